Source: an optimization exercise on an open RTL-to-GDS flow (aim: small area, a short achievable clock period and few clock cycles per item). Production flows keep margins and buffers that such runs may drop. At most, simulation tests tie the RTL to the original design; equivalence was not proved. Order is by start time. A run may have started before the one above it ended, and the first run may already hold edits. The series may have gaps, and a smaller design here may also do less where the tests do not look. No functional check of the RTL was part of runs 2 and 3.

**config.mk**
```make
export PLATFORM = sky130hd
export DESIGN_NAME = floor_cast_texel_generator
export DESIGN_NICKNAME = floor_cast_texel_generator
export VERILOG_FILES = /design/flow/design.v
export SDC_FILE = /design/flow/constraint.sdc
export NUM_CORES = 4
export LEC_CHECK = 0
export CAP_MARGIN = 20
export CORE_MARGIN = 2
export CORE_UTILIZATION = 40
export SLEW_MARGIN = 20
```
**constraint.sdc**
```tcl
create_clock -name core_clock -period 10.0 [get_ports {clk}]
set_input_delay 2.0000 -clock core_clock [delete_from_list [all_inputs] [get_ports {clk}]]
set_output_delay 2.0000 -clock core_clock [all_outputs]
set_load 0.01 [all_outputs]
```
**design.v**
```verilog
package fctg_pkg;
  localparam int SCREEN_W  = 640;
  localparam int SCREEN_H  = 480;
  localparam int TEX_W     = 64;
  localparam int TEX_H     = 64;
  localparam int FRAC_BITS = 16;
  localparam int ROW_W      = 9;
  localparam int COL_W      = 10;
  localparam int TEX_X_W    = $clog2(TEX_W);
  localparam int TEX_Y_W    = $clog2(TEX_H);
  localparam int SHADE_W    = 9;
  localparam int CFG_IDX_W  = 3;
  localparam int CFG_DATA_W = 24;
  localparam int VEC_W      = 18;
  localparam int CAM_W      = 24;
  localparam int WORLD_W    = 40;
  localparam int HALF_H   = SCREEN_H / 2;
  localparam int DIST_SAT = HALF_H << FRAC_BITS;
  localparam int DIST_W   = 24;
  localparam int DIV_N_W   = 24;
  localparam int DIV_D_W   = 9;
  localparam int DIV_CNT_W = $clog2(DIV_N_W + 1);
  localparam int MUL_A_W = DIST_W + 1;
  localparam int MUL_B_W = 24;
  localparam int MUL_P_W = MUL_A_W + MUL_B_W;
  localparam int SW_SHIFT         = 7;
  localparam int SW_ODD           = SCREEN_W >> SW_SHIFT;
  localparam int STEP_SHIFT       = FRAC_BITS + SW_SHIFT;
  localparam int STEP_OFS_EXP     = 19;
  localparam int STEP_OFS         = 1 << STEP_OFS_EXP;
  localparam int STEP_BIAS        = SW_ODD << STEP_OFS_EXP;
  localparam int STEP_RECIP_SHIFT = 25;
  localparam int STEP_RECIP       = ((1 << STEP_RECIP_SHIFT) + SW_ODD - 1) / SW_ODD;
  localparam int SHADE_K       = 1966;
  localparam int SHADE_MIN     = 77;
  localparam int SHADE_ONE     = 256;
  localparam int SHADE_SHIFT   = FRAC_BITS + 8;
  localparam int SHADE_MAX_DIM = SHADE_ONE - SHADE_MIN;
  localparam int DIR_X_RST   = 1 << FRAC_BITS;
  localparam int PLANE_Y_RST = 43254;
  typedef enum logic [CFG_IDX_W-1:0] {
    CFG_DIR_X,
    CFG_DIR_Y,
    CFG_PLANE_X,
    CFG_PLANE_Y,
    CFG_CAM_X,
    CFG_CAM_Y
  } cfg_idx_t;
  typedef struct packed {
    logic               start;
    logic [DIV_N_W-1:0] dividend;
    logic [DIV_D_W-1:0] divisor;
  } div_req_t;
  typedef struct packed {
    logic               done;
    logic [DIV_N_W-1:0] quotient;
  } div_rsp_t;
endpackage
import fctg_pkg::*;
module fctg_div (
  input  logic     clk,
  input  logic     rst,
  input  logic               req_start,
  input  logic [DIV_N_W-1:0] req_dividend,
  input  logic [DIV_D_W-1:0] req_divisor,
  output logic               rsp_done,
  output logic [DIV_N_W-1:0] rsp_quotient
);
  logic                 run;
  logic                 done;
  logic [DIV_CNT_W-1:0] cnt;
  logic [DIV_D_W-1:0]   rem;
  logic [DIV_D_W-1:0]   dsr;
  logic [DIV_N_W-1:0]   quo;
  logic [DIV_D_W:0]     trial;
  logic                 fits;
  always_comb begin
    trial = {rem, quo[DIV_N_W-1]};
    fits  = trial >= {1'b0, dsr};
  end
  always_ff @(posedge clk) begin
    if (rst) begin
      run  <= 1'b0;
      done <= 1'b0;
      cnt  <= '0;
    end else begin
      done <= 1'b0;
      if (req_start) begin
        run <= 1'b1;
        cnt <= DIV_CNT_W'(DIV_N_W);
        rem <= '0;
        quo <= req_dividend;
        dsr <= req_divisor;
      end else if (run) begin
        rem <= fits ? DIV_D_W'(trial - {1'b0, dsr}) : trial[DIV_D_W-1:0];
        quo <= {quo[DIV_N_W-2:0], fits};
        cnt <= cnt - 1'b1;
        if (cnt == DIV_CNT_W'(1)) begin
          run  <= 1'b0;
          done <= 1'b1;
        end
      end
    end
  end
  assign rsp_done     = done;
  assign rsp_quotient = quo;
endmodule
import fctg_pkg::*;
module fctg_mul (
  input  logic                      clk,
  input  logic signed [MUL_A_W-1:0] a,
  input  logic signed [MUL_B_W-1:0] b,
  output logic signed [MUL_P_W-1:0] p
);
  logic signed [MUL_P_W-1:0] prod;
  assign prod = a * b;
  always_ff @(posedge clk) begin
    p <= prod;
  end
endmodule
import fctg_pkg::*;
module floor_cast_texel_generator (
  input  logic               clk,
  input  logic               rst,
  input  logic               pixel_valid,
  output logic               pixel_ready,
  input  logic [ROW_W-1:0]   pixel_row,
  input  logic [COL_W-1:0]   pixel_column,
  output logic               texel_valid,
  input  logic               texel_ready,
  output logic [ROW_W-1:0]   texel_out_row,
  output logic [COL_W-1:0]   texel_out_column,
  output logic [TEX_X_W-1:0] texel_tex_x,
  output logic [TEX_Y_W-1:0] texel_tex_y,
  output logic [SHADE_W-1:0] texel_shade,
  output logic               texel_is_floor,
  input  logic                  cfg_valid,
  output logic                  cfg_ready,
  input  logic [CFG_IDX_W-1:0]  cfg_index,
  input  logic [CFG_DATA_W-1:0] cfg_data
);
  typedef enum logic [2:0] {
    ST_IDLE,
    ST_DIST,
    ST_MUL,
    ST_POST,
    ST_RECIP,
    ST_STEP,
    ST_FINISH
  } state_t;
  typedef enum logic [2:0] {
    PH_SX,
    PH_SY,
    PH_WX,
    PH_WY,
    PH_SH
  } phase_t;
  state_t st;
  phase_t phase;
  logic signed [VEC_W-1:0] dir_x, dir_y, plane_x, plane_y;
  logic [CAM_W-1:0]        cam_x, cam_y;
  logic [WORLD_W-1:0] world_x, world_y, step_x, step_y;
  logic [SHADE_W-1:0] row_shade;
  logic [DIST_W-1:0]  row_dist;
  logic [DIV_N_W-1:0] step_arg;
  logic [ROW_W-1:0]   pend_row;
  logic [COL_W-1:0]   pend_col;
  logic               ov;
  logic [ROW_W-1:0]   o_row;
  logic [COL_W-1:0]   o_col;
  logic [TEX_X_W-1:0] o_tx;
  logic [TEX_Y_W-1:0] o_ty;
  logic [SHADE_W-1:0] o_shade;
  logic               o_floor;
  logic                      div_start;
  logic [DIV_N_W-1:0]        div_dividend;
  logic [DIV_D_W-1:0]        div_divisor;
  logic                      div_done;
  logic [DIV_N_W-1:0]        div_quotient;
  logic signed [MUL_A_W-1:0] mul_a;
  logic signed [MUL_B_W-1:0] mul_b;
  logic signed [MUL_P_W-1:0] mul_p;
  logic               acc;
  logic               floor_row;
  logic [ROW_W-1:0]   vp;
  logic [DIV_N_W-1:0] step_num;
  logic [WORLD_W-1:0] step_val;
  logic [WORLD_W-1:0] world_val;
  logic [MUL_P_W-SHADE_SHIFT-1:0] dim;
  logic [SHADE_W-1:0] shade_val;
  fctg_div u_div (
    .clk (clk),
    .rst (rst),
    .req_start    (div_start),
    .req_dividend (div_dividend),
    .req_divisor  (div_divisor),
    .rsp_done     (div_done),
    .rsp_quotient (div_quotient)
  );
  fctg_mul u_mul (
    .clk (clk),
    .a   (mul_a),
    .b   (mul_b),
    .p   (mul_p)
  );
  assign pixel_ready = (st == ST_IDLE) && (!ov || texel_ready);
  assign acc         = pixel_valid && pixel_ready;
  assign cfg_ready   = 1'b1;
  assign floor_row   = pixel_row >= ROW_W'(HALF_H);
  assign vp          = pixel_row - ROW_W'(HALF_H);
  assign mul_a = (st == ST_RECIP) ? $signed({1'b0, step_arg}) : $signed({1'b0, row_dist});
  always_comb begin
    if (st == ST_RECIP) begin
      mul_b = MUL_B_W'(STEP_RECIP);
    end else begin
      unique case (phase)
        PH_SX:   mul_b = MUL_B_W'(plane_x) <<< 1;
        PH_SY:   mul_b = MUL_B_W'(plane_y) <<< 1;
        PH_WX:   mul_b = MUL_B_W'(dir_x) - MUL_B_W'(plane_x);
        PH_WY:   mul_b = MUL_B_W'(dir_y) - MUL_B_W'(plane_y);
        PH_SH:   mul_b = MUL_B_W'(SHADE_K);
        default: mul_b = '0;
      endcase
    end
  end
  always_comb begin
    step_num  = DIV_N_W'($signed(mul_p[MUL_P_W-1:STEP_SHIFT])) + DIV_N_W'(STEP_BIAS);
    step_val  = WORLD_W'(mul_p[MUL_P_W-1:STEP_RECIP_SHIFT]) - WORLD_W'(STEP_OFS);
    world_val = WORLD_W'($signed(mul_p[MUL_P_W-1:FRAC_BITS]))
              + WORLD_W'((phase == PH_WX) ? cam_x : cam_y);
    dim       = mul_p[MUL_P_W-1:SHADE_SHIFT];
    shade_val = (dim > SHADE_MAX_DIM) ? SHADE_W'(SHADE_MIN) : SHADE_W'(SHADE_ONE - dim);
  end
  always_ff @(posedge clk) begin
    if (rst) begin
      st            <= ST_IDLE;
      phase         <= PH_SX;
      ov            <= 1'b0;
      div_start <= 1'b0;
      dir_x         <= VEC_W'(DIR_X_RST);
      dir_y         <= '0;
      plane_x       <= '0;
      plane_y       <= VEC_W'(PLANE_Y_RST);
      cam_x         <= '0;
      cam_y         <= '0;
      world_x       <= '0;
      world_y       <= '0;
      step_x        <= '0;
      step_y        <= '0;
      row_shade     <= SHADE_W'(SHADE_ONE);
    end else begin
      div_start <= 1'b0;
      if (ov && texel_ready) begin
        ov <= 1'b0;
      end
      if (cfg_valid) begin
        unique case (cfg_index)
          CFG_DIR_X:   dir_x   <= cfg_data[VEC_W-1:0];
          CFG_DIR_Y:   dir_y   <= cfg_data[VEC_W-1:0];
          CFG_PLANE_X: plane_x <= cfg_data[VEC_W-1:0];
          CFG_PLANE_Y: plane_y <= cfg_data[VEC_W-1:0];
          CFG_CAM_X:   cam_x   <= cfg_data[CAM_W-1:0];
          CFG_CAM_Y:   cam_y   <= cfg_data[CAM_W-1:0];
          default: ;
        endcase
      end
      unique case (st)
        ST_IDLE: begin
          if (acc) begin
            if (!floor_row) begin
              ov      <= 1'b1;
              o_row   <= pixel_row;
              o_col   <= pixel_column;
              o_tx    <= '0;
              o_ty    <= '0;
              o_shade <= '0;
              o_floor <= 1'b0;
            end else if (pixel_column == '0) begin
              pend_row <= pixel_row;
              pend_col <= pixel_column;
              phase    <= PH_SX;
              if (vp == '0) begin
                row_dist <= DIST_W'(DIST_SAT);
                st       <= ST_MUL;
              end else begin
                div_start    <= 1'b1;
                div_dividend <= DIV_N_W'(DIST_SAT);
                div_divisor  <= vp;
                st               <= ST_DIST;
              end
            end else begin
              ov      <= 1'b1;
              o_row   <= pixel_row;
              o_col   <= pixel_column;
              o_tx    <= world_x[FRAC_BITS-1 -: TEX_X_W];
              o_ty    <= world_y[FRAC_BITS-1 -: TEX_Y_W];
              o_shade <= row_shade;
              o_floor <= 1'b1;
              world_x <= world_x + step_x;
              world_y <= world_y + step_y;
            end
          end
        end
        ST_DIST: begin
          if (div_done) begin
            row_dist <= div_quotient[DIST_W-1:0];
            st       <= ST_MUL;
          end
        end
        ST_MUL: begin
          st <= ST_POST;
        end
        ST_POST: begin
          unique case (phase)
            PH_SX, PH_SY: begin
              step_arg <= step_num;
              st       <= ST_RECIP;
            end
            PH_WX: begin
              world_x <= world_val;
              phase   <= PH_WY;
              st      <= ST_MUL;
            end
            PH_WY: begin
              world_y <= world_val;
              phase   <= PH_SH;
              st      <= ST_MUL;
            end
            PH_SH: begin
              row_shade <= shade_val;
              st        <= ST_FINISH;
            end
            default: st <= ST_IDLE;
          endcase
        end
        ST_RECIP: begin
          st <= ST_STEP;
        end
        ST_STEP: begin
          if (phase == PH_SX) begin
            step_x <= step_val;
            phase  <= PH_SY;
          end else begin
            step_y <= step_val;
            phase  <= PH_WX;
          end
          st <= ST_MUL;
        end
        ST_FINISH: begin
          ov      <= 1'b1;
          o_row   <= pend_row;
          o_col   <= pend_col;
          o_tx    <= world_x[FRAC_BITS-1 -: TEX_X_W];
          o_ty    <= world_y[FRAC_BITS-1 -: TEX_Y_W];
          o_shade <= row_shade;
          o_floor <= 1'b1;
          world_x <= world_x + step_x;
          world_y <= world_y + step_y;
          st      <= ST_IDLE;
        end
        default: st <= ST_IDLE;
      endcase
    end
  end
  assign texel_valid      = ov;
  assign texel_out_row    = o_row;
  assign texel_out_column = o_col;
  assign texel_tex_x      = o_tx;
  assign texel_tex_y      = o_ty;
  assign texel_shade      = o_shade;
  assign texel_is_floor   = o_floor;
endmodule
```
**run.sh**
```bash
#!/bin/bash
# synth_recipe.tcl (not shown) runs the flow's synth.tcl, then flattens the netlist and writes it again
# the make line also repeats each setting of config.mk as NAME=value (left out here)
make -C /OpenROAD-flow-scripts/flow DESIGN_CONFIG=/design/flow/config.mk WORK_HOME=/design/flow/orfs CLKGATE_MAP_FILE= SYNTH_SCRIPT=/design/flow/synth_recipe.tcl finish
```
==> results of run 1 <==
==> per-stage QoR <==
stage / std cells / hold WS [ns]
6_report: 5522 / 0.416
5_1_grt: 5521 / 0.426
4_1_cts: 5519 / 0.414
3_5_place_dp: 5449 / 0.405
3_3_place_gp: 5449 / 0.404
2_1_floorplan: 4179 / 0.400
==> routing by layer <==
| layer | vias to the layer above | part of all wire | global-route usage |
|---|---|---|---|
| met5 | - | 0.00012 | 0 |
| met4 | 2 | 0.031 | 0.0682 |
| met3 | 163 | 0.064 | 0.0285 |
| met2 | 846 | 0.46 | 0.368 |
| met1 | 14300 | 0.44 | 0.321 |
| li1 | 13400 | - | - |
==> worst max path at each step <==
stage	end	depth (start not counted)	slack, ns
after global routing	u_mul.p[47]$_DFF_P_	36	0.02
after global placement	u_mul.p[48]$_DFF_P_	38	0.35
final	u_mul.p[39]$_DFF_P_	34	0.53
after detailed placement	u_mul.p[48]$_DFF_P_	37	0.25
after floorplan	u_mul.p[46]$_DFF_P_	36	1.08
after CTS	u_mul.p[48]$_DFF_P_	38	0.18
==> logic make-up (layout without fill, tap and decap cells) <==
family | count (synthesis) | in the layout | synth area share
xor+xnor | 116 | 116 | 0.0273
simple gates | 1482 | 1482 | 0.172
buf+inv | 827 | 926 | 0.0838
mux | 59 | 59 | 0.0169
flops | 384 | 384 | 0.250
fa+ha+maj | 779 | 779 | 0.360
compound gates | 531 | 531 | 0.0897
other cells | 1 | 2 | 0.000101
==> layout make-up <==
cell class | count | area, um2
clock inverters | 17 | 229
clock buffers | 53 | 1080
well taps | 1243 | 1560
multi-input cells | 2968 | 24900
diodes | 1 | 2.50
flip-flops and latches | 384 | 9280
fillers | 9106 | 50600
repair buffers | 196 | 1740
inverters | 660 | 2480
==> worst max-delay path: cells and delay by family, from the launching register on <==
| kind | cells | cell delay [ns] |
|---|---|---|
| adder cells (fa/ha/maj) | 10 | 4.44 |
| AO/OA/AOI/OAI | 15 | 3.05 |
| AND/OR/NAND/NOR | 3 | 0.81 |
| buffers and inverters | 5 | 0.54 |
| flip-flops | 1 | 0.36 |
| XOR/XNOR | 1 | 0.16 |
==> synthesized netlist by cell type, drive strengths merged (8+ instances only) <==
cell,n,area (um2)
nand2,860,3230
inv,659,2470
fa,487,9750
ha,292,3650
nor2,262,983
a21oi,226,1130
dfxtp,225,4500
edfxtp,159,4770
clkbuf,151,567
and2,91,569
o21ai,80,404
xnor2,70,613
nor3,59,305
a21o,50,375
xor2,46,403
nand3,42,210
mux2i,38,380
nor2b,38,238
a211oi,33,260
nand2b,23,144
mux2,20,225
and3,19,119
or2,17,106
buf,16,70.1
o21a,16,120
or3,16,100
nand3b,14,105
o211ai,14,105
a311oi,13,114
nor4,13,81.3
nand4,12,75.1
o21bai,12,90.1
a31oi,10,62.6
a211o,9,78.8
a22oi,8,60.1
o31ai,8,60.1
==> timing repair <==
action / 4_1_cts / 5_1_grt
setup buffers: 0 / 2
endpoints found under the setup margin: 0 / 23
resized for setup: 0 / 15
==> state kept, by name, indices dropped and copies added, names as in the netlist, 16 cells and up <==
name	count
step_arg	24
step_x	16
world_x	16
plane_y	18
dir_x	18
dir_y	18
step_y	16
u_mul.p	33
plane_x	18
row_dist	24
cam_x	16
u_div.quo	24
cam_y	16
world_y	16
==> flow_metrics.env, run 1 <==
export IMPL_outcome="finished clean"
export IMPL_antenna_found_initial=4
export IMPL_cts_max_level=2
export IMPL_initial_core_util=0.404
export IMPL_finalWorstSetupSlack_ns=0.527
export IMPL_r2r_slack_ns=0.53
export IMPL_place_congestion=0.875
export IMPL_slowest_delay_ns=0.56
export IMPL_path_max_fanout=12
export IMPL_rsz0062_at_grt="false"
export IMPL_critPathRequiredTime_ns=10.43
export IMPL_clock_latency_ns=0.56
export IMPL_syn_to_final_growth_pct=11.1
export IMPL_place_ws_ns=0.254
export IMPL_remaining_drc_errors=0
export IMPL_final_layout_size_suffix_gt1_frac=0.0570
export IMPL_startpoint="plane_x[0]$_SDFFE_PP0P_"
export IMPL_hpwlAfterDp_um=82800
export IMPL_cts_max_path_buffers=3
export IMPL_via_count=28700
export IMPL_critPathKind="flop to flop"
export IMPL_drtPass1Iterations=5
export IMPL_fin_util=0.449
export IMPL_drv_cap=0
export IMPL_final_cell_mix="nand2_1 (860), inv_1 (659), fa_1 (487)"
export IMPL_min_period_ns=9.47
export IMPL_cts_tree="done"
export IMPL_io_pin_count=95
export IMPL_yosysWarnings=3
export IMPL_tightest_slew_ns=1.05
export IMPL_grt_overflow_total=0
export IMPL_placement_io_buffers=87
export IMPL_clk_pin_slew_ns=0.06
export IMPL_grt_max_degree=79
export IMPL_async_flop_share=0
export IMPL_synth_nets=5009
export IMPL_drtIter0Drc=2307
export IMPL_min_to="u_div.dsr[4]$_DFFE_PP_"
export IMPL_syn_avg_cell_area_um2=8.90
export IMPL_finClkSkew_ns=0.0282
export IMPL_chipHeight_um=309
export IMPL_crit_top_cell="fa_1"
export IMPL_place_area_mm2=0.0399
export IMPL_final_common_cell="nand2_1"
export IMPL_hp_class="flop to flop"
export IMPL_rr_endpoint="u_mul.p[39]$_DFF_P_"
export IMPL_r2r_start="plane_x[0]$_SDFFE_PP0P_"
export IMPL_rows=111
export IMPL_cts_hold_buf=0
export IMPL_ys_flop_type="dfxtp_1"
export IMPL_nets=5079
export IMPL_totalWireLength_um=106000
export IMPL_grt_total_usage=0.228
export IMPL_cp_end_kind="flop"
export IMPL_stdcell_area_mm2=0.0413
export IMPL_synth_area_mm2=0.0372
export IMPL_crit_slowest_cell="fa_1"
export IMPL_drv_slew=0
export IMPL_synth_cell_types=79
export IMPL_grt_pass1_wl_um=169000
export IMPL_wl_per_cell_um=19.2
export IMPL_min_delay_start="div_divisor[4]$_DFFE_PP_"
export IMPL_r2r_cells=34
export IMPL_fmax_mhz=106
export IMPL_hold_depth=0
export IMPL_synth_cells=4179
export IMPL_viasPerCell=5.20
export IMPL_synth_seq_area_share=0.250
export IMPL_setup_viol=0
export IMPL_critPathLaunchType="flop"
export IMPL_grt_pass1_vias=29100
export IMPL_root_buffer="clkbuf_16"
export IMPL_die_w_um=309
export IMPL_slew_headroom=0.299
export IMPL_clkSinkCount=384
export IMPL_postRouteAntennaNets=0
export IMPL_tns_ns=0
export IMPL_ys_ff_latch=384
export IMPL_core_mm2=0.0919
export IMPL_synth_enable_flop_cells=159
export IMPL_cts_buffers=39
export IMPL_worstPathArrival_ns=9.90
export IMPL_fin_crit_sh=0.947
export IMPL_hold_viol_final=0
export IMPL_dieArea_mm2=0.0954
Testbench counts, summed over its fixed seeds: cycles 43,592, items 40,960.
Power of run 1 is not shown: the default activity estimate is doubtful for this run.
==> run 2: changes to the inputs <==
==> design.v (replaced) <==
package fctg_pkg;
  localparam int SCREEN_W  = 640;
  localparam int SCREEN_H  = 480;
  localparam int TEX_W     = 64;
  localparam int TEX_H     = 64;
  localparam int FRAC_BITS = 16;
  localparam int ROW_W      = 9;
  localparam int COL_W      = 10;
  localparam int TEX_X_W    = $clog2(TEX_W);
  localparam int TEX_Y_W    = $clog2(TEX_H);
  localparam int SHADE_W    = 9;
  localparam int CFG_IDX_W  = 3;
  localparam int CFG_DATA_W = 24;
  localparam int VEC_W      = 18;
  localparam int CAM_W      = 24;
  localparam int WORLD_W    = 40;
  localparam int HALF_H   = SCREEN_H / 2;
  localparam int DIST_SAT = HALF_H << FRAC_BITS;
  localparam int DIST_W   = 24;
  localparam int DIV_N_W   = 24;
  localparam int DIV_D_W   = 9;
  localparam int DIV_CNT_W = $clog2(DIV_N_W + 1);
  localparam int MUL_A_W = DIST_W + 1;
  localparam int MUL_B_W = 24;
  localparam int MUL_P_W = MUL_A_W + MUL_B_W;
  localparam int SW_SHIFT         = 7;
  localparam int SW_ODD           = SCREEN_W >> SW_SHIFT;
  localparam int STEP_SHIFT       = FRAC_BITS + SW_SHIFT;
  localparam int STEP_OFS_EXP     = 19;
  localparam int STEP_OFS         = 1 << STEP_OFS_EXP;
  localparam int STEP_BIAS        = SW_ODD << STEP_OFS_EXP;
  localparam int STEP_RECIP_SHIFT = 25;
  localparam int STEP_RECIP       = ((1 << STEP_RECIP_SHIFT) + SW_ODD - 1) / SW_ODD;
  localparam int SHADE_K       = 1966;
  localparam int SHADE_MIN     = 77;
  localparam int SHADE_ONE     = 256;
  localparam int SHADE_SHIFT   = FRAC_BITS + 8;
  localparam int SHADE_MAX_DIM = SHADE_ONE - SHADE_MIN;
  localparam int DIR_X_RST   = 1 << FRAC_BITS;
  localparam int PLANE_Y_RST = 43254;
  typedef enum logic [CFG_IDX_W-1:0] {
    CFG_DIR_X,
    CFG_DIR_Y,
    CFG_PLANE_X,
    CFG_PLANE_Y,
    CFG_CAM_X,
    CFG_CAM_Y
  } cfg_idx_t;
  typedef struct packed {
    logic               start;
    logic [DIV_N_W-1:0] dividend;
    logic [DIV_D_W-1:0] divisor;
  } div_req_t;
  typedef struct packed {
    logic               done;
    logic [DIV_N_W-1:0] quotient;
  } div_rsp_t;
endpackage
import fctg_pkg::*;
module floor_cast_texel_generator (
  input  logic               clk,
  input  logic               rst,
  input  logic               pixel_valid,
  output logic               pixel_ready,
  input  logic [ROW_W-1:0]   pixel_row,
  input  logic [COL_W-1:0]   pixel_column,
  output logic               texel_valid,
  input  logic               texel_ready,
  output logic [ROW_W-1:0]   texel_out_row,
  output logic [COL_W-1:0]   texel_out_column,
  output logic [TEX_X_W-1:0] texel_tex_x,
  output logic [TEX_Y_W-1:0] texel_tex_y,
  output logic [SHADE_W-1:0] texel_shade,
  output logic               texel_is_floor,
  input  logic                  cfg_valid,
  output logic                  cfg_ready,
  input  logic [CFG_IDX_W-1:0]  cfg_index,
  input  logic [CFG_DATA_W-1:0] cfg_data
);
  localparam logic [2:0] PH_DIV = 3'd0;
  localparam logic [2:0] PH_SX  = 3'd1;
  localparam logic [2:0] PH_SY  = 3'd2;
  localparam logic [2:0] PH_WX  = 3'd3;
  localparam logic [2:0] PH_WY  = 3'd4;
  localparam logic [2:0] PH_SH  = 3'd5;
  logic signed [17:0] dir_x, dir_y, plane_x, plane_y;
  logic [15:0]        cam_x, cam_y;
  logic [15:0] wx, wy, sx, sy;
  logic [8:0]  shade;
  logic        pv, pw;
  logic [8:0]  p_row;
  logic [9:0]  p_col;
  logic        ov;
  logic [8:0]  o_row;
  logic [9:0]  o_col;
  logic [5:0]  o_tx, o_ty;
  logic [8:0]  o_shade;
  logic        o_floor;
  logic [2:0]  ph;
  logic [4:0]  cnt;
  logic [23:0] dq;
  logic [8:0]  rem;
  logic [27:0] acc;
  logic [2:0]  r5;
  logic        mb;
  logic out_free, acc_px, in_c0f, move, load_out;
  logic [8:0] s_row;
  logic [9:0] s_col;
  logic       s_floor;
  assign pixel_ready = ~pv;
  assign cfg_ready   = 1'b1;
  assign out_free    = ~ov | texel_ready;
  assign acc_px      = pixel_valid & ~pv;
  assign in_c0f      = (pixel_row >= 9'd240) & (pixel_column == 10'd0);
  assign move        = pv & ~pw & out_free;
  assign load_out    = move | (acc_px & ~in_c0f & out_free);
  assign s_row       = pv ? p_row : pixel_row;
  assign s_col       = pv ? p_col : pixel_column;
  assign s_floor     = s_row >= 9'd240;
  logic [8:0]  v, vd;
  logic [9:0]  trial, tdiff;
  logic        fits;
  logic [4:0]  bi;
  logic        bpx, bpy, bdx, bdy, bp, bd, mdiff, mbit, neg, camsel;
  logic [28:0] e, addend, sum;
  logic [27:0] acc_n;
  logic [15:0] camv;
  logic        last;
  logic [10:0] k1966;
  logic [19:0] qu;
  logic        qs;
  logic [4:0]  r0t;
  logic [2:0]  r0;
  logic [3:0]  t5;
  logic        q5;
  logic [11:0] dim;
  logic [8:0]  shade_n;
  assign v     = p_row - 9'd240;
  assign vd    = (v == 9'd0) ? 9'd1 : v;
  assign trial = {rem, (cnt < 5'd4)};
  assign tdiff = trial - {1'b0, vd};
  assign fits  = trial >= {1'b0, vd};
  assign bi    = (cnt > 5'd17) ? 5'd17 : cnt;
  assign bpx   = plane_x[bi];
  assign bpy   = plane_y[bi];
  assign bdx   = dir_x[bi];
  assign bdy   = dir_y[bi];
  assign bp    = (ph == PH_SX || ph == PH_WX) ? bpx : bpy;
  assign bd    = (ph == PH_WX) ? bdx : bdy;
  assign mdiff = bd ^ bp ^ mb;
  assign k1966 = 11'd1966;
  always_comb begin
    last   = 1'b0;
    mbit   = 1'b0;
    neg    = 1'b0;
    camsel = 1'b0;
    unique case (ph)
      PH_DIV: last = (cnt == 5'd23);
      PH_SX, PH_SY: begin
        last = (cnt == 5'd17);
        mbit = bp;
        neg  = (cnt == 5'd17);
      end
      PH_WX, PH_WY: begin
        last   = (cnt == 5'd19);
        mbit   = (cnt != 5'd19) & mdiff;
        neg    = (cnt == 5'd18);
        camsel = (cnt == 5'd19);
      end
      PH_SH: begin
        last = (cnt == 5'd10);
        mbit = k1966[cnt[3:0]];
      end
      default: ;
    endcase
  end
  assign camv   = (ph == PH_WX) ? cam_x : cam_y;
  assign e      = {2'b00, dq, 3'b000};
  assign addend = mbit ? (neg ? ~e : e) : (camsel ? {13'd0, camv} : 29'd0);
  assign sum    = {acc[27], acc} + addend + {28'd0, mbit & neg};
  assign acc_n  = sum[28:1];
  assign qu  = acc_n[26:7];
  assign qs  = acc_n[27];
  assign r0t = {1'b0, qu[19:16]} + (qs ? 5'd4 : 5'd0);
  assign r0  = (r0t >= 5'd15) ? 3'(r0t - 5'd15) :
               (r0t >= 5'd10) ? 3'(r0t - 5'd10) :
               (r0t >= 5'd5)  ? 3'(r0t - 5'd5)  : r0t[2:0];
  assign t5 = {r5, (ph == PH_SY) ? sx[15] : sy[15]};
  assign q5 = t5 >= 4'd5;
  assign dim     = acc_n[27:16];
  assign shade_n = (dim > 12'd179) ? 9'd77 : 9'(12'd256 - dim);
  always_ff @(posedge clk) begin
    if (rst) begin
      pv      <= 1'b0;
      pw      <= 1'b0;
      ov      <= 1'b0;
      dir_x   <= 18'sd65536;
      dir_y   <= '0;
      plane_x <= '0;
      plane_y <= 18'sd43254;
      cam_x   <= '0;
      cam_y   <= '0;
      wx      <= '0;
      wy      <= '0;
      sx      <= '0;
      sy      <= '0;
      shade   <= 9'd256;
    end else begin
      if (cfg_valid) begin
        unique case (cfg_index)
          3'd0: dir_x   <= cfg_data[17:0];
          3'd1: dir_y   <= cfg_data[17:0];
          3'd2: plane_x <= cfg_data[17:0];
          3'd3: plane_y <= cfg_data[17:0];
          3'd4: cam_x   <= cfg_data[15:0];
          3'd5: cam_y   <= cfg_data[15:0];
          default: ;
        endcase
      end
      if (load_out) begin
        ov      <= 1'b1;
        o_row   <= s_row;
        o_col   <= s_col;
        o_floor <= s_floor;
        o_tx    <= s_floor ? wx[15:10] : 6'd0;
        o_ty    <= s_floor ? wy[15:10] : 6'd0;
        o_shade <= s_floor ? shade : 9'd0;
        if (s_floor) begin
          wx <= wx + sx;
          wy <= wy + sy;
        end
      end else if (texel_ready) begin
        ov <= 1'b0;
      end
      if (move) begin
        pv <= 1'b0;
      end else if (acc_px & (in_c0f | ~out_free)) begin
        pv    <= 1'b1;
        pw    <= in_c0f;
        p_row <= pixel_row;
        p_col <= pixel_column;
      end
      if (pw) begin
        cnt <= last ? 5'd0 : cnt + 5'd1;
        unique case (ph)
          PH_DIV: begin
            rem <= fits ? tdiff[8:0] : trial[8:0];
            dq  <= {dq[22:0], fits};
            acc <= '0;
            mb  <= 1'b0;
            if (last) ph <= PH_SX;
          end
          PH_SX: begin
            acc <= last ? 28'd0 : acc_n;
            if (last) begin
              sx <= qu[15:0];
              r5 <= r0;
              ph <= PH_SY;
            end
          end
          PH_SY: begin
            acc <= last ? 28'd0 : acc_n;
            if (cnt < 5'd16) begin
              r5 <= q5 ? 3'(t5 - 4'd5) : t5[2:0];
              sx <= {sx[14:0], q5};
            end
            if (last) begin
              sy <= qu[15:0];
              r5 <= r0;
              ph <= PH_WX;
            end
          end
          PH_WX, PH_WY: begin
            acc <= last ? 28'd0 : acc_n;
            mb  <= last ? 1'b0 : ((~bd & bp) | (~(bd ^ bp) & mb));
            if (ph == PH_WX && cnt < 5'd16) begin
              r5 <= q5 ? 3'(t5 - 4'd5) : t5[2:0];
              sy <= {sy[14:0], q5};
            end
            if (last) begin
              if (ph == PH_WX) begin
                wx <= sum[15:0];
                ph <= PH_WY;
              end else begin
                wy <= sum[15:0];
                ph <= PH_SH;
              end
            end
          end
          PH_SH: begin
            acc <= acc_n;
            if (last) begin
              shade <= shade_n;
              pw    <= 1'b0;
            end
          end
          default: ;
        endcase
      end else begin
        ph  <= PH_DIV;
        cnt <= 5'd0;
        rem <= '0;
      end
    end
  end
  assign texel_valid      = ov;
  assign texel_out_row    = o_row;
  assign texel_out_column = o_col;
  assign texel_tex_x      = o_tx;
  assign texel_tex_y      = o_ty;
  assign texel_shade      = o_shade;
  assign texel_is_floor   = o_floor;
endmodule
==> run 2 against run 1 <==
  * Clock skew increased by 0.0041 ns
  * First-iteration DRC count decreased by 59%
  * Sequential share of layout area increased by 15 points
  * Synthesized cell count decreased by 55%
  * Clock-buffer cell count decreased by 4
  * Cell count decreased by 54%
  * Core utilization increased by 1.9 points
  * Critical path depth increased by 1
  * Flip-flop and latch count decreased by 71
  * Die area decreased by 53%
  * Global-route usage decreased by 2.4 points
  * Largest cell class unchanged
==> flow_metrics.env, run 2 <==
export IMPL_outcome="finished clean"
export IMPL_final_fill_count=4203
export IMPL_reg_top3="acc x28, dq x24"
export IMPL_chipHeight_um=212
export IMPL_clock_latency_ns=0.57
export IMPL_async_flop_share=0
export IMPL_viasPerCell=5.48
export IMPL_yosysMostFrequentCell="nand2_1"
export IMPL_synth_mux_area_fraction=0.0583
export IMPL_finClkSkew_ns=0.0324
export IMPL_multiInputGateArea_mm2=0.00915
export IMPL_crit_slowest_cell="edfxtp_1"
export IMPL_largest_register="acc"
export IMPL_grt_max_degree=96
export IMPL_grt_overflow_total=0
export IMPL_drtIter0Drc=938
export IMPL_rsz0062_at_grt="false"
export IMPL_grt_total_usage=0.204
export IMPL_root_buffer="clkbuf_16"
export IMPL_critPathLaunchType="flop"
export IMPL_ys_flop_type="dfxtp_1"
export IMPL_placement_io_buffers=87
export IMPL_r2r_cells=35
export IMPL_synth_compound_area_frac=0.174
export IMPL_place_congestion=0.857
export IMPL_grt_pass1_wl_um=73400
export IMPL_yosysWarnings=1
export IMPL_final_layout_size_suffix_gt1_frac=0.0800
export IMPL_crit_cells=35
export IMPL_ys_ff_latch=313
export IMPL_io_pin_count=95
export IMPL_synth_top_area_frac=0.230
export IMPL_fin_crit_sh=0.921
export IMPL_r2r_start="cnt[1]$_SDFFCE_PP0N_"
export IMPL_final_common_cell="nand2_1"
export IMPL_wl_per_cell_um=17.8
export IMPL_cts_tree="done"
export IMPL_nets=2088
export IMPL_regArea_mm2=0.00760
export IMPL_synth_cell_types=88
export IMPL_crit_path_end="r5[0]$_DFFE_PP_"
export IMPL_hpwlAfterDp_um=31900
export IMPL_startpoint="cnt[1]$_SDFFCE_PP0N_"
export IMPL_min_period_ns=9.21
export IMPL_final_cell_mix="nand2_1 (327), dfxtp_1 (180), a21oi_1 (162)"
export IMPL_syn_avg_cell_area_um2=9.16
export IMPL_synthAdderAreaFrac=0.0677
export IMPL_synth_comb_area_leader="simple AND/OR/NAND/NOR gates"
export IMPL_synth_cells=1895
export IMPL_worstPathArrival_ns=9.58
export IMPL_fmax_mhz=109
export IMPL_critical_path_top_delay_family="compound AO/OA/AOI/OAI gates"
export IMPL_remaining_drc_errors=0
export IMPL_hp_class="flop to flop"
export IMPL_cp_end_kind="flop"
export IMPL_rows=76
export IMPL_via_count=14000
export IMPL_synth_area_mm2=0.0174
export IMPL_synth_xor_area_share=0.0419
export IMPL_synth_nets=2037
export IMPL_totalWireLength_um=45600
export IMPL_path_max_fanout=10
export IMPL_synth_enable_flop_cells=133
export IMPL_tns_ns=0
export IMPL_synth_common_cells="nand2_1 (327), dfxtp_1 (180), a21oi_1 (163)"
export IMPL_drtPass1Iterations=5
export IMPL_slew_headroom=0.166
export IMPL_yosys_top_cells_area="edfxtp_1 (23%), dfxtp_1 (21%), nand2_1 (7.1%)"
export IMPL_largest_reg_flops=28
export IMPL_cts_max_path_buffers=3
export IMPL_tightest_slew_ns=1.24
export IMPL_dieArea_mm2=0.0451
export IMPL_fin_util=0.468
export IMPL_hold_viol_final=0
export IMPL_die_w_um=212
export IMPL_setup_viol=0
export IMPL_rr_endpoint="r5[0]$_DFFE_PP_"
export IMPL_crit_buf_inv=2
export IMPL_drv_slew=0
export IMPL_place_area_mm2=0.0188
export IMPL_critPathKind="flop to flop"
export IMPL_stdcell_area_mm2=0.0201
export IMPL_slowest_delay_ns=0.53
export IMPL_crit_top_cell="o21ai_0"
export IMPL_synthSimpleGateAreaFrac=0.182
export IMPL_antenna_found_initial=0
export IMPL_grt_pass1_vias=13500
export IMPL_clkSinkCount=313
export IMPL_num_antenna_cells=0
export IMPL_critPathRequiredTime_ns=10.38
export IMPL_drv_cap=0
export IMPL_synth_seq_area_share=0.438
export IMPL_r2r_slack_ns=0.79
export IMPL_initial_core_util=0.404
export IMPL_core_mm2=0.0430
export IMPL_clk_pin_slew_ns=0.06
export IMPL_synth_area_leader_cell="edfxtp_1"
export IMPL_postRouteAntennaNets=0
export IMPL_syn_to_final_growth_pct=15.8
export IMPL_cts_buffers=37
export IMPL_post_cts_buffers=0
export IMPL_cts_max_level=2
==> run 2: cells by family (layout without fill, tap and decap cells) <==
kind of cell | after synthesis | in the layout
simple gates | 695 | 695
mux | 80 | 80
compound gates | 465 | 465
flops | 313 | 313
fa+ha+maj | 91 | 91
buf+inv | 167 | 247
xor+xnor | 83 | 83
other cells | 1 | 1
==> run 2: worst min-delay path by stage <==
stage                                  start                       end  cells past startpoint
floorplan           plane_x[11]$_SDFFE_PP0P_  plane_x[11]$_SDFFE_PP0P_                      2
global placement    plane_x[10]$_SDFFE_PP0P_  plane_x[10]$_SDFFE_PP0P_                      2
detailed placement  plane_y[17]$_SDFFE_PP0P_  plane_y[17]$_SDFFE_PP0P_                      2
CTS                 plane_y[17]$_SDFFE_PP0P_  plane_y[17]$_SDFFE_PP0P_                      2
global route        plane_y[17]$_SDFFE_PP0P_  plane_y[17]$_SDFFE_PP0P_                      2
finish              plane_y[17]$_SDFFE_PP0P_  plane_y[17]$_SDFFE_PP0P_                      2
==> run 2: worst reg2reg max path, delay by kind of cell, from the launching register on <==
kind,cells,cell delay [ns]
AO/OA/AOI/OAI,16,3.45
adder cells (fa/ha/maj),4,1.67
buffers and inverters,2,0.34
flip-flops,1,0.53
multiplexers,4,1.12
AND/OR/NAND/NOR,9,1.91
==> run 2: repair_timing <==
item | CTS | global route
gates resized for setup | 0 | 2
endpoints found under the setup margin | 0 | 1
hold buffers | 0 | 0
==> run 2: layout make-up <==
cell class                 instances  area share
tap                              585      0.0364
inverter                          62      0.0116
clock inverter                    19     0.00927
multi-input combinational       1415       0.455
sequential                       313       0.378
timing repair buffer             117      0.0554
clock buffer                      49      0.0545
==> run 2: through the flow <==
stage / setup slack (ns) / cells / hold WS [ns]
floorplan: 1.88 / 1895 / 0.432
global placement: 0.630 / 2491 / 0.438
global route: 0.191 / 2560 / 0.464
detailed placement: 0.588 / 2491 / 0.443
CTS: 0.555 / 2559 / 0.451
finish: 0.792 / 2560 / 0.449
==> run 2: layer usage <==
layer | wire, um | track usage | up-vias
met1 | 20600 | 0.267 | 6708
met3 | 2280 | 0.0300 | 86
met2 | 21100 | 0.340 | 377
met4 | 1590 | 0.0842 | 0
li1 | - | - | 6862
met5 | 0 | 0 | -
Power of run 2 is not shown: the default activity estimate is doubtful for this run.
==> run 3: changes to the inputs <==
--- a/design.v
+++ b/design.v
@@ -84,6 +84,7 @@
   localparam logic [2:0] PH_WY  = 3'd4;
   localparam logic [2:0] PH_SH  = 3'd5;
-  logic signed [17:0] dir_x, dir_y, plane_x, plane_y;
-  logic [15:0]        cam_x, cam_y;
+  localparam logic [2:0] PH_FIN = 3'd6;
+  logic [17:0] dir_x, dir_y, plane_x, plane_y;
+  logic [15:0] cam_x, cam_y;
   logic [15:0] wx, wy, sx, sy;
   logic [8:0]  shade;
@@ -99,10 +100,11 @@
   logic [2:0]  ph;
   logic [4:0]  cnt;
+  logic        mb;
+  logic c_div, c_nbit, c_first, c_mul, c_m, c_neg, c_camx, c_camy;
+  logic c_ldsx, c_ldsy, c_d5x, c_d5y, c_sh;
   logic [23:0] dq;
-  logic [8:0]  rem;
   logic [27:0] acc;
   logic [2:0]  r5;
-  logic        mb;
-  logic out_free, acc_px, in_c0f, move, load_out;
+  logic out_free, acc_px, in_c0f, move, load_out, step;
   logic [8:0] s_row;
   logic [9:0] s_col;
@@ -118,14 +120,106 @@
   assign s_col       = pv ? p_col : pixel_column;
   assign s_floor     = s_row >= 9'd240;
+  assign step        = load_out & s_floor;
+  logic [17:0] bsel;
+  logic        bpx, bpy, bdx, bdy, bp, bd, mdiff, bnext, lastc;
+  logic [10:0] k1966;
+  always_comb begin
+    for (int i = 0; i < 18; i++) bsel[i] = (cnt == 5'(i)) || (i == 17 && cnt > 5'd17);
+  end
+  assign bpx   = |(plane_x & bsel);
+  assign bpy   = |(plane_y & bsel);
+  assign bdx   = |(dir_x & bsel);
+  assign bdy   = |(dir_y & bsel);
+  assign bp    = (ph == PH_WY) ? bpy : bpx;
+  assign bd    = (ph == PH_WY) ? bdy : bdx;
+  assign mdiff = bd ^ bp ^ mb;
+  assign bnext = (~bd & bp) | (~(bd ^ bp) & mb);
+  assign k1966 = 11'd1966;
+  always_comb begin
+    unique case (ph)
+      PH_DIV:       lastc = (cnt == 5'd23);
+      PH_SX, PH_SY: lastc = (cnt == 5'd17);
+      PH_WX, PH_WY: lastc = (cnt == 5'd19);
+      PH_SH:        lastc = (cnt == 5'd10);
+      PH_FIN:       lastc = 1'b1;
+      default:      lastc = 1'b0;
+    endcase
+  end
+  always_ff @(posedge clk) begin
+    if (rst || !pw) begin
+      ph  <= PH_DIV;
+      cnt <= '0;
+      mb  <= 1'b0;
+    end else begin
+      cnt <= lastc ? 5'd0 : cnt + 5'd1;
+      if (lastc) ph <= ph + 3'd1;
+      mb  <= (lastc || !(ph == PH_WX || ph == PH_WY)) ? 1'b0 : bnext;
+    end
+  end
+  always_ff @(posedge clk) begin
+    if (rst || !pw) begin
+      c_div   <= 1'b0;
+      c_nbit  <= 1'b0;
+      c_first <= 1'b0;
+      c_mul   <= 1'b0;
+      c_m     <= 1'b0;
+      c_neg   <= 1'b0;
+      c_camx  <= 1'b0;
+      c_camy  <= 1'b0;
+      c_ldsx  <= 1'b0;
+      c_ldsy  <= 1'b0;
+      c_d5x   <= 1'b0;
+      c_d5y   <= 1'b0;
+      c_sh    <= 1'b0;
+    end else begin
+      c_div   <= (ph == PH_DIV);
+      c_nbit  <= (cnt < 5'd4);
+      c_first <= (cnt == 5'd0);
+      c_mul   <= (ph == PH_SX) || (ph == PH_SY) || (ph == PH_SH) ||
+                 ((ph == PH_WX || ph == PH_WY) && cnt != 5'd19);
+      unique case (ph)
+        PH_SX:        c_m <= bpx;
+        PH_SY:        c_m <= bpy;
+        PH_WX, PH_WY: c_m <= mdiff && cnt != 5'd19;
+        PH_SH:        c_m <= k1966[cnt[3:0]];
+        default:      c_m <= 1'b0;
+      endcase
+      c_neg   <= ((ph == PH_SX || ph == PH_SY) && cnt == 5'd17) ||
+                 ((ph == PH_WX || ph == PH_WY) && cnt == 5'd18);
+      c_camx  <= (ph == PH_WX) && (cnt == 5'd19);
+      c_camy  <= (ph == PH_WY) && (cnt == 5'd19);
+      c_ldsx  <= (ph == PH_SY) && (cnt == 5'd0);
+      c_ldsy  <= (ph == PH_WX) && (cnt == 5'd0);
+      c_d5x   <= (ph == PH_SY) && (cnt >= 5'd1) && (cnt <= 5'd16);
+      c_d5y   <= (ph == PH_WX) && (cnt >= 5'd1) && (cnt <= 5'd16);
+      c_sh    <= (ph == PH_FIN);
+    end
+  end
   logic [8:0]  v, vd;
-  logic [9:0]  trial, tdiff;
+  logic [9:0]  trial;
+  logic [10:0] tdiff;
   logic        fits;
-  logic [4:0]  bi;
-  logic        bpx, bpy, bdx, bdy, bp, bd, mdiff, mbit, neg, camsel;
-  logic [28:0] e, addend, sum;
-  logic [27:0] acc_n;
+  assign v     = p_row - 9'd240;
+  assign vd    = {v[8:1], v[0] | (v == 9'd0)};
+  assign trial = {c_first ? 9'd0 : acc[8:0], c_nbit};
+  assign tdiff = {1'b0, trial} - {2'b00, vd};
+  assign fits  = ~tdiff[10];
+  logic [27:0] acc_a;
+  logic [31:0] e, b_mul, add_a, add_b;
   logic [15:0] camv;
-  logic        last;
-  logic [10:0] k1966;
+  logic [16:0] lo;
+  logic [15:0] hi;
+  logic [31:0] sum;
+  logic [27:0] acc_n;
+  assign acc_a = c_first ? 28'd0 : acc;
+  assign e     = {5'd0, dq, 3'd0};
+  assign b_mul = c_m ? (c_neg ? ~e : e) : 32'd0;
+  assign camv  = (c_camx ? cam_x : 16'd0) | (c_camy ? cam_y : 16'd0);
+  assign add_a = pw ? {{4{acc_a[27]}}, acc_a} : {wy, wx};
+  assign add_b = pw ? (b_mul | {16'd0, camv}) : {sy, sx};
+  assign lo    = {1'b0, add_a[15:0]} + {1'b0, add_b[15:0]} + {16'd0, c_m & c_neg};
+  assign hi    = add_a[31:16] + add_b[31:16] + {15'd0, pw & lo[16]};
+  assign sum   = {hi, lo[15:0]};
+  assign acc_n = sum[28:1];
   logic [19:0] qu;
   logic        qs;
@@ -134,69 +228,34 @@
   logic [3:0]  t5;
   logic        q5;
-  logic [11:0] dim;
-  logic [8:0]  shade_n;
-  assign v     = p_row - 9'd240;
-  assign vd    = (v == 9'd0) ? 9'd1 : v;
-  assign trial = {rem, (cnt < 5'd4)};
-  assign tdiff = trial - {1'b0, vd};
-  assign fits  = trial >= {1'b0, vd};
-  assign bi    = (cnt > 5'd17) ? 5'd17 : cnt;
-  assign bpx   = plane_x[bi];
-  assign bpy   = plane_y[bi];
-  assign bdx   = dir_x[bi];
-  assign bdy   = dir_y[bi];
-  assign bp    = (ph == PH_SX || ph == PH_WX) ? bpx : bpy;
-  assign bd    = (ph == PH_WX) ? bdx : bdy;
-  assign mdiff = bd ^ bp ^ mb;
-  assign k1966 = 11'd1966;
-  always_comb begin
-    last   = 1'b0;
-    mbit   = 1'b0;
-    neg    = 1'b0;
-    camsel = 1'b0;
-    unique case (ph)
-      PH_DIV: last = (cnt == 5'd23);
-      PH_SX, PH_SY: begin
-        last = (cnt == 5'd17);
-        mbit = bp;
-        neg  = (cnt == 5'd17);
-      end
-      PH_WX, PH_WY: begin
-        last   = (cnt == 5'd19);
-        mbit   = (cnt != 5'd19) & mdiff;
-        neg    = (cnt == 5'd18);
-        camsel = (cnt == 5'd19);
-      end
-      PH_SH: begin
-        last = (cnt == 5'd10);
-        mbit = k1966[cnt[3:0]];
-      end
-      default: ;
-    endcase
-  end
-  assign camv   = (ph == PH_WX) ? cam_x : cam_y;
-  assign e      = {2'b00, dq, 3'b000};
-  assign addend = mbit ? (neg ? ~e : e) : (camsel ? {13'd0, camv} : 29'd0);
-  assign sum    = {acc[27], acc} + addend + {28'd0, mbit & neg};
-  assign acc_n  = sum[28:1];
-  assign qu  = acc_n[26:7];
-  assign qs  = acc_n[27];
+  assign qu  = acc[26:7];
+  assign qs  = acc[27];
   assign r0t = {1'b0, qu[19:16]} + (qs ? 5'd4 : 5'd0);
   assign r0  = (r0t >= 5'd15) ? 3'(r0t - 5'd15) :
                (r0t >= 5'd10) ? 3'(r0t - 5'd10) :
                (r0t >= 5'd5)  ? 3'(r0t - 5'd5)  : r0t[2:0];
-  assign t5 = {r5, (ph == PH_SY) ? sx[15] : sy[15]};
-  assign q5 = t5 >= 4'd5;
-  assign dim     = acc_n[27:16];
+  assign t5  = {r5, c_d5x ? sx[15] : sy[15]};
+  assign q5  = t5 >= 4'd5;
+  logic [11:0] dim;
+  logic [8:0]  shade_n;
+  assign dim     = acc[27:16];
   assign shade_n = (dim > 12'd179) ? 9'd77 : 9'(12'd256 - dim);
   always_ff @(posedge clk) begin
+    if (c_mul) acc <= acc_n;
+    if (c_div) begin
+      acc[8:0] <= fits ? tdiff[8:0] : trial[8:0];
+      dq       <= {dq[22:0], fits};
+    end
+    if (c_ldsx || c_ldsy) r5 <= r0;
+    else if (c_d5x || c_d5y) r5 <= q5 ? 3'(t5 - 4'd5) : t5[2:0];
+  end
+  always_ff @(posedge clk) begin
     if (rst) begin
       pv      <= 1'b0;
       pw      <= 1'b0;
       ov      <= 1'b0;
-      dir_x   <= 18'sd65536;
+      dir_x   <= 18'd65536;
       dir_y   <= '0;
       plane_x <= '0;
-      plane_y <= 18'sd43254;
+      plane_y <= 18'd43254;
       cam_x   <= '0;
       cam_y   <= '0;
@@ -226,8 +285,4 @@
         o_ty    <= s_floor ? wy[15:10] : 6'd0;
         o_shade <= s_floor ? shade : 9'd0;
-        if (s_floor) begin
-          wx <= wx + sx;
-          wy <= wy + sy;
-        end
       end else if (texel_ready) begin
         ov <= 1'b0;
@@ -241,65 +296,13 @@
         p_col <= pixel_column;
       end
-      if (pw) begin
-        cnt <= last ? 5'd0 : cnt + 5'd1;
-        unique case (ph)
-          PH_DIV: begin
-            rem <= fits ? tdiff[8:0] : trial[8:0];
-            dq  <= {dq[22:0], fits};
-            acc <= '0;
-            mb  <= 1'b0;
-            if (last) ph <= PH_SX;
-          end
-          PH_SX: begin
-            acc <= last ? 28'd0 : acc_n;
-            if (last) begin
-              sx <= qu[15:0];
-              r5 <= r0;
-              ph <= PH_SY;
-            end
-          end
-          PH_SY: begin
-            acc <= last ? 28'd0 : acc_n;
-            if (cnt < 5'd16) begin
-              r5 <= q5 ? 3'(t5 - 4'd5) : t5[2:0];
-              sx <= {sx[14:0], q5};
-            end
-            if (last) begin
-              sy <= qu[15:0];
-              r5 <= r0;
-              ph <= PH_WX;
-            end
-          end
-          PH_WX, PH_WY: begin
-            acc <= last ? 28'd0 : acc_n;
-            mb  <= last ? 1'b0 : ((~bd & bp) | (~(bd ^ bp) & mb));
-            if (ph == PH_WX && cnt < 5'd16) begin
-              r5 <= q5 ? 3'(t5 - 4'd5) : t5[2:0];
-              sy <= {sy[14:0], q5};
-            end
-            if (last) begin
-              if (ph == PH_WX) begin
-                wx <= sum[15:0];
-                ph <= PH_WY;
-              end else begin
-                wy <= sum[15:0];
-                ph <= PH_SH;
-              end
-            end
-          end
-          PH_SH: begin
-            acc <= acc_n;
-            if (last) begin
-              shade <= shade_n;
-              pw    <= 1'b0;
-            end
-          end
-          default: ;
-        endcase
-      end else begin
-        ph  <= PH_DIV;
-        cnt <= 5'd0;
-        rem <= '0;
-      end
+      if (c_sh) pw <= 1'b0;
+      if (step || c_camx) wx <= sum[15:0];
+      if (step)           wy <= sum[31:16];
+      else if (c_camy)    wy <= sum[15:0];
+      if (c_ldsx)         sx <= qu[15:0];
+      else if (c_d5x)     sx <= {sx[14:0], q5};
+      if (c_ldsy)         sy <= qu[15:0];
+      else if (c_d5y)     sy <= {sy[14:0], q5};
+      if (c_sh)           shade <= shade_n;
     end
   end
==> run 3 against run 2 <==
  * Flip-flop and latch count is 4 higher
  * Register-to-register slack better by 2.9 ns
  * Routed wire length shrank 6.9%
  * Clock skew fell by 0.0027 ns
  * Hold slack improved by 0.0024 ns
  * Global-route usage shrank 0.18 points
  * Maximum frequency increased by 45%
  * Critical path depth is 17 lower
  * Largest cell class unchanged
==> flow_metrics.env, run 3 <==
export IMPL_min_period_ns=6.34
export IMPL_path_max_fanout=60
export IMPL_slowest_delay_ns=0.71
export IMPL_core_mm2=0.0398
export IMPL_synth_nets=1925
export IMPL_regArea_mm2=0.00750
export IMPL_final_fill_count=3882
export IMPL_cts_tree="done"
export IMPL_clock_latency_ns=0.55
export IMPL_final_cell_mix="nand2_1 (317), dfxtp_1 (200), a21oi_1 (194)"
export IMPL_fin_crit_sh=0.634
export IMPL_antenna_found_initial=0
export IMPL_synth_cell_types=73
export IMPL_grt_pass1_vias=12300
export IMPL_dr_wl_met2_um=19800
export IMPL_multiInputGateArea_mm2=0.00795
export IMPL_synth_common_cells="nand2_1 (317), dfxtp_1 (202), a21oi_1 (194)"
export IMPL_yosysMostFrequentCell="nand2_1"
export IMPL_slew_headroom=0.288
export IMPL_syn_avg_cell_area_um2=8.99
export IMPL_final_layout_size_suffix_gt1_frac=0.0629
export IMPL_place_ws_ns=3.82
export IMPL_post_cts_resized=0
export IMPL_critPathKind="flop to flop"
export IMPL_largest_register="acc"
export IMPL_remaining_drc_errors=0
export IMPL_synth_seq_area_share=0.463
export IMPL_reg_top3="acc x28, dq x24"
export IMPL_cts_max_path_buffers=3
export IMPL_hold_viol_final=0
export IMPL_top_layer_used="met4"
export IMPL_grt_max_degree=75
export IMPL_synth_area_mm2=0.0162
export IMPL_grt_total_usage=0.203
export IMPL_drtIter0Drc=915
export IMPL_rsz0062_at_grt="false"
export IMPL_hpwlAfterDp_um=29800
export IMPL_worstPathCellList="buf_4 -> mux2_2 -> ha_1 -> a2111o_1 -> nor3_1 -> nor3_1 -> o21a_1 -> o21ai_0 -> a21oi_1 -> fa_1 -> fa_1 -> a21oi_1 -> o211ai_1 -> a2111oi_0 -> o31ai_1 -> a31oi_1 -> xor2_1 -> a211oi_1"
export IMPL_place_congestion=0.892
export IMPL_grt_pass1_wl_um=67400
export IMPL_postRouteAntennaNets=0
export IMPL_rows=73
export IMPL_wl_met3_um=2490
export IMPL_placement_io_buffers=87
export IMPL_place_area_mm2=0.0174
export IMPL_initial_core_util=0.407
export IMPL_clkSinkCount=317
export IMPL_worst_hold_slack_ns=0.451
export IMPL_num_antenna_cells=0
export IMPL_dieArea_mm2=0.0421
export IMPL_cp_end_kind="flop"
export IMPL_setup_viol=0
export IMPL_ys_ff_latch=317
export IMPL_clk_pin_slew_ns=0.06
export IMPL_fmax_mhz=158
export IMPL_synth_area_leader_cell="dfxtp_1"
export IMPL_totalWireLength_um=42500
export IMPL_drtPass1Iterations=6
export IMPL_cts_max_level=2
export IMPL_finalWorstSetupSlack_ns=3.66
export IMPL_tightest_slew_ns=1.07
export IMPL_critPathRequiredTime_ns=10.43
export IMPL_wl_per_cell_um=17.8
export IMPL_drv_cap=0
export IMPL_tns_ns=0
export IMPL_worstPathArrival_ns=6.77
export IMPL_post_cts_buffers=0
export IMPL_cts_hold_buf=0
export IMPL_yosys_top_cells_area="dfxtp_1 (25%), edfxtp_1 (21%), nand2_1 (7.3%)"
export IMPL_grt_overflow_total=0
export IMPL_die_w_um=205
export IMPL_crit_buf_inv=1
export IMPL_nets=1957
export IMPL_finClkSkew_ns=0.0297
export IMPL_crit_slowest_cell="dfxtp_2"
export IMPL_syn_to_final_growth_pct=14.4
export IMPL_cts_buffers=35
export IMPL_via_count=12900
export IMPL_wl_met1_um=18900
export IMPL_synth_enable_flop_cells=115
export IMPL_chipHeight_um=205
export IMPL_final_common_cell="nand2_1"
export IMPL_critical_path_top_delay_family="compound AO/OA/AOI/OAI gates"
export IMPL_viasPerCell=5.41
export IMPL_hp_class="flop to flop"
export IMPL_drv_slew=0
export IMPL_synth_cells=1802
export IMPL_yosysWarnings=1
export IMPL_synth_top_area_frac=0.250
export IMPL_stdcell_area_mm2=0.0185
export IMPL_largest_reg_flops=28
export IMPL_outcome="finished clean"
export IMPL_root_buffer="clkbuf_16"
export IMPL_ys_flop_type="dfxtp_1"
export IMPL_critPathLaunchType="flop"
export IMPL_io_pin_count=95
export IMPL_async_flop_share=0
==> run 3: cell count changes in the layout (fill, tap and decap cells not counted), sizes merged, moves of 15 or more <==
| cell | delta |
|---|---|
| ha | -20 |
| edfxtp | -18 |
| dfxtp | +22 |
| mux4 | -15 |
| inv | +20 |
| a211oi | -19 |
| a21oi | +30 |
| o21ai | -29 |
| mux2 | +18 |
| a21o | -23 |
==> run 3: metrics by stage <==
stage,util,instances
global placement,0.437,2321
CTS,0.464,2384
detailed placement,0.437,2321
finish,0.465,2385
global route,0.465,2385
floorplan,-,1802
==> run 3: metal layers <==
metal  GRT usage  vias to the layer above
li1            -                     6382
met1       0.274                     6052
met2       0.332                      397
met3      0.0279                       78
met4      0.0719                        0
met5           0                        -
==> run 3: cell type report <==
class / count / area share
clock buffers: 51 / 0.0522
multi-input cells: 1294 / 0.429
clock inverters: 12 / 0.00655
repair buffers: 103 / 0.0545
inverters: 83 / 0.0168
well taps: 525 / 0.0355
flip-flops and latches: 317 / 0.405
==> run 3: worst paths after layout <==
kind / from / end / slack (ns) / cells past startpoint
worst max-delay path: pw$_SDFFE_PP0P_ / wy[14]$_SDFFE_PP0P_ / 3.66 / 18
worst min register to register: wx[6]$_SDFFE_PP0P_ / wx[6]$_SDFFE_PP0P_ / 0.45 / 2
worst max register to register: pw$_SDFFE_PP0P_ / wy[14]$_SDFFE_PP0P_ / 3.66 / 18
worst min-delay path: wx[6]$_SDFFE_PP0P_ / wx[6]$_SDFFE_PP0P_ / 0.45 / 2
==> run 3: cells by family after synthesis <==
family / after synthesis / synth area share
multiplexers: 82 / 0.0533
buffers and inverters: 191 / 0.0464
flip-flops: 317 / 0.463
AO/OA/AOI/OAI: 426 / 0.164
other: 1 / 0.000232
XOR/XNOR: 67 / 0.0362
adder cells (fa/ha/maj): 72 / 0.0584
AND/OR/NAND/NOR: 646 / 0.179
==> run 3: worst reg2reg max path: cells and delay by family, from the launching register on <==
family / cells / cell delay [ns]
buffers and inverters: 1 / 0.59
muxes: 1 / 0.41
and+or+nand+nor: 2 / 0.52
AOI/OAI and AO/OA: 10 / 2.67
xor gates and xnor gates: 1 / 0.09
adders and majority gates: 3 / 1.24
DFF: 1 / 0.71
Power of run 3 is not shown: the default activity estimate is doubtful for this run.
==> run 4: changes to the inputs <==
--- a/design.v
+++ b/design.v
@@ -102,13 +102,15 @@
   logic        mb;
   logic c_div, c_nbit, c_first, c_mul, c_m, c_neg, c_camx, c_camy;
-  logic c_ldsx, c_ldsy, c_d5x, c_d5y, c_sh;
+  logic c_ldsx, c_ldsy, c_d5x, c_d5y, c_sh, c_x17, c_x18;
   logic [23:0] dq;
   logic [27:0] acc;
   logic [2:0]  r5;
-  logic out_free, acc_px, in_c0f, move, load_out, step;
+  logic out_free, acc_px, in_c0f, move, load_out, step, pv_n;
+  logic pr, st_r;
   logic [8:0] s_row;
   logic [9:0] s_col;
   logic       s_floor;
-  assign pixel_ready = ~pv;
+  logic [15:0] wx_s, wy_s, wx_e, wy_e;
+  assign pixel_ready = pr;
   assign cfg_ready   = 1'b1;
   assign out_free    = ~ov | texel_ready;
@@ -121,4 +123,9 @@
   assign s_floor     = s_row >= 9'd240;
   assign step        = load_out & s_floor;
+  assign pv_n        = move ? 1'b0 : (acc_px & (in_c0f | ~out_free)) ? 1'b1 : pv;
+  assign wx_s        = wx + sx;
+  assign wy_s        = wy + sy;
+  assign wx_e        = st_r ? wx_s : wx;
+  assign wy_e        = st_r ? wy_s : wy;
   logic [17:0] bsel;
   logic        bpx, bpy, bdx, bdy, bp, bd, mdiff, bnext, lastc;
@@ -172,4 +179,6 @@
       c_d5y   <= 1'b0;
       c_sh    <= 1'b0;
+      c_x17   <= 1'b0;
+      c_x18   <= 1'b0;
     end else begin
       c_div   <= (ph == PH_DIV);
@@ -194,4 +203,6 @@
       c_d5y   <= (ph == PH_WX) && (cnt >= 5'd1) && (cnt <= 5'd16);
       c_sh    <= (ph == PH_FIN);
+      c_x17   <= (ph == PH_SX || ph == PH_SY);
+      c_x18   <= (ph == PH_WX || ph == PH_WY);
     end
   end
@@ -200,25 +211,18 @@
   logic [10:0] tdiff;
   logic        fits;
-  assign v     = p_row - 9'd240;
-  assign vd    = {v[8:1], v[0] | (v == 9'd0)};
+  assign v = p_row - 9'd240;
+  always_ff @(posedge clk) vd <= {v[8:1], v[0] | (v == 9'd0)};
   assign trial = {c_first ? 9'd0 : acc[8:0], c_nbit};
   assign tdiff = {1'b0, trial} - {2'b00, vd};
   assign fits  = ~tdiff[10];
   logic [27:0] acc_a;
-  logic [31:0] e, b_mul, add_a, add_b;
+  logic [28:0] b_mul, add_b, sum;
   logic [15:0] camv;
-  logic [16:0] lo;
-  logic [15:0] hi;
-  logic [31:0] sum;
   logic [27:0] acc_n;
-  assign acc_a = c_first ? 28'd0 : acc;
-  assign e     = {5'd0, dq, 3'd0};
-  assign b_mul = c_m ? (c_neg ? ~e : e) : 32'd0;
+  assign acc_a = c_first ? {9'd0, c_x18, c_x17, 17'd0} : acc;
+  assign b_mul = ({2'b00, dq, 3'b000} & {29{c_m}}) ^ {29{c_neg}};
   assign camv  = (c_camx ? cam_x : 16'd0) | (c_camy ? cam_y : 16'd0);
-  assign add_a = pw ? {{4{acc_a[27]}}, acc_a} : {wy, wx};
-  assign add_b = pw ? (b_mul | {16'd0, camv}) : {sy, sx};
-  assign lo    = {1'b0, add_a[15:0]} + {1'b0, add_b[15:0]} + {16'd0, c_m & c_neg};
-  assign hi    = add_a[31:16] + add_b[31:16] + {15'd0, pw & lo[16]};
-  assign sum   = {hi, lo[15:0]};
+  assign add_b = b_mul | {13'd0, camv};
+  assign sum   = {acc_a[27], acc_a} + add_b;
   assign acc_n = sum[28:1];
   logic [19:0] qu;
@@ -241,5 +245,5 @@
   assign shade_n = (dim > 12'd179) ? 9'd77 : 9'(12'd256 - dim);
   always_ff @(posedge clk) begin
-    if (c_mul) acc <= acc_n;
+    acc <= acc_n;
     if (c_div) begin
       acc[8:0] <= fits ? tdiff[8:0] : trial[8:0];
@@ -252,6 +256,8 @@
     if (rst) begin
       pv      <= 1'b0;
+      pr      <= 1'b1;
       pw      <= 1'b0;
       ov      <= 1'b0;
+      st_r    <= 1'b0;
       dir_x   <= 18'd65536;
       dir_y   <= '0;
@@ -277,19 +283,16 @@
         endcase
       end
-      if (load_out) begin
-        ov      <= 1'b1;
+      ov <= load_out | (ov & ~texel_ready);
+      if (out_free) begin
         o_row   <= s_row;
         o_col   <= s_col;
         o_floor <= s_floor;
-        o_tx    <= s_floor ? wx[15:10] : 6'd0;
-        o_ty    <= s_floor ? wy[15:10] : 6'd0;
+        o_tx    <= s_floor ? wx_e[15:10] : 6'd0;
+        o_ty    <= s_floor ? wy_e[15:10] : 6'd0;
         o_shade <= s_floor ? shade : 9'd0;
-      end else if (texel_ready) begin
-        ov <= 1'b0;
       end
-      if (move) begin
-        pv <= 1'b0;
-      end else if (acc_px & (in_c0f | ~out_free)) begin
-        pv    <= 1'b1;
+      pv <= pv_n;
+      pr <= ~pv_n;
+      if (!pv) begin
         pw    <= in_c0f;
         p_row <= pixel_row;
@@ -297,7 +300,7 @@
       end
       if (c_sh) pw <= 1'b0;
-      if (step || c_camx) wx <= sum[15:0];
-      if (step)           wy <= sum[31:16];
-      else if (c_camy)    wy <= sum[15:0];
+      st_r <= step;
+      wx   <= c_camx ? sum[15:0] : wx_e;
+      wy   <= c_camy ? sum[15:0] : wy_e;
       if (c_ldsx)         sx <= qu[15:0];
       else if (c_d5x)     sx <= {sx[14:0], q5};
==> flow/run.sh (new file) <==
#!/bin/bash
set -euo pipefail
bash standard.sh finish SETUP_SLACK_MARGIN=7 > standard.log 2>&1
==> standard.sh (new file) <==
#!/bin/bash
# synth_recipe.tcl (not shown) runs the flow's synth.tcl, then flattens the netlist and writes it again
# the make line also repeats each setting of config.mk as NAME=value (left out here)
make -C /OpenROAD-flow-scripts/flow DESIGN_CONFIG=/design/flow/config.mk WORK_HOME=/design/flow/orfs CLKGATE_MAP_FILE= SYNTH_SCRIPT=/design/flow/synth_recipe.tcl "${@:-finish}"
removed: run.sh
==> run 4 against run 3 <==
  * Synthesized cell count grew 9.3%
  * Critical path depth shrank 17
  * Critical path type is now flop to primary output
  * Sequential share of layout area shrank 5.1 points
  * Cell count grew 12%
  * Core utilization grew 2.8 points
  * Clock skew shrank 0.012 ns
  * Worst setup slack gained 3.2 ns
  * Synthesized area grew 7.3%
  * Highest routed layer unchanged
  * Register-to-register slack gained 3.3 ns
  * Maximum frequency grew 110%
  * First-iteration DRC count shrank 3.7%
==> flow_metrics.env, run 4 <==
export IMPL_r2r_start="c_camy$_SDFF_PP0_"
export IMPL_r2r_slack_ns=7.00
export IMPL_num_antenna_cells=0
export IMPL_die_w_um=212
export IMPL_min_period_ns=3.09
export IMPL_antenna_found_initial=0
export IMPL_critical_path_top_delay_family="flip-flops"
export IMPL_drtIter0Drc=881
export IMPL_grt_overflow_total=0
export IMPL_viasPerCell=5.54
export IMPL_tightest_slew_ns=1.01
export IMPL_r2r_cells=10
export IMPL_clkSinkCount=329
export IMPL_worstPathCellList="buf_2"
export IMPL_drv_cap=0
export IMPL_grt_pass1_wl_um=78900
export IMPL_synth_area_leader_cell="dfxtp_1"
export IMPL_postRouteAntennaNets=0
export IMPL_hpwlAfterDp_um=32300
export IMPL_clk_pin_slew_ns=0.06
export IMPL_via_count=14800
export IMPL_regArea_mm2=0.00749
export IMPL_worstPathArrival_ns=1.09
export IMPL_rsz0062_at_grt="true"
export IMPL_io_pin_count=95
export IMPL_place_congestion=0.902
export IMPL_cp_end_kind="primary output"
export IMPL_final_common_cell="nand2_1"
export IMPL_drv_slew=0
export IMPL_crit_buf_inv=1
export IMPL_final_layout_size_suffix_gt1_frac=0.148
export IMPL_placement_io_buffers=87
export IMPL_critPathKind="flop to primary output"
export IMPL_yosysWarnings=1
export IMPL_hp_class="flop to flop"
export IMPL_syn_avg_cell_area_um2=8.83
export IMPL_cts_max_path_buffers=3
export IMPL_largest_reg_flops=28
export IMPL_grt_total_usage=0.223
export IMPL_reg_top3="acc x28, dq x24"
export IMPL_wl_per_cell_um=18.8
export IMPL_yosys_top_cells_area="dfxtp_1 (28%), edfxtp_1 (15%), ha_1 (6.8%)"
export IMPL_async_flop_share=0
export IMPL_hold_depth=0
export IMPL_root_buffer="clkbuf_16"
export IMPL_hold_viol_final=0
export IMPL_rows=76
export IMPL_ys_ff_latch=329
export IMPL_syn_to_final_growth_pct=21.8
export IMPL_synth_cell_types=74
export IMPL_critPathLaunchType="flop"
export IMPL_tns_ns=0
export IMPL_path_max_fanout=1
export IMPL_setup_viol=0
export IMPL_synth_nets=2120
export IMPL_initial_core_util=0.404
export IMPL_cts_hold_buf=0
export IMPL_multiInputGateArea_mm2=0.00989
export IMPL_synth_enable_flop_cells=87
export IMPL_fmax_mhz=324
export IMPL_synth_area_mm2=0.0174
export IMPL_min_delay_start="p_row[3]$_DFFE_PN_"
export IMPL_final_fill_count=4106
export IMPL_yosysMostFrequentCell="nand2_1"
export IMPL_largest_register="acc"
export IMPL_drtPass1Iterations=5
export IMPL_cts_buffers=39
export IMPL_crit_slowest_cell="edfxtp_1"
export IMPL_core_mm2=0.0430
export IMPL_synth_common_cells="nand2_1 (307), dfxtp_1 (242), a21oi_1 (214)"
export IMPL_min_to="vd[3]$_DFF_P_"
export IMPL_remaining_drc_errors=0
export IMPL_synth_top_area_frac=0.279
export IMPL_outcome="finished clean"
export IMPL_critPathRequiredTime_ns=8.00
export IMPL_worst_hold_slack_ns=0.388
export IMPL_totalWireLength_um=50400
export IMPL_nets=2214
export IMPL_dieArea_mm2=0.0451
export IMPL_cts_max_level=2
export IMPL_chipHeight_um=212
export IMPL_slowest_delay_ns=0.38
export IMPL_grt_max_degree=97
export IMPL_cts_tree="done"
export IMPL_clock_latency_ns=0.57
export IMPL_rr_endpoint="wx[12]$_SDFF_PP0_"
export IMPL_ys_flop_type="dfxtp_1"
export IMPL_layout_cells_non_filler=2678
export IMPL_grt_pass1_vias=14200
export IMPL_final_cell_mix="nand2_1 (303), dfxtp_1 (230), a21oi_1 (207)"
export IMPL_synth_seq_area_share=0.429
export IMPL_slew_headroom=0.329
export IMPL_fin_crit_sh=0.309
export IMPL_synth_cells=1969
export IMPL_dp_cells=2552
export IMPL_finClkSkew_ns=0.0172
## run 4: changes by cell type after synthesis, moves of 15 or more
cell      before  now
a221o_1        2   18
nor2b_1       32   62
edfxtp_1     115   87
xnor2_1       41   61
o21ai_0       55   71
inv_1         82   62
and2_1        27    7
nand2b_1      10   25
ha_1          66   95
dfxtp_1      202  242
nor2_1       139  156
a21oi_1      194  214
## run 4: cell families (layout without fill, tap and decap cells)
family,Yosys count,after routing,share of synthesized area
AND/OR/NAND/NOR,698,701,0.182
AO/OA/AOI/OAI,509,510,0.186
flip-flops,329,329,0.429
buffers and inverters,166,286,0.0368
adder cells (fa/ha/maj),100,100,0.0741
XOR/XNOR,86,86,0.0433
multiplexers,80,80,0.0481
other,1,1,0.000216
## run 4: final cells by class
type / instances / area share
timing repair buffer: 151 / 0.0696
inverter: 64 / 0.0113
sequential: 329 / 0.354
tap: 585 / 0.0346
multi-input combinational: 1478 / 0.467
clock inverter: 10 / 0.00591
clock buffer: 61 / 0.0577
## run 4: what timing repair did
item / CTS / global route
setup endpoints to repair: 270 / 166
gates resized for setup: 287 / 54
cloned: 11 / 0
setup buffers: 31 / 13
pin swaps: 20 / 18
## run 4: layer usage
metal  up-vias  share of wire  global-route usage
met2       364           0.48               0.378
li1       7223              -                   -
met1      7123           0.44               0.283
met4         0          0.042              0.0962
met5         -              0                   0
met3       117          0.045              0.0325
## run 4: how the worst max path moves through the flow
| stage | start | end | slack [ns] | depth (start not counted) |
|---|---|---|---|---|
| final | o_col[2]$_DFFE_PP_ | texel_out_column[2] | 6.91 | 1 |
| after global routing | o_row[2]$_DFFE_PP_ | texel_out_row[2] | 6.86 | 1 |
| after CTS | o_row[0]$_DFFE_PP_ | texel_out_row[0] | 6.88 | 1 |
| after detailed placement | pixel_row[8] | o_ty[4]$_SDFFCE_PN0P_ | 5.81 | 6 |
| after global placement | pixel_row[8] | o_ty[4]$_SDFFCE_PN0P_ | 5.83 | 6 |
| after floorplan | rst | o_col[0]$_DFFE_PP_ | 6.93 | 4 |
## run 4: metrics by stage
stage                     setup WS, ns  utilization  cell area, um2
after floorplan                   6.93            -           17500
after global placement            5.83        0.436           18700
after detailed placement          5.81        0.436           18700
after CTS                         6.88        0.486           20900
after global routing              6.86        0.493           21200
final                             6.91        0.493           21200
Testbench counts for the RTL of run 4, summed over its fixed seeds: cycles 48,264, items 40,960.
Power of run 4 is not shown: the default activity estimate is doubtful for this run.
==> run 5: changes to the inputs <==
--- a/config.mk
+++ b/config.mk
@@ -8,4 +8,6 @@
 export CAP_MARGIN = 20
 export CORE_MARGIN = 2
-export CORE_UTILIZATION = 40
+export CORE_UTILIZATION = 50
+export CTS_CLUSTER_DIAMETER = 100
+export CTS_CLUSTER_SIZE = 25
 export SLEW_MARGIN = 20
==> run 5 against run 4 <==
  * Still clean on timing, DRC and antenna
  * Worst setup slack about the same
  * Critical path depth unchanged
  * First-iteration DRC count up 18%
  * Critical path type unchanged
==> flow_metrics.env, run 5 <==
export IMPL_outcome="finished clean"
export IMPL_synth_nets=2120
export IMPL_yosysWarnings=1
export IMPL_tns_ns=0
export IMPL_reg_top3="acc x28, dq x24"
export IMPL_critPathKind="flop to primary output"
export IMPL_rows=68
export IMPL_min_period_ns=3.09
export IMPL_cp_end_kind="primary output"
export IMPL_cts_max_level=1
export IMPL_hpwlAfterDp_um=31700
export IMPL_synth_area_mm2=0.0174
export IMPL_remaining_drc_errors=0
export IMPL_grt_total_usage=0.266
export IMPL_path_max_fanout=1
export IMPL_grt_pass1_wl_um=76400
export IMPL_synth_mux_area_fraction=0.0481
export IMPL_yosys_top_cells_area="dfxtp_1 (28%), edfxtp_1 (15%), ha_1 (6.8%)"
export IMPL_nets=2186
export IMPL_syn_to_final_growth_pct=16.8
export IMPL_chipHeight_um=190
export IMPL_slowest_delay_ns=0.40
export IMPL_root_buffer="clkbuf_16"
export IMPL_slew_headroom=0.521
export IMPL_via_count=14500
export IMPL_placement_io_buffers=87
export IMPL_antenna_found_initial=1
export IMPL_final_common_cell="nand2_1"
export IMPL_synthAdderAreaFrac=0.0741
export IMPL_yosysMostFrequentCell="nand2_1"
export IMPL_grt_max_degree=100
export IMPL_largest_reg_flops=28
export IMPL_worstPathCellList="buf_2"
export IMPL_hp_class="flop to flop"
export IMPL_critPathLaunchType="flop"
export IMPL_final_cell_mix="nand2_1 (303), dfxtp_1 (229), a21oi_1 (204)"
export IMPL_worstPathArrival_ns=1.09
export IMPL_cts_buffers=17
export IMPL_fmax_mhz=324
export IMPL_rsz0062_at_grt="true"
export IMPL_fin_crit_sh=0.309
export IMPL_synth_common_cells="nand2_1 (307), dfxtp_1 (242), a21oi_1 (214)"
export IMPL_die_w_um=190
export IMPL_dieArea_mm2=0.0363
export IMPL_largest_register="acc"
export IMPL_async_flop_share=0
export IMPL_postRouteAntennaNets=0
export IMPL_cts_tree="done"
export IMPL_synth_top_area_frac=0.279
export IMPL_place_congestion=0.893
export IMPL_synth_enable_flop_cells=87
export IMPL_final_fill_count=3041
export IMPL_initial_core_util=0.506
export IMPL_syn_avg_cell_area_um2=8.83
export IMPL_ys_flop_type="dfxtp_1"
export IMPL_synth_cells=1969
export IMPL_cts_max_path_buffers=3
export IMPL_drtIter0Drc=1038
export IMPL_setup_viol=0
export IMPL_synth_cell_types=74
export IMPL_synthSimpleGateAreaFrac=0.182
export IMPL_drv_slew=0
export IMPL_io_pin_count=95
export IMPL_synth_area_leader_cell="dfxtp_1"
export IMPL_grt_pass1_vias=13700
export IMPL_tightest_slew_ns=0.718
export IMPL_dp_cells=2425
export IMPL_ys_ff_latch=329
export IMPL_place_area_mm2=0.0186
export IMPL_critical_path_top_delay_family="flip-flops"
export IMPL_viasPerCell=5.81
export IMPL_clock_latency_ns=0.55
export IMPL_stdcell_area_mm2=0.0203
export IMPL_drtPass1Iterations=5
export IMPL_synth_comb_area_leader="compound AO/OA/AOI/OAI gates"
export IMPL_num_antenna_cells=0
export IMPL_clkSinkCount=329
export IMPL_synth_xor_area_share=0.0433
export IMPL_layout_cells_non_filler=2500
export IMPL_crit_slowest_cell="edfxtp_1"
export IMPL_finClkSkew_ns=0.0318
export IMPL_final_layout_size_suffix_gt1_frac=0.134
export IMPL_grt_overflow_total=0
export IMPL_wl_per_cell_um=19.5
export IMPL_hold_viol_final=0
export IMPL_clk_pin_slew_ns=0.10
export IMPL_core_mm2=0.0344
export IMPL_drv_cap=0
export IMPL_totalWireLength_um=48700
export IMPL_synth_seq_area_share=0.429
export IMPL_crit_buf_inv=1
export IMPL_critPathRequiredTime_ns=8.00
export IMPL_synth_compound_area_frac=0.186
## run 5: cell counts after synthesis
Identical to the previous run, type by type.
## run 5: timing repair
action | CTS | global route
setup buffers | 27 | 8
pin swaps | 27 | 24
gates resized for setup | 307 | 53
endpoints found under the setup margin | 242 | 199
hold buffers | 0 | 0
gates cloned | 10 | 0
## run 5: cells by family (layout without fill, tap and decap cells)
logic type	count (synthesis)	count (layout)
flip-flops	329	329
adder cells (fa/ha/maj)	100	100
buffers and inverters	166	240
multiplexers	80	80
other	1	1
AND/OR/NAND/NOR	698	699
XOR/XNOR	86	86
AO/OA/AOI/OAI	509	510
## run 5: layer usage
layer / vias to the layer above / part of all wire / global-route usage
li1: 7129 / - / -
met1: 6955 / 0.46 / 0.376
met5: - / 0.00027 / 0
met3: 75 / 0.054 / 0.0248
met2: 363 / 0.46 / 0.442
met4: 2 / 0.021 / 0.0564
## run 5: stage by stage
stage	hold WS, ns	utilization	worst slack [ns]
finish	0.395	0.591	6.91
CTS	0.397	0.581	6.86
detailed placement	0.372	0.541	5.88
global route	0.427	0.591	6.87
global placement	0.381	0.541	5.94
floorplan	0.357	-	6.93
## run 5: area by class of cell
class | instances | area, um2 | share of cell area
sequential | 329 | 7490 | 0.369
tap | 455 | 569 | 0.0280
timing repair buffer | 147 | 1510 | 0.0745
clock inverter | 4 | 32.5 | 0.00160
inverter | 64 | 240 | 0.0118
clock buffer | 25 | 465 | 0.0229
multi-input combinational | 1476 | 9990 | 0.492
## run 5: worst paths after layout
check / startpoint / to / slack, ns / cells after the start
min reg2reg: p_row[2]$_DFFE_PN_ / vd[2]$_DFF_P_ / 0.39 / 0
min: p_row[2]$_DFFE_PN_ / vd[2]$_DFF_P_ / 0.39 / 0
max: o_floor$_DFFE_PP_ / texel_is_floor / 6.91 / 1
max reg2reg: c_neg$_SDFF_PP0_ / acc[22]$_DFF_P_ / 6.96 / 11
Power of run 5 is not shown: the default activity estimate is doubtful for this run.
==> run 6: changes to the inputs <==
--- a/config.mk
+++ b/config.mk
@@ -6,4 +6,5 @@
 export NUM_CORES = 4
 export LEC_CHECK = 0
+export ABC_AREA = 1
 export CAP_MARGIN = 20
 export CORE_MARGIN = 2
==> run 6 against run 5 <==
  * Highest routed layer is now met4
  * First-iteration DRC count up 5.0%
  * Worst setup slack better by 0.021 ns
  * Maximum frequency up 0.70%
  * Still clean on timing, DRC and antenna
  * Hold slack better by 0.020 ns
  * Flip-flop and latch count unchanged
  * Critical path depth unchanged
  * Non-clock buffer count down 12
  * Cell count up 21%
==> flow_metrics.env, run 6 <==
export IMPL_final_common_cell="nand2_1"
export IMPL_crit_cells=1
export IMPL_crit_path_end="texel_out_row[3]"
export IMPL_fin_crit_sh=0.307
export IMPL_hold_viol_final=0
export IMPL_rr_endpoint="c_m$_SDFF_PP0_"
export IMPL_critical_path_top_delay_family="flip-flops"
export IMPL_critPathRequiredTime_ns=8.00
export IMPL_final_layout_size_suffix_gt1_frac=0.0811
export IMPL_reg_top3="acc x28, dq x24"
export IMPL_synth_xor_area_share=0.0207
export IMPL_yosys_top_cells_area="dfxtp_1 (27%), edfxtp_1 (15%), nand2_1 (12%)"
export IMPL_drv_cap=0
export IMPL_tns_ns=0
export IMPL_synth_comb_area_leader="simple AND/OR/NAND/NOR gates"
export IMPL_viasPerCell=5.41
export IMPL_postRouteAntennaNets=0
export IMPL_synth_nets=2605
export IMPL_synth_compound_area_frac=0.111
export IMPL_syn_avg_cell_area_um2=7.24
export IMPL_root_buffer="clkbuf_16"
export IMPL_yosysWarnings=1
export IMPL_critPathLaunchType="flop"
export IMPL_setup_viol=0
export IMPL_synth_cell_types=48
export IMPL_slew_headroom=0.361
export IMPL_ys_flop_type="dfxtp_1"
export IMPL_clock_latency_ns=0.55
export IMPL_synth_area_mm2=0.0178
export IMPL_synth_mux_area_fraction=0
export IMPL_slowest_delay_ns=0.38
export IMPL_chipHeight_um=193
export IMPL_synth_top_area_frac=0.273
export IMPL_cts_max_path_buffers=3
export IMPL_path_max_fanout=1
export IMPL_clkSinkCount=329
export IMPL_dieArea_mm2=0.0371
export IMPL_startpoint="o_row[3]$_DFFE_PP_"
export IMPL_place_congestion=0.904
export IMPL_remaining_drc_errors=0
export IMPL_yosysMostFrequentCell="nand2_1"
export IMPL_fmax_mhz=326
export IMPL_grt_pass1_vias=15300
export IMPL_cts_tree="done"
export IMPL_synth_enable_flop_cells=87
export IMPL_ys_ff_latch=329
export IMPL_tightest_slew_ns=0.958
export IMPL_crit_buf_inv=1
export IMPL_rows=69
export IMPL_initial_core_util=0.503
export IMPL_async_flop_share=0
export IMPL_final_cell_mix="nand2_1 (579), nor2_1 (385), inv_1 (274)"
export IMPL_largest_reg_flops=28
export IMPL_cp_end_kind="primary output"
export IMPL_synth_area_leader_cell="dfxtp_1"
export IMPL_fin_util=0.569
export IMPL_io_pin_count=95
export IMPL_cts_buffers=17
export IMPL_nets=2693
export IMPL_num_antenna_cells=0
export IMPL_crit_slowest_cell="edfxtp_1"
export IMPL_drtPass1Iterations=6
export IMPL_outcome="finished clean"
export IMPL_worstPathCellList="buf_2"
export IMPL_grt_max_degree=57
export IMPL_finClkSkew_ns=0.0300
export IMPL_worstPathArrival_ns=1.07
export IMPL_hp_class="flop to flop"
export IMPL_placement_io_buffers=87
export IMPL_wl_per_cell_um=17.7
export IMPL_grt_overflow_total=0
export IMPL_synth_cells=2454
export IMPL_antenna_found_initial=0
export IMPL_die_w_um=193
export IMPL_via_count=16300
export IMPL_syn_to_final_growth_pct=13.1
export IMPL_min_period_ns=3.07
export IMPL_core_mm2=0.0353
export IMPL_synthAdderAreaFrac=0.0725
export IMPL_cts_max_level=1
export IMPL_totalWireLength_um=53400
export IMPL_drtIter0Drc=1090
export IMPL_synthSimpleGateAreaFrac=0.296
export IMPL_r2r_slack_ns=7.12
export IMPL_r2r_start="cnt[0]$_SDFF_PP0_"
export IMPL_largest_register="acc"
export IMPL_hpwlAfterDp_um=38100
export IMPL_grt_pass1_wl_um=82600
export IMPL_synth_common_cells="nand2_1 (588), nor2_1 (400), inv_1 (283)"
export IMPL_r2r_cells=15
export IMPL_clk_pin_slew_ns=0.11
export IMPL_synth_seq_area_share=0.420
export IMPL_rsz0062_at_grt="true"
export IMPL_drv_slew=0
export IMPL_critPathKind="flop to primary output"
export IMPL_grt_total_usage=0.285
## run 6: cell count changes after synthesis, moves of 35 or more
cell      change
nand2_1     +281
nor2_1      +244
inv_1       +221
nand3_1     +139
a21oi_1     -116
o21ai_0      +90
nor2b_1      -62
mux2i_1      -52
xnor2_1      -51
a211oi_1     -37
o221ai_1     +35
## run 6: what timing repair did
| action | in CTS | in global routing |
|---|---|---|
| gates resized for setup | 234 | 45 |
| setup endpoints to repair | 315 | 149 |
| hold buffers | 0 | 0 |
| pin swaps | 9 | 6 |
| setup buffers | 27 | 3 |
| endpoints found under the hold margin | 0 | 0 |
| gates cloned | 6 | 5 |
## run 6: layout make-up
class,instances,area (um2)
multi-input cells,1755,9120
repair buffers,135,1220
inverters,299,1180
flip-flops and latches,329,7470
well taps,461,577
clock buffers,25,455
clock inverters,5,38.8
repair inverters,5,38.8
fillers,3422,15200
## run 6: worst reg2reg max path: stages (launching register included)
cell and delay (ns):
dfxtp_4 0.38, ha_1 0.23, inv_1 0.13, nor2_1 0.07, ha_1 0.27, nand2_1 0.10
nand3_1 0.17, nor3_2 0.25, nand3_1 0.10, nand2_2 0.14, inv_1 0.07, fa_1 0.46
a32oi_1 0.21, nand3_1 0.10, nand2_1 0.06, inv_1 0.03
## run 6: through the flow
stage          setup WS [ns]  instances  hold slack, ns  instance area, um2
2_1_floorplan           6.85       2454           0.348               17900
3_3_place_gp            5.30       2943           0.357               19100
3_5_place_dp            5.30       2943           0.365               19100
4_1_cts                 6.91       3006           0.415               19800
5_1_grt                 6.88       3014           0.425               20100
6_report                6.93       3014           0.414               20100
## run 6: worst min path at each step
| stage | from | end | slack (ns) | cells past startpoint |
|---|---|---|---|---|
| finish | p_row[2]$_DFFE_PN_ | vd[2]$_DFF_P_ | 0.41 | 0 |
| floorplan | p_row[3]$_DFFE_PN_ | vd[3]$_DFF_P_ | 0.35 | 0 |
| detailed placement | p_row[3]$_DFFE_PN_ | vd[3]$_DFF_P_ | 0.37 | 0 |
| global placement | p_row[3]$_DFFE_PN_ | vd[3]$_DFF_P_ | 0.36 | 0 |
| CTS | p_row[1]$_DFFE_PN_ | vd[1]$_DFF_P_ | 0.41 | 0 |
| global route | p_row[3]$_DFFE_PN_ | vd[3]$_DFF_P_ | 0.43 | 0 |
## run 6: metal layers
layer	track usage	part of all wire	vias up
met2	0.483	0.47	406
li1	-	-	8177
met1	0.385	0.45	7638
met5	0	0	-
met3	0.0278	0.051	78
met4	0.0863	0.030	0
## run 6: kinds of logic after synthesis
| logic type | count (synthesis) |
|---|---|
| fa+ha+maj | 100 |
| other cells | 1 |
| compound gates | 344 |
| buf+inv | 370 |
| flops | 329 |
| xor+xnor | 42 |
| simple gates | 1268 |
Power of run 6 is not shown: the default activity estimate is doubtful for this run.
==> run 7: changes to the inputs <==
--- a/design.v
+++ b/design.v
@@ -101,6 +101,6 @@
   logic [4:0]  cnt;
   logic        mb;
-  logic c_div, c_nbit, c_first, c_mul, c_m, c_neg, c_camx, c_camy;
-  logic c_ldsx, c_ldsy, c_d5x, c_d5y, c_sh, c_x17, c_x18;
+  logic c_div, c_nbit, c_first, c_one, c_two, c_neg, c_camx, c_camy;
+  logic c_ldsx, c_ldsy, c_d5x, c_d5y, c_sh;
   logic [23:0] dq;
   logic [27:0] acc;
@@ -128,25 +128,51 @@
   assign wx_e        = st_r ? wx_s : wx;
   assign wy_e        = st_r ? wy_s : wy;
-  logic [17:0] bsel;
-  logic        bpx, bpy, bdx, bdy, bp, bd, mdiff, bnext, lastc;
-  logic [10:0] k1966;
+  logic [8:0]  osel;
+  logic [9:0]  esel;
+  logic        opx, opy, odx, ody, epx, epy, edx, edy;
+  logic        op, od, ep, ed, m1, b1, m2, b2, y2, y1, lastc;
+  logic        mprev;
+  logic [2:0]  ph_n;
+  logic [4:0]  cnt_n;
+  assign cnt_n = lastc ? 5'd0 : cnt + 5'd1;
+  assign ph_n  = lastc ? ph + 3'd1 : ph;
   always_comb begin
-    for (int i = 0; i < 18; i++) bsel[i] = (cnt == 5'(i)) || (i == 17 && cnt > 5'd17);
+    for (int j = 0; j < 9; j++)  osel[j] = (cnt_n == 5'(j + 1));
+    for (int j = 0; j < 10; j++) esel[j] = (cnt_n == 5'(j));
   end
-  assign bpx   = |(plane_x & bsel);
-  assign bpy   = |(plane_y & bsel);
-  assign bdx   = |(dir_x & bsel);
-  assign bdy   = |(dir_y & bsel);
-  assign bp    = (ph == PH_WY) ? bpy : bpx;
-  assign bd    = (ph == PH_WY) ? bdy : bdx;
-  assign mdiff = bd ^ bp ^ mb;
-  assign bnext = (~bd & bp) | (~(bd ^ bp) & mb);
-  assign k1966 = 11'd1966;
+  always_comb begin
+    opx = 1'b0; opy = 1'b0; odx = 1'b0; ody = 1'b0;
+    for (int j = 0; j < 9; j++) begin
+      opx |= osel[j] & plane_x[2*j+1];
+      opy |= osel[j] & plane_y[2*j+1];
+      odx |= osel[j] & dir_x[2*j+1];
+      ody |= osel[j] & dir_y[2*j+1];
+    end
+    epx = 1'b0; epy = 1'b0; edx = 1'b0; edy = 1'b0;
+    for (int j = 0; j < 10; j++) begin
+      epx |= esel[j] & plane_x[(j == 9) ? 17 : 2*j];
+      epy |= esel[j] & plane_y[(j == 9) ? 17 : 2*j];
+      edx |= esel[j] & dir_x[(j == 9) ? 17 : 2*j];
+      edy |= esel[j] & dir_y[(j == 9) ? 17 : 2*j];
+    end
+  end
+  always_ff @(posedge clk) begin
+    op <= (ph_n == PH_SY || ph_n == PH_WY) ? opy : opx;
+    ep <= (ph_n == PH_SY || ph_n == PH_WY) ? epy : epx;
+    od <= (ph_n == PH_WY) ? ody : odx;
+    ed <= (ph_n == PH_WY) ? edy : edx;
+  end
+  assign m1 = od ^ op ^ mb;
+  assign b1 = (~od & op) | (~(od ^ op) & mb);
+  assign m2 = ed ^ ep ^ b1;
+  assign b2 = (~ed & ep) | (~(ed ^ ep) & b1);
+  assign y1 = (ph == PH_WX || ph == PH_WY) ? m1 : op;
+  assign y2 = (ph == PH_WX || ph == PH_WY) ? m2 : ep;
   always_comb begin
     unique case (ph)
       PH_DIV:       lastc = (cnt == 5'd23);
-      PH_SX, PH_SY: lastc = (cnt == 5'd17);
-      PH_WX, PH_WY: lastc = (cnt == 5'd19);
-      PH_SH:        lastc = (cnt == 5'd10);
+      PH_SX, PH_SY: lastc = (cnt == 5'd9);
+      PH_WX, PH_WY: lastc = (cnt == 5'd10);
+      PH_SH:        lastc = (cnt == 5'd6);
       PH_FIN:       lastc = 1'b1;
       default:      lastc = 1'b0;
@@ -155,11 +181,37 @@
   always_ff @(posedge clk) begin
     if (rst || !pw) begin
-      ph  <= PH_DIV;
-      cnt <= '0;
-      mb  <= 1'b0;
+      ph    <= PH_DIV;
+      cnt   <= '0;
+      mb    <= 1'b0;
+      mprev <= 1'b0;
+    end else begin
+      cnt   <= cnt_n;
+      ph    <= ph_n;
+      mb    <= lastc ? 1'b0 : b2;
+      mprev <= lastc ? 1'b0 : y2;
+    end
+  end
+  logic       d_one, d_two, d_neg, is_mul;
+  logic [2:0] shd;
+  always_comb begin
+    unique case (cnt[2:0])
+      3'd0: shd = 3'b000;   
+      3'd1: shd = 3'b101;   
+      3'd2: shd = 3'b010;   
+      3'd3: shd = 3'b100;   
+      3'd4: shd = 3'b101;   
+      3'd5: shd = 3'b000;   
+      default: shd = 3'b100;   
+    endcase
+  end
+  assign is_mul = (ph == PH_SX) || (ph == PH_SY) ||
+                  ((ph == PH_WX || ph == PH_WY) && cnt != 5'd10);
+  always_comb begin
+    if (ph == PH_SH) begin
+      {d_one, d_two, d_neg} = shd;
     end else begin
-      cnt <= lastc ? 5'd0 : cnt + 5'd1;
-      if (lastc) ph <= ph + 3'd1;
-      mb  <= (lastc || !(ph == PH_WX || ph == PH_WY)) ? 1'b0 : bnext;
+      d_one = is_mul & (y1 ^ mprev);
+      d_two = is_mul & ((y2 & ~y1 & ~mprev) | (~y2 & y1 & mprev));
+      d_neg = is_mul & y2 & ~(y1 & mprev);
     end
   end
@@ -169,6 +221,6 @@
       c_nbit  <= 1'b0;
       c_first <= 1'b0;
-      c_mul   <= 1'b0;
-      c_m     <= 1'b0;
+      c_one   <= 1'b0;
+      c_two   <= 1'b0;
       c_neg   <= 1'b0;
       c_camx  <= 1'b0;
@@ -179,30 +231,18 @@
       c_d5y   <= 1'b0;
       c_sh    <= 1'b0;
-      c_x17   <= 1'b0;
-      c_x18   <= 1'b0;
     end else begin
       c_div   <= (ph == PH_DIV);
       c_nbit  <= (cnt < 5'd4);
       c_first <= (cnt == 5'd0);
-      c_mul   <= (ph == PH_SX) || (ph == PH_SY) || (ph == PH_SH) ||
-                 ((ph == PH_WX || ph == PH_WY) && cnt != 5'd19);
-      unique case (ph)
-        PH_SX:        c_m <= bpx;
-        PH_SY:        c_m <= bpy;
-        PH_WX, PH_WY: c_m <= mdiff && cnt != 5'd19;
-        PH_SH:        c_m <= k1966[cnt[3:0]];
-        default:      c_m <= 1'b0;
-      endcase
-      c_neg   <= ((ph == PH_SX || ph == PH_SY) && cnt == 5'd17) ||
-                 ((ph == PH_WX || ph == PH_WY) && cnt == 5'd18);
-      c_camx  <= (ph == PH_WX) && (cnt == 5'd19);
-      c_camy  <= (ph == PH_WY) && (cnt == 5'd19);
+      c_one   <= d_one;
+      c_two   <= d_two;
+      c_neg   <= d_neg;
+      c_camx  <= (ph == PH_WX) && (cnt == 5'd10);
+      c_camy  <= (ph == PH_WY) && (cnt == 5'd10);
       c_ldsx  <= (ph == PH_SY) && (cnt == 5'd0);
       c_ldsy  <= (ph == PH_WX) && (cnt == 5'd0);
-      c_d5x   <= (ph == PH_SY) && (cnt >= 5'd1) && (cnt <= 5'd16);
-      c_d5y   <= (ph == PH_WX) && (cnt >= 5'd1) && (cnt <= 5'd16);
+      c_d5x   <= (ph == PH_SY) && (cnt >= 5'd1) && (cnt <= 5'd8);
+      c_d5y   <= (ph == PH_WX) && (cnt >= 5'd1) && (cnt <= 5'd8);
       c_sh    <= (ph == PH_FIN);
-      c_x17   <= (ph == PH_SX || ph == PH_SY);
-      c_x18   <= (ph == PH_WX || ph == PH_WY);
     end
   end
@@ -217,20 +257,24 @@
   assign fits  = ~tdiff[10];
   logic [27:0] acc_a;
-  logic [28:0] b_mul, add_b, sum;
+  logic [29:0] e1, e2, b_mul, add_b, sum;
   logic [15:0] camv;
   logic [27:0] acc_n;
-  assign acc_a = c_first ? {9'd0, c_x18, c_x17, 17'd0} : acc;
-  assign b_mul = ({2'b00, dq, 3'b000} & {29{c_m}}) ^ {29{c_neg}};
+  assign acc_a = c_first ? 28'd0 : acc;
+  assign e1    = {3'b000, dq, 3'b000};
+  assign e2    = {2'b00, dq, 4'b0000};
+  assign b_mul = ((e1 & {30{c_one}}) | (e2 & {30{c_two}})) ^ {30{c_neg}};
   assign camv  = (c_camx ? cam_x : 16'd0) | (c_camy ? cam_y : 16'd0);
-  assign add_b = b_mul | {13'd0, camv};
-  assign sum   = {acc_a[27], acc_a} + add_b;
-  assign acc_n = sum[28:1];
+  assign add_b = b_mul | {14'd0, camv};
+  assign sum   = {{2{acc_a[27]}}, acc_a} + add_b + {29'd0, c_neg};
+  assign acc_n = sum[29:2];
   logic [19:0] qu;
   logic        qs;
   logic [4:0]  r0t;
   logic [2:0]  r0;
-  logic [3:0]  t5;
-  logic        q5;
-  assign qu  = acc[26:7];
+  logic [3:0]  t5, t5b;
+  logic        q5, q5b;
+  logic [2:0]  r5a;
+  logic [15:0] d5src;
+  assign qu  = acc[25:6];
   assign qs  = acc[27];
   assign r0t = {1'b0, qu[19:16]} + (qs ? 5'd4 : 5'd0);
@@ -238,9 +282,13 @@
                (r0t >= 5'd10) ? 3'(r0t - 5'd10) :
                (r0t >= 5'd5)  ? 3'(r0t - 5'd5)  : r0t[2:0];
-  assign t5  = {r5, c_d5x ? sx[15] : sy[15]};
+  assign d5src = c_d5x ? sx : sy;
+  assign t5  = {r5, d5src[15]};
   assign q5  = t5 >= 4'd5;
+  assign r5a = q5 ? 3'(t5 - 4'd5) : t5[2:0];
+  assign t5b = {r5a, d5src[14]};
+  assign q5b = t5b >= 4'd5;
   logic [11:0] dim;
   logic [8:0]  shade_n;
-  assign dim     = acc[27:16];
+  assign dim     = acc[25:14];
   assign shade_n = (dim > 12'd179) ? 9'd77 : 9'(12'd256 - dim);
   always_ff @(posedge clk) begin
@@ -251,5 +299,5 @@
     end
     if (c_ldsx || c_ldsy) r5 <= r0;
-    else if (c_d5x || c_d5y) r5 <= q5 ? 3'(t5 - 4'd5) : t5[2:0];
+    else if (c_d5x || c_d5y) r5 <= q5b ? 3'(t5b - 4'd5) : t5b[2:0];
   end
   always_ff @(posedge clk) begin
@@ -304,7 +352,7 @@
       wy   <= c_camy ? sum[15:0] : wy_e;
       if (c_ldsx)         sx <= qu[15:0];
-      else if (c_d5x)     sx <= {sx[14:0], q5};
+      else if (c_d5x)     sx <= {sx[13:0], q5, q5b};
       if (c_ldsy)         sy <= qu[15:0];
-      else if (c_d5y)     sy <= {sy[14:0], q5};
+      else if (c_d5y)     sy <= {sy[13:0], q5, q5b};
       if (c_sh)           shade <= shade_n;
     end
==> run 7 against run 6 <==
  * First-iteration DRC count increased by 13%
  * Synthesized area increased by 0.94%
  * Register-to-register slack got worse by 0.11 ns
  * Die area increased by 0.92%
  * Non-clock buffer count increased by 20
  * Cell area increased by 4.5%
  * Core utilization increased by 2.3 points
  * Maximum frequency increased by 0.48%
  * Critical path type unchanged
  * Largest cell class unchanged
==> flow_metrics.env, run 7 <==
export IMPL_outcome="finished clean"
export IMPL_fin_crit_sh=0.305
export IMPL_min_period_ns=3.05
export IMPL_synth_common_cells="nand2_1 (442), nor2_1 (401), inv_1 (262)"
export IMPL_synth_xor_area_share=0.0376
export IMPL_regArea_mm2=0.00755
export IMPL_grt_pass1_vias=15300
export IMPL_postRouteAntennaNets=0
export IMPL_io_pin_count=95
export IMPL_fin_util=0.592
export IMPL_totalWireLength_um=54500
export IMPL_chipHeight_um=193
export IMPL_synth_cells=2380
export IMPL_final_common_cell="nand2_1"
export IMPL_cts_max_level=1
export IMPL_synth_seq_area_share=0.420
export IMPL_crit_slowest_cell="edfxtp_1"
export IMPL_synth_area_mm2=0.0179
export IMPL_drtPass1Iterations=5
export IMPL_drv_cap=0
export IMPL_worstPathCellList="buf_2"
export IMPL_wl_per_cell_um=18.4
export IMPL_tightest_slew_ns=0.850
export IMPL_critPathLaunchType="flop"
export IMPL_crit_buf_inv=1
export IMPL_largest_register="acc"
export IMPL_nets=2639
export IMPL_synth_cell_types=61
export IMPL_synth_enable_flop_cells=87
export IMPL_yosysWarnings=1
export IMPL_worstPathArrival_ns=1.05
export IMPL_num_antenna_cells=0
export IMPL_final_cell_mix="nand2_1 (425), nor2_1 (388), inv_1 (252)"
export IMPL_synthAdderAreaFrac=0.0736
export IMPL_hold_viol_final=0
export IMPL_rsz0062_at_grt="true"
export IMPL_synth_top_area_frac=0.274
export IMPL_synth_comb_area_leader="simple AND/OR/NAND/NOR gates"
export IMPL_ys_ff_latch=333
export IMPL_yosys_top_cells_area="dfxtp_1 (27%), edfxtp_1 (15%), nand2_1 (9.2%)"
export IMPL_hpwlAfterDp_um=37500
export IMPL_cts_tree="done"
export IMPL_setup_viol=0
export IMPL_cts_buffers=17
export IMPL_dieArea_mm2=0.0374
export IMPL_root_buffer="clkbuf_16"
export IMPL_grt_overflow_total=0
export IMPL_place_congestion=0.915
export IMPL_grt_pass1_wl_um=83600
export IMPL_async_flop_share=0
export IMPL_remaining_drc_errors=0
export IMPL_clkSinkCount=333
export IMPL_fmax_mhz=327
export IMPL_placement_io_buffers=87
export IMPL_reg_top3="acc x28, dq x24"
export IMPL_cts_max_path_buffers=3
export IMPL_synth_mux_area_fraction=0
export IMPL_ys_flop_type="dfxtp_1"
export IMPL_slowest_delay_ns=0.39
export IMPL_die_w_um=193
export IMPL_synth_compound_area_frac=0.145
export IMPL_path_max_fanout=1
export IMPL_largest_reg_flops=28
export IMPL_synth_area_leader_cell="dfxtp_1"
export IMPL_antenna_found_initial=0
export IMPL_synth_nets=2533
export IMPL_syn_avg_cell_area_um2=7.54
export IMPL_critPathRequiredTime_ns=8.00
export IMPL_slew_headroom=0.431
export IMPL_tns_ns=0
export IMPL_cp_end_kind="primary output"
export IMPL_hp_class="flop to flop"
export IMPL_viasPerCell=5.53
export IMPL_grt_total_usage=0.277
export IMPL_initial_core_util=0.506
export IMPL_via_count=16300
export IMPL_clk_pin_slew_ns=0.11
export IMPL_grt_max_degree=49
export IMPL_rows=69
export IMPL_drv_slew=0
export IMPL_multiInputGateArea_mm2=0.00983
export IMPL_drtIter0Drc=1229
export IMPL_yosysMostFrequentCell="nand2_1"
export IMPL_synthSimpleGateAreaFrac=0.248
export IMPL_syn_to_final_growth_pct=17.1
export IMPL_stdcell_area_mm2=0.0210
export IMPL_critical_path_top_delay_family="flip-flops"
export IMPL_final_fill_count=3307
export IMPL_final_layout_size_suffix_gt1_frac=0.123
export IMPL_clock_latency_ns=0.52
export IMPL_core_mm2=0.0355
export IMPL_critPathKind="flop to primary output"
export IMPL_place_area_mm2=0.0192
export IMPL_finClkSkew_ns=0.0215
export IMPL_worst_hold_slack_ns=0.367
-- run 7: cell count changes after synthesis, moves of 17 or more --
cell / delta
nand2_1: -146
nand3_1: -58
o21ai_0: +42
xor2_1: +31
inv_1: -21
o22ai_1: +17
-- run 7: metal layers --
layer	track usage	vias to the layer above	part of all wire	wire [um]
met3	0.0255	96	0.047	2580
met2	0.479	454	0.48	26300
li1	-	8086	-	-
met1	0.366	7705	0.44	23800
met5	0	-	0	0
met4	0.0854	0	0.034	1850
-- run 7: logic make-up (layout without fill, tap and decap cells) --
logic type	Yosys count	in the layout
and+or+nand+nor	1067	1067
AOI/OAI and AO/OA	445	445
buffers and inverters	355	470
DFF	333	333
adders and majority gates	102	102
xor gates and xnor gates	77	77
other	1	1
-- run 7: final cells by class --
cell class,count,area share
clock buffers,26,0.0229
flip-flops and latches,333,0.360
repair buffers,155,0.0644
clock inverters,2,0.00161
inverters,276,0.0527
repair inverters,11,0.00363
well taps,461,0.0275
multi-input cells,1692,0.468
-- run 7: per-stage QoR --
step,setup slack [ns],instances
finish,6.95,2956
global route,6.85,2956
CTS,6.87,2932
detailed placement,4.74,2860
global placement,4.76,2860
floorplan,6.85,2380
-- run 7: final timing paths --
check                                 from                end  slack [ns]  cells past startpoint
setup / recovery  o_shade[1]$_SDFFCE_PN0P_     texel_shade[1]        6.95                      1
hold / removal          p_row[3]$_DFFE_PN_      vd[3]$_DFF_P_        0.37                      0
setup reg to reg          c_two$_SDFF_PP0_  wy[10]$_SDFF_PP0_        7.01                     17
hold reg to reg         p_row[3]$_DFFE_PN_      vd[3]$_DFF_P_        0.37                      0
-- run 7: repair_timing --
action | 4_1_cts | 5_1_grt
setup endpoints to repair | 351 | 216
setup buffers | 35 | 20
gates cloned | 9 | 4
pin swaps | 30 | 36
endpoints found under the hold margin | 0 | 0
resized for setup | 299 | 113
hold buffers | 0 | 0
Testbench counts for the RTL of run 7, summed over its fixed seeds: cycles 45,832, items 40,960.
Power of run 7 is not shown: the default activity estimate is doubtful for this run.
==> run 8: changes to the inputs <==
--- a/design.v
+++ b/design.v
@@ -111,5 +111,5 @@
   logic [9:0] s_col;
   logic       s_floor;
-  logic [15:0] wx_s, wy_s, wx_e, wy_e;
+  logic [15:0] wx_e, wy_e;
   assign pixel_ready = pr;
   assign cfg_ready   = 1'b1;
@@ -124,8 +124,6 @@
   assign step        = load_out & s_floor;
   assign pv_n        = move ? 1'b0 : (acc_px & (in_c0f | ~out_free)) ? 1'b1 : pv;
-  assign wx_s        = wx + sx;
-  assign wy_s        = wy + sy;
-  assign wx_e        = st_r ? wx_s : wx;
-  assign wy_e        = st_r ? wy_s : wy;
+  assign wx_e        = wx + (sx & {16{st_r}});
+  assign wy_e        = wy + (sy & {16{st_r}});
   logic [8:0]  osel;
   logic [9:0]  esel;
@@ -174,5 +172,5 @@
       PH_SX, PH_SY: lastc = (cnt == 5'd9);
       PH_WX, PH_WY: lastc = (cnt == 5'd10);
-      PH_SH:        lastc = (cnt == 5'd6);
+      PH_SH:        lastc = (cnt == 5'd5);
       PH_FIN:       lastc = 1'b1;
       default:      lastc = 1'b0;
@@ -196,11 +194,10 @@
   always_comb begin
     unique case (cnt[2:0])
-      3'd0: shd = 3'b000;   
-      3'd1: shd = 3'b101;   
-      3'd2: shd = 3'b010;   
-      3'd3: shd = 3'b100;   
-      3'd4: shd = 3'b101;   
-      3'd5: shd = 3'b000;   
-      default: shd = 3'b100;   
+      3'd0: shd = 3'b011;   
+      3'd1: shd = 3'b000;   
+      3'd2: shd = 3'b101;   
+      3'd3: shd = 3'b101;   
+      3'd4: shd = 3'b000;   
+      default: shd = 3'b010;   
     endcase
   end
@@ -290,5 +287,5 @@
   logic [11:0] dim;
   logic [8:0]  shade_n;
-  assign dim     = acc[25:14];
+  assign dim     = acc[26:15];
   assign shade_n = (dim > 12'd179) ? 9'd77 : 9'(12'd256 - dim);
   always_ff @(posedge clk) begin
==> run 8 against run 7 <==
  * Clock-buffer cell count rose by 1
  * Global-route usage down 1.6 points
  * Flip-flop and latch count unchanged
  * Critical path type unchanged
  * Largest cell class unchanged
  * Highest routed layer unchanged
==> flow_metrics.env, run 8 <==
export IMPL_outcome="finished clean"
export IMPL_synthAdderAreaFrac=0.0749
export IMPL_cts_max_path_buffers=3
export IMPL_hp_class="flop to flop"
export IMPL_clk_pin_slew_ns=0.10
export IMPL_final_layout_size_suffix_gt1_frac=0.123
export IMPL_tns_ns=0
export IMPL_via_count=15600
export IMPL_final_common_cell="nor2_1"
export IMPL_synth_cells=2328
export IMPL_clock_latency_ns=0.53
export IMPL_finClkSkew_ns=0.0129
export IMPL_cp_end_kind="primary output"
export IMPL_hold_viol_final=0
export IMPL_num_antenna_cells=0
export IMPL_largest_register="acc"
export IMPL_io_pin_count=95
export IMPL_cts_tree="done"
export IMPL_crit_buf_inv=1
export IMPL_critPathLaunchType="flop"
export IMPL_nets=2590
export IMPL_slowest_delay_ns=0.40
export IMPL_critical_path_top_delay_family="flip-flops"
export IMPL_crit_slowest_cell="edfxtp_1"
export IMPL_yosys_top_cells_area="dfxtp_1 (28%), edfxtp_1 (15%), nor2_1 (8.4%)"
export IMPL_async_flop_share=0
export IMPL_fin_crit_sh=0.308
export IMPL_largest_reg_flops=28
export IMPL_grt_overflow_total=0
export IMPL_remaining_drc_errors=0
export IMPL_ys_flop_type="dfxtp_1"
export IMPL_worstPathArrival_ns=1.08
export IMPL_initial_core_util=0.504
export IMPL_yosysMostFrequentCell="nor2_1"
export IMPL_tightest_slew_ns=0.838
export IMPL_syn_avg_cell_area_um2=7.65
export IMPL_synth_xor_area_share=0.0448
export IMPL_synth_comb_area_leader="simple AND/OR/NAND/NOR gates"
export IMPL_rows=69
export IMPL_grt_pass1_vias=14800
export IMPL_die_w_um=193
export IMPL_wl_per_cell_um=17.0
export IMPL_min_period_ns=3.08
export IMPL_clkSinkCount=333
export IMPL_syn_to_final_growth_pct=16.9
export IMPL_synth_area_mm2=0.0178
export IMPL_synth_top_area_frac=0.277
export IMPL_synth_enable_flop_cells=87
export IMPL_regArea_mm2=0.00756
export IMPL_cts_max_level=1
export IMPL_grt_pass1_wl_um=76700
export IMPL_multiInputGateArea_mm2=0.00942
export IMPL_setup_viol=0
export IMPL_root_buffer="clkbuf_16"
export IMPL_synth_compound_area_frac=0.138
export IMPL_synth_nets=2482
export IMPL_path_max_fanout=1
export IMPL_synth_seq_area_share=0.423
export IMPL_chipHeight_um=193
export IMPL_dieArea_mm2=0.0371
export IMPL_viasPerCell=5.36
export IMPL_drv_slew=0
export IMPL_antenna_found_initial=0
export IMPL_placement_io_buffers=87
export IMPL_final_cell_mix="nor2_1 (383), nand2_1 (368), inv_1 (271)"
export IMPL_slew_headroom=0.436
export IMPL_reg_top3="acc x28, dq x24"
export IMPL_totalWireLength_um=49400
export IMPL_cts_buffers=17
export IMPL_synth_area_leader_cell="dfxtp_1"
export IMPL_core_mm2=0.0353
export IMPL_grt_max_degree=51
export IMPL_final_fill_count=3340
export IMPL_drtIter0Drc=1028
export IMPL_synth_cell_types=66
export IMPL_place_congestion=0.882
export IMPL_cts_hold_buf=0
export IMPL_fmax_mhz=325
export IMPL_critPathRequiredTime_ns=8.00
export IMPL_drv_cap=0
export IMPL_critPathKind="flop to primary output"
export IMPL_grt_total_usage=0.260
export IMPL_worstPathCellList="buf_2"
export IMPL_synth_common_cells="nor2_1 (397), nand2_1 (382), inv_1 (284)"
export IMPL_rsz0062_at_grt="true"
export IMPL_ys_ff_latch=333
export IMPL_postRouteAntennaNets=0
export IMPL_yosysWarnings=1
export IMPL_synthSimpleGateAreaFrac=0.235
export IMPL_synth_mux_area_fraction=0.00112
export IMPL_hpwlAfterDp_um=34000
export IMPL_drtPass1Iterations=6
## run 8: cell count changes after synthesis, moves of 6 or more
cell,change
nand3_1,+19
o21ai_0,-14
nand4_1,-21
nand2_1,-60
xnor2_1,+9
nor4_1,-6
inv_1,+22
## run 8: final cells by class
class	count	area share
sequential	333	0.363
tap	461	0.0277
timing repair inverter	7	0.00252
timing repair buffer	161	0.0712
clock inverter	3	0.000962
multi-input combinational	1617	0.452
clock buffer	27	0.0242
inverter	299	0.0581
## run 8: path summary, 6_finish.rpt
check,startpoint,endpoint,slack [ns],cells after the start
max reg2reg,c_two$_SDFF_PP0_,wx[13]$_SDFF_PP0_,7.08,15
min reg2reg,p_row[3]$_DFFE_PN_,vd[3]$_DFF_P_,0.38,0
min,p_row[3]$_DFFE_PN_,vd[3]$_DFF_P_,0.38,0
max,o_col[2]$_DFFE_PP_,texel_out_column[2],6.92,1
## run 8: stage by stage
stage / std cells / util / instance area, um2 / hold slack, ns / setup slack (ns)
after global placement: 2807 / 0.540 / 19100 / 0.358 / 4.92
after CTS: 2874 / 0.568 / 20100 / 0.378 / 6.89
after floorplan: 2328 / - / 17900 / 0.348 / 6.70
after global routing: 2908 / 0.590 / 20800 / 0.395 / 6.87
after detailed placement: 2807 / 0.540 / 19100 / 0.357 / 4.88
final: 2908 / 0.590 / 20800 / 0.378 / 6.92
## run 8: logic make-up after synthesis
| group | after synthesis |
|---|---|
| simple gates | 997 |
| compound gates | 422 |
| buf+inv | 379 |
| flops | 333 |
| fa+ha+maj | 103 |
| xor+xnor | 91 |
| mux | 2 |
| other cells | 1 |
## run 8: timing repair
item                                    CTS  global route
resized for setup                       268           109
pin swaps                                23            29
gates cloned                              8             4
endpoints found under the setup margin  350           213
setup buffers                            29            30
## run 8: layer usage
layer,GRT usage,vias to the layer above,wire (um)
met5,0,-,0
met4,0.0895,0,1840
met3,0.0258,82,1870
met2,0.456,334,24200
met1,0.334,7319,21500
li1,-,7855,-
Testbench counts for the RTL of run 8, summed over its fixed seeds: cycles 45,768, items 40,960.
Power of run 8 is not shown: the default activity estimate is doubtful for this run.
==> run 9: changes to the inputs <==
--- a/config.mk
+++ b/config.mk
@@ -9,5 +9,5 @@
 export CAP_MARGIN = 20
 export CORE_MARGIN = 2
-export CORE_UTILIZATION = 50
+export CORE_UTILIZATION = 60
 export CTS_CLUSTER_DIAMETER = 100
 export CTS_CLUSTER_SIZE = 25
==> run 9 against run 8 <==
  * Via count rose by 0.62%
  * Core utilization rose by 10 points
  * Critical path type unchanged
  * Clock-buffer cell count fell by 1
  * Worst setup slack improved by 0.016 ns
  * Still clean on timing, DRC and antenna
  * Flip-flop and latch count did not move
==> flow_metrics.env, run 9 <==
export IMPL_outcome="finished clean"
export IMPL_cts_hold_buf=0
export IMPL_crit_slowest_cell="edfxtp_1"
export IMPL_grt_total_usage=0.297
export IMPL_final_layout_size_suffix_gt1_frac=0.109
export IMPL_crit_buf_inv=1
export IMPL_largest_register="acc"
export IMPL_reg_top3="acc x28, dq x24"
export IMPL_critPathRequiredTime_ns=8.00
export IMPL_worstPathArrival_ns=1.06
export IMPL_synth_cells=2328
export IMPL_synth_seq_area_share=0.423
export IMPL_r2r_slack_ns=7.03
export IMPL_synth_area_mm2=0.0178
export IMPL_final_cell_mix="nor2_1 (384), nand2_1 (368), inv_1 (270)"
export IMPL_totalWireLength_um=47500
export IMPL_io_pin_count=95
export IMPL_syn_to_final_growth_pct=14.0
export IMPL_worstPathCellList="buf_2"
export IMPL_die_w_um=176
export IMPL_async_flop_share=0
export IMPL_cts_buffers=17
export IMPL_clock_latency_ns=0.53
export IMPL_synth_cell_types=66
export IMPL_yosys_top_cells_area="dfxtp_1 (28%), edfxtp_1 (15%), nor2_1 (8.4%)"
export IMPL_synth_top_area_frac=0.277
export IMPL_grt_overflow_total=0
export IMPL_remaining_drc_errors=0
export IMPL_grt_pass1_vias=14700
export IMPL_path_max_fanout=1
export IMPL_nets=2577
export IMPL_hp_class="flop to flop"
export IMPL_slowest_delay_ns=0.39
export IMPL_placement_io_buffers=87
export IMPL_cts_max_path_buffers=3
export IMPL_drtIter0Drc=1248
export IMPL_synth_compound_area_frac=0.138
export IMPL_drv_slew=0
export IMPL_antenna_found_initial=0
export IMPL_synthAdderAreaFrac=0.0749
export IMPL_synth_nets=2482
export IMPL_slew_headroom=0.365
export IMPL_synth_mux_area_fraction=0.00112
export IMPL_yosysWarnings=1
export IMPL_synth_common_cells="nor2_1 (397), nand2_1 (382), inv_1 (284)"
export IMPL_clk_pin_slew_ns=0.11
export IMPL_num_antenna_cells=0
export IMPL_fmax_mhz=326
export IMPL_initial_core_util=0.606
export IMPL_wl_per_cell_um=16.8
export IMPL_synth_xor_area_share=0.0448
export IMPL_drtPass1Iterations=5
export IMPL_synth_area_leader_cell="dfxtp_1"
export IMPL_synthSimpleGateAreaFrac=0.235
export IMPL_dieArea_mm2=0.0311
export IMPL_cts_max_level=1
export IMPL_final_common_cell="nor2_1"
export IMPL_finClkSkew_ns=0.0221
export IMPL_cts_tree="done"
export IMPL_cp_end_kind="primary output"
export IMPL_viasPerCell=5.56
export IMPL_syn_avg_cell_area_um2=7.65
export IMPL_tns_ns=0
export IMPL_yosysMostFrequentCell="nor2_1"
export IMPL_critPathLaunchType="flop"
export IMPL_via_count=15700
export IMPL_drv_cap=0
export IMPL_synth_enable_flop_cells=87
export IMPL_grt_pass1_wl_um=74400
export IMPL_critPathKind="flop to primary output"
export IMPL_rows=63
export IMPL_tightest_slew_ns=0.953
export IMPL_hold_viol_final=0
export IMPL_fin_crit_sh=0.306
export IMPL_regArea_mm2=0.00755
export IMPL_root_buffer="clkbuf_16"
export IMPL_ys_flop_type="dfxtp_1"
export IMPL_postRouteAntennaNets=0
export IMPL_multiInputGateArea_mm2=0.00923
export IMPL_largest_reg_flops=28
export IMPL_setup_viol=0
export IMPL_synth_comb_area_leader="simple AND/OR/NAND/NOR gates"
export IMPL_place_congestion=0.902
export IMPL_rsz0062_at_grt="true"
export IMPL_critical_path_top_delay_family="flip-flops"
export IMPL_min_period_ns=3.06
export IMPL_ys_ff_latch=333
export IMPL_chipHeight_um=176
export IMPL_grt_max_degree=61
export IMPL_final_fill_count=2514
export IMPL_clkSinkCount=333
export IMPL_hpwlAfterDp_um=32600
export IMPL_core_mm2=0.0294
-- run 9: cell counts after synthesis --
Identical to the previous run, type by type.
-- run 9: path summary, 6_finish.rpt --
| kind | cells past startpoint | endpoint | from |
|---|---|---|---|
| worst max-delay path | 1 | texel_out_row[1] | o_row[1]$_DFFE_PP_ |
| worst min-delay path | 0 | vd[3]$_DFF_P_ | p_row[3]$_DFFE_PN_ |
| worst max register to register | 14 | acc[25]$_DFF_P_ | c_one$_SDFF_PP0_ |
| worst min register to register | 0 | vd[3]$_DFF_P_ | p_row[3]$_DFFE_PN_ |
-- run 9: through the flow --
step / hold WS (ns) / setup slack, ns / util / cell area [um2] / cells
6_report: 0.373 / 6.94 / 0.690 / 20300 / 2821
4_1_cts: 0.379 / 6.92 / 0.674 / 19800 / 2797
3_3_place_gp: 0.354 / 5.04 / 0.645 / 19000 / 2736
5_1_grt: 0.401 / 6.87 / 0.690 / 20300 / 2821
2_1_floorplan: 0.348 / 6.70 / - / 17900 / 2328
3_5_place_dp: 0.358 / 5.01 / 0.645 / 19000 / 2736
-- run 9: logic make-up after synthesis --
logic type	count (synthesis)
AOI/OAI and AO/OA	422
xor gates and xnor gates	91
adders and majority gates	103
buffers and inverters	379
DFF	333
muxes	2
other	1
and+or+nand+nor	997
-- run 9: layer usage --
metal	vias up	share of wire	global-route usage
li1	7834	-	-
met5	-	0	0
met3	123	0.052	0.0284
met2	493	0.48	0.521
met1	7237	0.43	0.381
met4	0	0.040	0.108
-- run 9: worst reg2reg max path, cell delays in order (launching register included) --
cell        delay [ns]
dfxtp_4           0.42
clkinvlp_4        0.19
o22ai_1           0.23
xor2_1            0.19
nand3_1           0.14
ha_1              0.36
nand2_1           0.11
nor2_1            0.19
nand3_1           0.12
nand4_1           0.10
buf_4             0.16
a21boi_2          0.09
buf_4             0.14
o21ai_0           0.24
xor2_1            0.21
-- run 9: timing repair --
item                                    4_1_cts  5_1_grt
gates cloned                                  8        2
endpoints found under the setup margin      347      195
pin swaps                                    16       21
setup buffers                                26       22
gates resized for setup                     254       91
-- run 9: cell type report --
cell class,count,area share
multi-input cells,1617,0.454
flip-flops and latches,333,0.372
inverters,299,0.0596
clock buffers,26,0.0227
repair buffers,148,0.0640
well taps,390,0.0240
repair inverters,7,0.00247
clock inverters,1,0.000801
Power of run 9 is not shown: the default activity estimate is doubtful for this run.
==> run 10: changes to the inputs <==
==> flow/run.sh (replaced) <==
#!/bin/bash
set -euo pipefail
bash standard.sh finish SETUP_SLACK_MARGIN=7 \
  "BUFFER_PORTS_ARGS=-buffer_cell sky130_fd_sc_hd__buf_2" > standard.log 2>&1
==> run 10 against run 9 <==
  * Clock-buffer cell count down 1
  * Still clean on timing, DRC and antenna
  * Sequential share of layout area grew 0.98 points
  * Synthesized cell count unchanged
  * Maximum frequency is 0.97% lower
  * Critical path type unchanged
  * Critical endpoint is now texel_out_row[3]
  * Hold slack improved by 0.011 ns
  * First-iteration DRC count fell by 20%
  * Core utilization down 1.8 points
  * Cell count shrank 1.2%
  * Non-clock buffer count is 33 lower
  * Synthesized area did not move
  * Flip-flop and latch count is the same
==> flow_metrics.env, run 10 <==
export IMPL_crit_buf_inv=1
export IMPL_final_common_cell="nor2_1"
export IMPL_cts_max_level=1
export IMPL_largest_reg_flops=28
export IMPL_ys_ff_latch=333
export IMPL_outcome="finished clean"
export IMPL_reg_top3="acc x28, dq x24"
export IMPL_critPathRequiredTime_ns=8.00
export IMPL_grt_max_degree=108
export IMPL_synth_cell_types=66
export IMPL_yosysMostFrequentCell="nor2_1"
export IMPL_cts_max_path_buffers=3
export IMPL_tightest_slew_ns=0.825
export IMPL_syn_avg_cell_area_um2=7.65
export IMPL_critPathKind="flop to primary output"
export IMPL_clkSinkCount=333
export IMPL_hold_viol_final=0
export IMPL_initial_core_util=0.606
export IMPL_syn_to_final_growth_pct=11.1
export IMPL_totalWireLength_um=46100
export IMPL_crit_slowest_cell="edfxtp_1"
export IMPL_wl_per_cell_um=16.5
export IMPL_drtIter0Drc=997
export IMPL_cts_tree="done"
export IMPL_dieArea_mm2=0.0311
export IMPL_viasPerCell=5.53
export IMPL_r2r_slack_ns=7.04
export IMPL_largest_register="acc"
export IMPL_fmax_mhz=323
export IMPL_fin_crit_sh=0.309
export IMPL_synth_enable_flop_cells=87
export IMPL_crit_cells=1
export IMPL_multiInputGateArea_mm2=0.00928
export IMPL_postRouteAntennaNets=0
export IMPL_final_layout_size_suffix_gt1_frac=0.113
export IMPL_final_cell_mix="nor2_1 (385), nand2_1 (373), inv_1 (277)"
export IMPL_synth_top_area_frac=0.277
export IMPL_io_pin_count=95
export IMPL_slew_headroom=0.445
export IMPL_root_buffer="clkbuf_16"
export IMPL_tns_ns=0
export IMPL_drv_cap=0
export IMPL_hold_depth=0
export IMPL_grt_pass1_vias=14500
export IMPL_critPathLaunchType="flop"
export IMPL_synth_area_mm2=0.0178
export IMPL_r2r_start="c_one$_SDFF_PP0_"
export IMPL_regArea_mm2=0.00755
export IMPL_core_mm2=0.0294
export IMPL_synth_common_cells="nor2_1 (397), nand2_1 (382), inv_1 (284)"
export IMPL_r2r_cells=14
export IMPL_yosys_top_cells_area="dfxtp_1 (28%), edfxtp_1 (15%), nor2_1 (8.4%)"
export IMPL_synth_seq_area_share=0.423
export IMPL_die_w_um=176
export IMPL_async_flop_share=0
export IMPL_chipHeight_um=176
export IMPL_min_delay_start="p_row[3]$_DFFE_PN_"
export IMPL_placement_io_buffers=87
export IMPL_clk_pin_slew_ns=0.10
export IMPL_antenna_found_initial=0
export IMPL_critical_path_top_delay_family="flip-flops"
export IMPL_cp_end_kind="primary output"
export IMPL_min_to="vd[3]$_DFF_P_"
export IMPL_place_congestion=0.879
export IMPL_via_count=15400
export IMPL_rows=63
export IMPL_ys_flop_type="dfxtp_1"
export IMPL_rsz0062_at_grt="true"
export IMPL_finClkSkew_ns=0.0304
export IMPL_synth_nets=2482
export IMPL_min_period_ns=3.09
export IMPL_hp_class="flop to flop"
export IMPL_setup_viol=0
export IMPL_remaining_drc_errors=0
export IMPL_drv_slew=0
export IMPL_grt_overflow_total=0
export IMPL_final_fill_count=2544
export IMPL_clock_latency_ns=0.54
export IMPL_grt_pass1_wl_um=72600
export IMPL_synth_cells=2328
export IMPL_slowest_delay_ns=0.41
export IMPL_grt_total_usage=0.289
export IMPL_drtPass1Iterations=6
export IMPL_nets=2542
export IMPL_hpwlAfterDp_um=32600
export IMPL_cts_hold_buf=0
export IMPL_path_max_fanout=1
export IMPL_cts_buffers=17
export IMPL_rr_endpoint="wx[14]$_SDFF_PP0_"
export IMPL_num_antenna_cells=0
export IMPL_synth_area_leader_cell="dfxtp_1"
export IMPL_worstPathArrival_ns=1.09
export IMPL_worstPathCellList="buf_2"
export IMPL_yosysWarnings=1
run 10: cell types whose count changed in the layout (fill, tap and decap cells not counted), moves of 5 or more:
| cell | delta |
|---|---|
| inv_1 | +7 |
| dlymetal6s2s_1 | -9 |
| buf_2 | +44 |
| ha_4 | +6 |
| clkdlybuf4s50_1 | -31 |
| inv_2 | -6 |
| buf_4 | -24 |
| nand2_1 | +5 |
run 10: what timing repair did:
action	in CTS	in global routing
cloned	5	1
pin swaps	8	11
setup endpoints to repair	213	155
setup buffers	8	10
resized for setup	66	75
run 10: worst max path at each step:
stage,start,to
finish,o_row[3]$_DFFE_PP_,texel_out_row[3]
global route,o_row[3]$_DFFE_PP_,texel_out_row[3]
CTS,o_col[8]$_DFFE_PP_,texel_out_column[8]
detailed placement,rst,pw$_SDFFE_PP0N_
global placement,rst,pw$_SDFFE_PP0N_
floorplan,rst,o_col[0]$_DFFE_PP_
run 10: layer usage:
metal / vias to the layer above / track usage / routed length (um)
met2: 407 / 0.505 / 22500
li1: 7745 / - / -
met5: - / 0 / 0
met3: 98 / 0.0256 / 1870
met4: 0 / 0.108 / 1750
met1: 7173 / 0.374 / 19900
run 10: cell families (layout without fill, tap and decap cells):
logic type,Yosys count,after routing,synth area share
and+or+nand+nor,997,998,0.235
muxes,2,2,0.00112
xor gates and xnor gates,91,91,0.0448
adders and majority gates,103,103,0.0749
other,1,1,0.000211
DFF,333,333,0.423
buffers and inverters,379,447,0.0824
AOI/OAI and AO/OA,422,422,0.138
run 10: metrics by stage:
step	hold WS (ns)	utilization	setup slack, ns	cells	area (um2)
2_1_floorplan	0.348	-	6.70	2328	17900
3_3_place_gp	0.354	0.630	5.33	2735	18500
3_5_place_dp	0.356	0.630	5.31	2735	18500
4_1_cts	0.379	0.659	6.91	2776	19400
5_1_grt	0.388	0.673	6.88	2787	19800
6_report	0.385	0.673	6.91	2787	19800
run 10: final cells by class:
type / instances / area share
repair inverters: 5 / 0.00209
well taps: 390 / 0.0247
multi-input cells: 1617 / 0.469
clock buffers: 25 / 0.0243
repair buffers: 115 / 0.0366
inverters: 299 / 0.0602
flip-flops and latches: 333 / 0.382
clock inverters: 3 / 0.00120
Power of run 10 is not shown: the default activity estimate is doubtful for this run.
==> run 11: changes to the inputs <==
--- a/config.mk
+++ b/config.mk
@@ -9,5 +9,5 @@
 export CAP_MARGIN = 20
 export CORE_MARGIN = 2
-export CORE_UTILIZATION = 60
+export CORE_UTILIZATION = 80
 export CTS_CLUSTER_DIAMETER = 100
 export CTS_CLUSTER_SIZE = 25
==> run 11 against run 10 <==
  * Maximum frequency fell by 2.5%
  * Cell count decreased by 3.9%
  * Cell area down 1.3%
  * Clock-buffer cell count rose by 1
  * Flip-flop and latch count is the same
  * Global-route usage increased by 10 points
  * Clock skew is 0.00057 ns lower
  * Sequential share of layout area increased by 0.49 points
  * Non-clock buffer count is 3 higher
  * Via count is 9.6% higher
  * Core utilization increased by 22 points
==> flow_metrics.env, run 11 <==
export IMPL_min_to="vd[3]$_DFF_P_"
export IMPL_totalWireLength_um=50400
export IMPL_antenna_found_initial=0
export IMPL_via_count=16900
export IMPL_slew_headroom=0.432
export IMPL_hpwlAfterDp_um=33100
export IMPL_clkSinkCount=333
export IMPL_synth_seq_area_share=0.423
export IMPL_reg_top3="acc x28, dq x24"
export IMPL_clk_pin_slew_ns=0.10
export IMPL_grt_total_usage=0.393
export IMPL_critPathKind="flop to flop"
export IMPL_synth_common_cells="nor2_1 (397), nand2_1 (382), inv_1 (284)"
export IMPL_drv_cap=0
export IMPL_rsz0062_at_grt="true"
export IMPL_synth_nets=2482
export IMPL_synth_comb_area_leader="simple AND/OR/NAND/NOR gates"
export IMPL_cp_end_kind="flop"
export IMPL_synth_top_area_frac=0.277
export IMPL_synth_area_mm2=0.0178
export IMPL_setup_viol=0
export IMPL_async_flop_share=0
export IMPL_grt_pass1_vias=15900
export IMPL_largest_register="acc"
export IMPL_cts_max_level=1
export IMPL_cts_tree="done"
export IMPL_drtPass1Iterations=6
export IMPL_largest_reg_flops=28
export IMPL_cts_buffers=17
export IMPL_yosysWarnings=1
export IMPL_initial_core_util=0.816
export IMPL_synth_cells=2328
export IMPL_synth_enable_flop_cells=87
export IMPL_root_buffer="clkbuf_16"
export IMPL_fin_crit_sh=0.317
export IMPL_final_fill_count=1104
export IMPL_cts_max_path_buffers=3
export IMPL_yosys_top_cells_area="dfxtp_1 (28%), edfxtp_1 (15%), nor2_1 (8.4%)"
export IMPL_dieArea_mm2=0.0235
export IMPL_min_period_ns=3.17
export IMPL_nets=2545
export IMPL_viasPerCell=6.31
export IMPL_rows=54
export IMPL_r2r_cells=14
export IMPL_cts_hold_buf=0
export IMPL_ys_flop_type="dfxtp_1"
export IMPL_path_max_fanout=5
export IMPL_tightest_slew_ns=0.845
export IMPL_chipHeight_um=153
export IMPL_grt_max_degree=64
export IMPL_critPathRequiredTime_ns=10.44
export IMPL_hold_depth=0
export IMPL_outcome="finished clean"
export IMPL_grt_pass1_wl_um=76100
export IMPL_grt_overflow_total=0
export IMPL_hp_class="flop to flop"
export IMPL_core_mm2=0.0218
export IMPL_place_congestion=0.916
export IMPL_syn_avg_cell_area_um2=7.65
export IMPL_place_ws_ns=5.47
export IMPL_rr_endpoint="wx[14]$_SDFF_PP0_"
export IMPL_hold_viol_final=0
export IMPL_final_common_cell="nor2_1"
export IMPL_finalWorstSetupSlack_ns=6.83
export IMPL_yosysMostFrequentCell="nor2_1"
export IMPL_ys_ff_latch=333
export IMPL_die_w_um=153
export IMPL_num_antenna_cells=0
export IMPL_r2r_slack_ns=6.83
export IMPL_synth_compound_area_frac=0.138
export IMPL_synthAdderAreaFrac=0.0749
export IMPL_postRouteAntennaNets=0
export IMPL_worstPathArrival_ns=3.61
export IMPL_wl_per_cell_um=18.8
export IMPL_fmax_mhz=315
export IMPL_finClkSkew_ns=0.0298
export IMPL_final_cell_mix="nor2_1 (385), nand2_1 (372), inv_1 (279)"
export IMPL_r2r_start="c_two$_SDFF_PP0_"
export IMPL_syn_to_final_growth_pct=9.63
export IMPL_final_layout_size_suffix_gt1_frac=0.109
export IMPL_tns_ns=0
export IMPL_synth_area_leader_cell="dfxtp_1"
export IMPL_drv_slew=0
export IMPL_critPathLaunchType="flop"
export IMPL_io_pin_count=95
export IMPL_remaining_drc_errors=0
export IMPL_synth_mux_area_fraction=0.00112
export IMPL_drtIter0Drc=1957
export IMPL_synthSimpleGateAreaFrac=0.235
export IMPL_min_delay_start="p_row[3]$_DFFE_PN_"
export IMPL_placement_io_buffers=87
export IMPL_synth_cell_types=66
export IMPL_clock_latency_ns=0.53
export IMPL_synth_xor_area_share=0.0448
-- run 11: cell types whose count changed in the layout (fill, tap and decap cells not counted), moves of 3 or more --
cell	delta
clkbuf_1	+3
o21ai_0	+3
ha_1	+5
buf_4	+3
ha_4	-4
-- run 11: cell type report --
cell class                      count  area (um2)  share of cell area
Multi-Input combinational cell   1617        9210               0.472
Clock inverter                      1        20.0             0.00103
Timing Repair Buffer              118         716              0.0367
Timing Repair inverter              5        38.8             0.00199
Inverter                          299        1180              0.0606
Sequential cell                   333        7550               0.387
Tap cell                          280         350              0.0179
Clock buffer                       26         459              0.0235
-- run 11: worst max-delay path by stage --
stage | depth (start not counted) | to | slack, ns | start
4_1_cts | 6 | c_ldsy$_SDFF_PP0_ | 6.92 | rst
6_report | 14 | wx[14]$_SDFF_PP0_ | 6.83 | c_two$_SDFF_PP0_
3_5_place_dp | 5 | pw$_SDFFE_PP0N_ | 5.47 | rst
2_1_floorplan | 3 | o_col[0]$_DFFE_PP_ | 6.70 | rst
5_1_grt | 14 | wx[14]$_SDFF_PP0_ | 6.74 | c_one$_SDFF_PP0_
3_3_place_gp | 5 | pw$_SDFFE_PP0N_ | 5.50 | rst
-- run 11: cell families (layout without fill, tap and decap cells) --
kind of cell / count (synthesis) / count (layout)
buffers and inverters: 379 / 449
XOR/XNOR: 91 / 91
AO/OA/AOI/OAI: 422 / 422
adder cells (fa/ha/maj): 103 / 103
multiplexers: 2 / 2
AND/OR/NAND/NOR: 997 / 998
flip-flops: 333 / 333
other: 1 / 1
-- run 11: timing repair --
action	4_1_cts	5_1_grt
resized for setup	53	71
pin swaps	5	9
gates cloned	6	0
setup buffers	6	14
setup endpoints to repair	264	181
-- run 11: worst max-delay path, stage by stage (launching register included) --
cell	delay, ns
dfxtp_4	0.45
clkinvlp_4	0.19
o22ai_1	0.24
xor2_1	0.17
nand3_1	0.11
ha_1	0.41
inv_1	0.14
o21bai_1	0.22
a21oi_1	0.12
o21ai_2	0.19
inv_1	0.06
nand2_1	0.14
xor2_2	0.32
o21ai_0	0.13
a31oi_1	0.18
-- run 11: routing by layer --
layer / up-vias / global-route usage / share of wire
met5: - / 0 / 0
met4: 0 / 0.226 / 0.070
met3: 287 / 0.0522 / 0.097
met2: 1106 / 0.672 / 0.48
met1: 7751 / 0.479 / 0.36
li1: 7755 / - / -
-- run 11: per-stage QoR --
stage | instance area, um2 | hold slack [ns] | cells | utilization
final | 19500 | 0.408 | 2679 | 0.894
after global routing | 19500 | 0.409 | 2679 | 0.894
after CTS | 19100 | 0.382 | 2665 | 0.877
after detailed placement | 18400 | 0.360 | 2626 | 0.843
after global placement | 18400 | 0.354 | 2626 | 0.843
after floorplan | 17900 | 0.348 | 2328 | -
Power of run 11 is not shown: the default activity estimate is doubtful for this run.

## afterwards: timing with drivers on the ports
The flow's constraints put no driver on any port. The routed layouts listed below were extracted and timed again, unchanged, in two steps.
Step 1: set_driving_cell puts a clkbuf_16 on clk and a buf_2 on each other input, an assumption about the parent block.
Step 2 moves the port delays by t, midway between the first and last clock arrival at a register: inputs arrive t later, outputs are due t later. That takes back most of the time a late clock gives input paths.
Slacks: no drivers / after step 1 / after step 2; pairs: no drivers / after step 1.
run | shift t [ns] | slack for setup (ns) | worst setup path at the end | clock arrival spread, ns | slew at the worst register clock pin (ns)
run 1 | 0.601 | 0.527 / 0.527 / 0.527 | register to register | 0.028 / 0.028 | 0.08 / 0.08
run 2 | 0.607 | 0.792 / 0.792 / 0.792 | register to register | 0.032 / 0.032 | 0.06 / 0.06
run 3 | 0.585 | 3.662 / 3.662 / 3.662 | register to register | 0.031 / 0.032 | 0.06 / 0.06
run 4 | 0.611 | 6.911 / 6.859 / 6.433 | input to register | 0.019 / 0.019 | 0.06 / 0.06
run 5 | 0.590 | 6.911 / 6.858 / 6.558 | input to register | 0.034 / 0.034 | 0.11 / 0.11
run 6 | 0.588 | 6.932 / 6.876 / 6.527 | input to register | 0.034 / 0.034 | 0.11 / 0.11
run 7 | 0.568 | 6.946 / 6.891 / 6.499 | input to register | 0.021 / 0.022 | 0.11 / 0.11
run 8 | 0.576 | 6.920 / 6.866 / 6.514 | input to register | 0.016 / 0.016 | 0.10 / 0.10
run 9 | 0.569 | 6.936 / 6.883 / 6.459 | input to register | 0.029 / 0.029 | 0.11 / 0.11
run 10 | 0.573 | 6.906 / 6.856 / 6.488 | input to register | 0.031 / 0.030 | 0.11 / 0.11
run 11 | 0.561 | 6.828 / 6.828 / 6.367 | input to register | 0.030 / 0.030 | 0.11 / 0.11
After both steps setup and hold are still met in every run listed. For run 4, which loses most, drivers alone change the setup slack by -0.052 ns; drivers and shift together by -0.478 ns.
